Source: an optimization exercise on an open RTL-to-GDS flow (aim: small area and a short achievable clock period). Production flows keep margins and buffers that such runs may drop.
The RTL was checked by simulation tests, not by an equivalence proof against the original design.
Order is by start time. A run may have started before the one above it ended, and the first run may already hold edits.
Some runs may be left out. An edit can pass the tests and still lose a function that they never use.
Power figures rest on the tool's default switching activity, not on a simulated workload.

$ cat flow/config.mk
export PLATFORM = sky130hd
export DESIGN_NAME = gomoku_core
export DESIGN_NICKNAME = gomoku_core
export VERILOG_FILES = /design/flow/design.v
export SDC_FILE = /design/flow/constraint.sdc
export NUM_CORES = 4
export LEC_CHECK = 0
export CAP_MARGIN = 20
export CORE_MARGIN = 2
export CORE_UTILIZATION = 40
export SLEW_MARGIN = 20
$ cat flow/constraint.sdc
create_clock -name core_clock -period 12.0 [get_ports {clk}]
set_input_delay 2.4000 -clock core_clock [delete_from_list [all_inputs] [get_ports {clk}]]
set_output_delay 2.4000 -clock core_clock [all_outputs]
set_load 0.01 [all_outputs]
$ cat flow/design.v
`default_nettype none
package gomoku_pkg;
    localparam int BOARD_N = 16;
    localparam int WIN_LEN = 5;       
    localparam int RELEASE_TH = 6;
    localparam int RELEASE_CNT_W = $clog2(RELEASE_TH + 1);
    typedef logic [3:0] coord_t;      
    typedef logic [3:0] key_code_t;   
    localparam key_code_t KEY_UP    = 4'd6;   
    localparam key_code_t KEY_DOWN  = 4'd4;   
    localparam key_code_t KEY_LEFT  = 4'd2;   
    localparam key_code_t KEY_RIGHT = 4'd8;   
    localparam key_code_t KEY_PLACE = 4'd5;   
    typedef enum logic [1:0] {
        CELL_EMPTY = 2'b00,
        PLAYER_1   = 2'b01,
        PLAYER_2   = 2'b10
    } player_t;
    typedef enum logic [1:0] {
        RESULT_NONE = 2'b00,
        RESULT_OK   = 2'b01,
        RESULT_FAIL = 2'b10
    } place_result_t;
    typedef enum logic [1:0] {
        ST_PLAY  = 2'b00,   
        ST_CHECK = 2'b01,   
        ST_OVER  = 2'b10    
    } ctrl_state_t;
    typedef logic [BOARD_N*BOARD_N*2-1:0] board_t;
endpackage
`default_nettype wire
`timescale 1ns/1ns
`default_nettype none
import gomoku_pkg::*;
module key_event_filter (
    input  wire                  clk,
    input  wire                  rst,
    input  wire                  raw_valid,    
    input  gomoku_pkg::key_code_t raw_code,
    output logic                 key_valid,    
    output gomoku_pkg::key_code_t key_code      
);
    logic                     held;       
    logic [RELEASE_CNT_W-1:0] miss_cnt;   
    logic                     released;
    logic                     press;
    assign released = held && (miss_cnt == RELEASE_CNT_W'(RELEASE_TH));
    assign press = raw_valid && (!held || released);
    always_ff @(posedge clk or negedge rst) begin
        if (!rst) begin
            held      <= 1'b0;
            miss_cnt  <= '0;
            key_valid <= 1'b0;
            key_code  <= '0;
        end else begin
            key_valid <= 1'b0;                   
            if (press) begin
                held      <= 1'b1;
                miss_cnt  <= '0;
                key_valid <= 1'b1;
                key_code  <= raw_code;           
            end else if (released) begin
                held     <= 1'b0;                
                miss_cnt <= '0;
            end else if (held) begin
                if (raw_valid) begin
                    miss_cnt <= '0;              
                end else begin
                    miss_cnt <= miss_cnt + 1'b1;   
                end
            end
        end
    end
endmodule
`default_nettype wire
`timescale 1ns/1ns
`default_nettype none
import gomoku_pkg::*;
module game_ctrl (
    input  wire                      clk,
    input  wire                      rst,
    input  wire                      key_valid,
    input  gomoku_pkg::key_code_t     key_code,
    input  wire                      btn,           
    input  gomoku_pkg::player_t       cell_data,     
    input  wire                      win,           
    output logic                     place_en,
    output gomoku_pkg::coord_t        cursor_row,
    output gomoku_pkg::coord_t        cursor_col,
    output gomoku_pkg::player_t       current_player,
    output gomoku_pkg::coord_t        last_row,
    output gomoku_pkg::coord_t        last_col,
    output gomoku_pkg::player_t       last_player,
    output gomoku_pkg::place_result_t place_result,
    output logic                     game_over,
    output gomoku_pkg::player_t       winner
);
    localparam gomoku_pkg::coord_t EDGE_MAX = gomoku_pkg::coord_t'(BOARD_N - 1);
    gomoku_pkg::ctrl_state_t state;
    logic        btn_prev;     
    logic        btn_fall;
    logic        confirm;
    assign btn_fall = btn_prev && !btn;    
    assign confirm = btn_fall || (key_valid && (key_code == KEY_PLACE));
    always_ff @(posedge clk or negedge rst) begin
        if (!rst) begin
            state          <= ST_PLAY;
            btn_prev       <= 1'b1;
            place_en       <= 1'b0;
            cursor_row     <= '0;
            cursor_col     <= '0;
            current_player <= PLAYER_1;
            last_row       <= '0;
            last_col       <= '0;
            last_player    <= CELL_EMPTY;      
            place_result   <= RESULT_NONE;
            game_over      <= 1'b0;
            winner         <= CELL_EMPTY;
        end else begin
            btn_prev <= btn;
            place_en <= 1'b0;
            case (state)
                ST_PLAY: begin
                    if (confirm) begin
                        if (cell_data == CELL_EMPTY) begin
                            place_en     <= 1'b1;         
                            place_result <= RESULT_OK;
                            last_row     <= cursor_row;
                            last_col     <= cursor_col;
                            last_player  <= current_player;
                            state        <= ST_CHECK;
                        end else begin
                            place_result <= RESULT_FAIL;  
                        end
                    end else if (key_valid) begin
                        case (key_code)
                            KEY_UP: begin
                                if (cursor_row != '0) cursor_row <= cursor_row - 1'b1;
                                place_result <= RESULT_NONE;
                            end
                            KEY_DOWN: begin
                                if (cursor_row != EDGE_MAX) cursor_row <= cursor_row + 1'b1;
                                place_result <= RESULT_NONE;
                            end
                            KEY_LEFT: begin
                                if (cursor_col != '0) cursor_col <= cursor_col - 1'b1;
                                place_result <= RESULT_NONE;
                            end
                            KEY_RIGHT: begin
                                if (cursor_col != EDGE_MAX) cursor_col <= cursor_col + 1'b1;
                                place_result <= RESULT_NONE;
                            end
                            default: ;                    
                        endcase
                    end
                end
                ST_CHECK: begin
                    if (!place_en) begin
                        if (win) begin
                            game_over <= 1'b1;
                            winner    <= last_player;
                            state     <= ST_OVER;
                        end else begin
                            current_player <= (current_player == PLAYER_1) ? PLAYER_2 : PLAYER_1;
                            state          <= ST_PLAY;
                        end
                    end
                end
                ST_OVER: ;    
                default: state <= ST_PLAY;
            endcase
        end
    end
endmodule
`default_nettype wire
`timescale 1ns/1ns
`default_nettype none
import gomoku_pkg::*;
module board_mem (
    input  wire                 clk,
    input  wire                 rst,
    input  wire                 place_en,    
    input  gomoku_pkg::coord_t   row,
    input  gomoku_pkg::coord_t   col,
    input  gomoku_pkg::player_t  player,
    output gomoku_pkg::player_t  cell_data,   
    output gomoku_pkg::board_t   board        
);
    always_ff @(posedge clk or negedge rst) begin
        if (!rst) begin
            board <= '0;
        end else if (place_en) begin
            board[{row, col, 1'b0} +: 2] <= player;
        end
    end
    assign cell_data = gomoku_pkg::player_t'(board[{row, col, 1'b0} +: 2]);
endmodule
`default_nettype wire
`timescale 1ns/1ns
`default_nettype none
import gomoku_pkg::*;
module five_row_checker (
    input  gomoku_pkg::board_t   board,
    input  gomoku_pkg::coord_t   last_row,
    input  gomoku_pkg::coord_t   last_col,
    input  gomoku_pkg::player_t  last_player,
    output logic                win
);
    logic [2:0] arm [8];
    always_comb begin
        logic signed [5:0] r;
        logic signed [5:0] c;
        logic signed [5:0] dr;
        logic signed [5:0] dc;
        logic              stop;
        for (int d = 0; d < 8; d++) begin
            case (d)
                0: begin dr =  6'sd0; dc =  6'sd1; end
                1: begin dr =  6'sd0; dc = -6'sd1; end
                2: begin dr =  6'sd1; dc =  6'sd0; end
                3: begin dr = -6'sd1; dc =  6'sd0; end
                4: begin dr =  6'sd1; dc =  6'sd1; end
                5: begin dr = -6'sd1; dc = -6'sd1; end
                6: begin dr =  6'sd1; dc = -6'sd1; end
                default: begin dr = -6'sd1; dc =  6'sd1; end
            endcase
            arm[d] = 3'd0;
            stop   = 1'b0;
            r = $signed({2'b00, last_row});
            c = $signed({2'b00, last_col});
            for (int k = 1; k < WIN_LEN; k++) begin
                r = r + dr;
                c = c + dc;
                if (!stop) begin
                    if (r[5:4] == 2'b00 && c[5:4] == 2'b00 &&
                        board[{r[3:0], c[3:0], 1'b0} +: 2] == last_player) begin
                        arm[d] = arm[d] + 3'd1;
                    end else begin
                        stop = 1'b1;   
                    end
                end
            end
        end
    end
    logic [3:0] line_h;      
    logic [3:0] line_v;      
    logic [3:0] line_d;      
    logic [3:0] line_a;      
    assign line_h = 4'd1 + arm[0] + arm[1];
    assign line_v = 4'd1 + arm[2] + arm[3];
    assign line_d = 4'd1 + arm[4] + arm[5];
    assign line_a = 4'd1 + arm[6] + arm[7];
    assign win = (last_player != CELL_EMPTY) &&
                 (line_h >= WIN_LEN || line_v >= WIN_LEN ||
                  line_d >= WIN_LEN || line_a >= WIN_LEN);
endmodule
`default_nettype wire
`timescale 1ns/1ns
`default_nettype none
import gomoku_pkg::*;
module gomoku_core (
    input  wire                      clk,
    input  wire                      rst,
    input  wire                      raw_valid,       
    input  gomoku_pkg::key_code_t     raw_code,
    input  wire                      btn,             
    output gomoku_pkg::coord_t        cursor_row,
    output gomoku_pkg::coord_t        cursor_col,
    output gomoku_pkg::player_t       current_player,
    output gomoku_pkg::place_result_t place_result,
    output logic                     game_over,
    output gomoku_pkg::player_t       winner
);
    logic      key_valid;      
    gomoku_pkg::key_code_t key_code;
    logic      place_en;
    gomoku_pkg::player_t   cell_data;      
    gomoku_pkg::board_t    board;
    gomoku_pkg::coord_t    last_row;       
    gomoku_pkg::coord_t    last_col;
    gomoku_pkg::player_t   last_player;
    logic      win;
    key_event_filter u_key_filter (
        .clk       (clk),
        .rst       (rst),
        .raw_valid (raw_valid),
        .raw_code  (raw_code),
        .key_valid (key_valid),
        .key_code  (key_code)
    );
    game_ctrl u_game_ctrl (
        .clk            (clk),
        .rst            (rst),
        .key_valid      (key_valid),
        .key_code       (key_code),
        .btn            (btn),
        .cell_data      (cell_data),
        .win            (win),
        .place_en       (place_en),
        .cursor_row     (cursor_row),
        .cursor_col     (cursor_col),
        .current_player (current_player),
        .last_row       (last_row),
        .last_col       (last_col),
        .last_player    (last_player),
        .place_result   (place_result),
        .game_over      (game_over),
        .winner         (winner)
    );
    board_mem u_board_mem (
        .clk       (clk),
        .rst       (rst),
        .place_en  (place_en),
        .row       (cursor_row),
        .col       (cursor_col),
        .player    (current_player),
        .cell_data (cell_data),
        .board     (board)
    );
    five_row_checker u_checker (
        .board       (board),
        .last_row    (last_row),
        .last_col    (last_col),
        .last_player (last_player),
        .win         (win)
    );
endmodule
`default_nettype wire
$ cat flow/run.sh
#!/bin/bash
# synth_recipe.tcl (not shown) runs the flow's synth.tcl, then flattens the netlist and writes it again
# the make line also repeats each setting of config.mk as NAME=value (left out here)
make -C /OpenROAD-flow-scripts/flow DESIGN_CONFIG=/design/flow/config.mk WORK_HOME=/design/flow/orfs CLKGATE_MAP_FILE= SYNTH_SCRIPT=/design/flow/synth_recipe.tcl finish
==> results of run 1 <==
-- sequential cells by signal (all words and copies together) (netlist names), 2 cells and up --
register / flops
u_game_ctrl.winner: 2
u_game_ctrl.last_col: 4
u_game_ctrl.cursor_row: 4
u_key_filter.miss_cnt: 3
u_game_ctrl.cursor_col: 4
u_game_ctrl.place_result: 2
u_game_ctrl.last_player: 2
u_game_ctrl.current_player: 2
u_game_ctrl.state: 2
u_key_filter.key_code: 4
u_board_mem.board: 512
u_game_ctrl.last_row: 4
-- final timing paths --
kind,from,end,slack [ns],depth (start not counted)
max in group asynchronous,rst,u_game_ctrl.last_col[1]$_DFFE_PN0P_,7.93,3
max,u_game_ctrl.last_col[0]$_DFFE_PN0P_,u_game_ctrl.current_player[1]$_DFFE_PN0P_,2.08,25
min in group asynchronous,rst,u_board_mem.board[173]$_DFFE_PN0P_,1.81,1
min reg2reg,u_game_ctrl.game_over$_DFFE_PN0P_,u_game_ctrl.game_over$_DFFE_PN0P_,0.49,1
max reg2reg,u_game_ctrl.last_col[0]$_DFFE_PN0P_,u_game_ctrl.current_player[1]$_DFFE_PN0P_,2.08,25
min,u_game_ctrl.game_over$_DFFE_PN0P_,u_game_ctrl.game_over$_DFFE_PN0P_,0.49,1
-- routing by layer --
layer	vias to the layer above	global-route usage [%]	share of wire, %
met1	25731	46.4	37
met4	26	22.0	7.7
met3	801	14.6	14
met2	3656	49.9	41
met5	-	0.298	0.073
li1	20461	-	-
-- logic make-up after synthesis --
group / synth area share (%)
multiplexers: 48.0
XOR/XNOR: 1.66
buffers and inverters: 4.45
AND/OR/NAND/NOR: 11.3
flip-flops: 24.0
adder cells (fa/ha/maj): 1.03
AO/OA/AOI/OAI: 9.46
-- synth_stat cells, types with 8 or more instances --
| library cell | number |
|---|---|
| a22oi_1 | 12 |
| nor2_1 | 353 |
| o22ai_1 | 13 |
| xnor2_2 | 12 |
| a221oi_1 | 13 |
| xnor2_1 | 57 |
| a21oi_1 | 241 |
| o21a_1 | 18 |
| nor2b_1 | 21 |
| dfrtp_1 | 548 |
| inv_1 | 97 |
| buf_2 | 132 |
| or2_2 | 8 |
| nand2b_1 | 13 |
| o21ai_0 | 335 |
| o31ai_1 | 13 |
| and3_1 | 31 |
| buf_6 | 18 |
| buf_1 | 58 |
| mux4_2 | 739 |
| nand3_1 | 79 |
| clkbuf_1 | 233 |
| nor4_1 | 12 |
| or4_1 | 8 |
| ha_1 | 37 |
| nor3_1 | 186 |
| xor2_1 | 9 |
| mux2i_1 | 557 |
| nand2_1 | 678 |
| a211oi_1 | 99 |
| a31oi_1 | 18 |
| or3_1 | 22 |
| mux2_2 | 467 |
| a21o_1 | 13 |
| nand4_1 | 18 |
| buf_4 | 25 |
| and2_1 | 30 |
| o211ai_1 | 22 |
-- where the power goes --
part	total, mW	internal, mW	switching [mW]	leakage, nW
clock	2.27	1.37	0.908	1.17
sequential	2.00	1.90	0.105	7.61
combinational	3.54	1.17	2.37	14.3
-- cell type report --
type                       count  area share [%]
antenna                       14          0.0568
clock buffer                  88            3.16
clock inverter                34           0.740
inverter                     108           0.685
multi-input combinational   4285            66.9
sequential                   550            22.3
tap                         1890            3.83
timing repair buffer         159            2.27
-- worst register-to-register path: cells and delay by family (launching register included) --
kind                     cells  cell delay (ns)
adder cells (fa/ha/maj)      3             1.55
buffers and inverters        3             0.85
multiplexers                 2             0.65
AO/OA/AOI/OAI               12             3.87
AND/OR/NAND/NOR              5             2.03
flip-flops                   1             0.86
-- stage by stage --
stage | setup WS, ns | hold WS, ns
2_1_floorplan | 3.93 | 0.497
3_3_place_gp | 2.13 | 0.497
3_5_place_dp | 2.38 | 0.496
4_1_cts | 2.36 | 0.511
5_1_grt | 1.70 | 0.526
6_report | 2.08 | 0.493
==> summary.txt, run 1 <==
Floorplan
  – Initial Utilization: 40.4%
  – I/O pin total: 23
  – # rows: 138
  – Die width: 383 um
  – Die Y-Extent: 383 um
  – Die ar.: 146000 um2
  – Core ar.: 142000 um2

Clocking
  – Postcts setup bufs: 0
  – Clock Tree Root: clkbuf_16
  – # clock sinks: 550
  – H-tree levels: 3
  – Post-cts hold buffer count: 0
  – Worst-path clk slew: 0.07 ns
  – CTS buffer count: 69
  – Worst skew pair latency: 0.68 ns
  – CTS resizes: 0
  – Clock Path Buffers: 3
  – CTS tree: built

Yosys
  – Area leader, netlist: mux4_2
  – Flops & latches, synth: 550
  – Share of the synthesized area in the top cell type: 29.0%
  – Synth area leaders: mux4_2, dfrtp_1, mux2i_1
  – Post-Syn Instances: 5409
  – Post-synth ARST share: 100%
  – Mapped cell area: 57300 um2
  – Yosys cell types: 102
  – YS warnings: 5
  – Number of synthesized flops with an enable pin: 0
  – Seq/Total Area, Yosys: 24.0%
  – Top_reg_cell synth: dfrtp_1
  – Syn_area_per_cell: 10.6 um2
  – Post-Synthesis Net Count: 5460

GRT
  – Largest net degree at the start of global routing: 156
  – GRT overflow: 0
  – Global-route wire length before repair: 374000 um
  – Vias in the first global route: 46853
  – Initial antenna violation count: 26
  – GRT Resource Usage Total: 35.9%

Critical path
  – CP Capture Type: flip-flop
  – Critical Path Most Common Cell: o21a_1
  – Crit path buf inv count: 3
  – Worst Setup Start Kind: flip-flop
  – Max stage delay on crit path: 1.07 ns
  – Slowest CP cell: o41ai_1
  – Worst Path Max Fanout: 89
  – Critical path type: reg -> reg
  – Required time of the worst setup path: 12.55 ns
  – CP arrival: 10.47 ns
  – Top Family by Delay on Critical Path: compound AO/OA/AOI/OAI gates

STA
  – Slew Limit Fails: 0
  – Final setup viols: 0
  – Worst Tran Pin Value: 1.25 ns
  – Slew HR: 16.2%
  – Min Tclk post-route: 9.92 ns
  – RSZ-0062 raised after global routing: no
  – Final period util: 82.7%
  – Peak Freq: 101 MHz
  – Clock Skews: 0.0209 ns
  – Final hold violations: 0
  – Final setup TNS: 0 ns

Power and ir drop
  – Worst vdd ir: 0.122 mV
  – Tot Pwr: 7.82 mW
  – PwrDens: 127 nW/um2
  – Leakage Power: 23.1 nW

Finish
  – Final core occ: 43.5%
  – Fin cells: 7128
  – Reg area: 13800 um2
  – Share of post-route cells with drive strength above 1: 29.9%
  – Layout net count: 5224
  – Area grow syn2layout: 7.67%
  – Leading cell type in the layout, fill and taps excluded: mux4_2
  – Most frequent cells in the layout: mux4_2, nand2_1, mux2i_1, dfrtp_1, mux2_2
  – Finished Cell Area: 61700 um2
  – Fill cells: 13418
  – Multi-input logic area: 41300 um2

Place
  – IO buf count: 22
  – Number of instances in the placed design: 6992
  – Routability cong.: 1.13
  – Detailed Place HPWL: 199000 um
  – Post-DP Area: 59300 um2

Route
  – Drt pass-1 iters: 8
  – # DRC: 0
  – Initial DRC count: 8157
  – Total wire length: 266000 um
  – Vias: 50675
  – WL/cell: 37.4 um
  – ANT nets after route: 0
  – Vias per cell: 7.11

Flow run
  – # Max-Cap Violations: 0

Outcome
  – Status: finished clean

Worst hold path
  – HP Class: reg -> reg
==> run 2: changes to the inputs <==
==> flow/design.v (replaced) <==
`default_nettype none
package gomoku_pkg;
    localparam int BOARD_N = 16;
    localparam int WIN_LEN = 5;       
    typedef logic [3:0] coord_t;      
    typedef logic [3:0] key_code_t;   
    localparam key_code_t KEY_UP    = 4'd6;   
    localparam key_code_t KEY_DOWN  = 4'd4;   
    localparam key_code_t KEY_LEFT  = 4'd2;   
    localparam key_code_t KEY_RIGHT = 4'd8;   
    localparam key_code_t KEY_PLACE = 4'd5;   
endpackage
`default_nettype wire
`timescale 1ns/1ns
`default_nettype none
import gomoku_pkg::*;
module key_event_filter (
    input  wire                   clk,
    input  wire                   rst,
    input  wire                   raw_valid,   
    input  gomoku_pkg::key_code_t raw_code,
    output logic                  k_place,     
    output logic                  k_vert,      
    output logic                  k_horz,      
    output logic                  k_inc        
);
    logic [2:0] idle_cnt;
    logic       press;
    assign press = raw_valid && idle_cnt[2] && idle_cnt[1];
    always_ff @(posedge clk or negedge rst) begin
        if (!rst) begin
            idle_cnt <= 3'd7;
            k_place  <= 1'b0;
            k_vert   <= 1'b0;
            k_horz   <= 1'b0;
        end else begin
            if (raw_valid)            idle_cnt <= 3'd0;
            else if (idle_cnt != 3'd7) idle_cnt <= idle_cnt + 3'd1;
            k_place <= press && (raw_code == KEY_PLACE);
            k_vert  <= press && (raw_code == KEY_UP   || raw_code == KEY_DOWN);
            k_horz  <= press && (raw_code == KEY_LEFT || raw_code == KEY_RIGHT);
        end
    end
    always_ff @(posedge clk) begin
        k_inc <= (raw_code == KEY_DOWN) || (raw_code == KEY_RIGHT);
    end
endmodule
`default_nettype wire
`timescale 1ns/1ns
`default_nettype none
import gomoku_pkg::*;
module game_ctrl (
    input  wire                clk,
    input  wire                rst,
    input  wire                k_place,
    input  wire                k_vert,
    input  wire                k_horz,
    input  wire                k_inc,
    input  wire                btn,           
    input  wire                occ_cur,       
    input  wire                win,           
    output logic               place_en,      
    output logic               fill,          
    output logic               pl,            
    output gomoku_pkg::coord_t cursor_row,
    output gomoku_pkg::coord_t cursor_col,
    output logic [1:0]         current_player,
    output logic [1:0]         place_result,
    output logic               game_over,
    output logic [1:0]         winner
);
    logic btn_prev;    
    logic judge;       
    logic play;
    logic confirm;
    logic step;
    assign play    = !place_en && !judge && !game_over;
    assign confirm = (btn_prev && !btn) || k_place;
    assign step    = play && !confirm;
    assign pl      = current_player[1];
    assign fill    = current_player[1] ^ place_en;
    always_ff @(posedge clk or negedge rst) begin
        if (!rst) begin
            btn_prev       <= 1'b1;
            place_en       <= 1'b0;
            judge          <= 1'b0;
            cursor_row     <= '0;
            cursor_col     <= '0;
            current_player <= 2'b01;
            place_result   <= 2'b00;
            game_over      <= 1'b0;
            winner         <= 2'b00;
        end else begin
            btn_prev <= btn;
            place_en <= play && confirm && !occ_cur;
            judge    <= place_en;
            if (play && confirm)
                place_result <= occ_cur ? 2'b10 : 2'b01;
            else if (step && (k_vert || k_horz))
                place_result <= 2'b00;
            if (step && k_vert) begin
                if (k_inc) begin
                    if (cursor_row != 4'd15) cursor_row <= cursor_row + 4'd1;
                end else begin
                    if (cursor_row != 4'd0)  cursor_row <= cursor_row - 4'd1;
                end
            end
            if (step && k_horz) begin
                if (k_inc) begin
                    if (cursor_col != 4'd15) cursor_col <= cursor_col + 4'd1;
                end else begin
                    if (cursor_col != 4'd0)  cursor_col <= cursor_col - 4'd1;
                end
            end
            if (judge) begin
                if (win) begin
                    game_over <= 1'b1;
                    winner    <= current_player;
                end else begin
                    current_player <= {current_player[0], current_player[1]};
                end
            end
        end
    end
endmodule
`default_nettype wire
`timescale 1ns/1ns
`default_nettype none
import gomoku_pkg::*;
module board_mem (
    input  wire                clk,
    input  wire                rst,
    input  wire                we,          
    input  gomoku_pkg::coord_t row,
    input  gomoku_pkg::coord_t col,
    input  wire                fill,        
    output logic               occ_cur,     
    output logic [255:0]       color        
);
    logic [255:0] occ;
    logic [15:0]  rsel;
    logic [15:0]  csel;
    always_comb begin
        for (int i = 0; i < 16; i++) begin
            rsel[i] = we && (row == 4'(i));
            csel[i] = (col == 4'(i));
        end
    end
    for (genvar i = 0; i < 256; i++) begin : g_cell
        logic occ_n;
        assign occ_n = occ[i] || (rsel[i / 16] && csel[i % 16]);
        always_ff @(posedge clk or negedge rst) begin
            if (!rst) occ[i] <= 1'b0;
            else      occ[i] <= occ_n;
        end
        always_ff @(posedge clk) begin
            if (!occ_n) color[i] <= fill;
        end
    end
    assign occ_cur = occ[{row, col}];
endmodule
`default_nettype wire
`timescale 1ns/1ns
`default_nettype none
import gomoku_pkg::*;
module five_row_checker (
    input  wire  [255:0]       color,
    input  gomoku_pkg::coord_t row,
    input  gomoku_pkg::coord_t col,
    input  wire                pl,         
    output logic               win
);
    logic [3:0]  kd;      
    logic [3:0]  ka;      
    logic [15:0] vh, vv, vd, va;
    logic [11:0] md, ma;  
    assign kd = col - row;
    assign ka = col + row;
    always_comb begin
        for (int i = 0; i < 16; i++) begin
            vh[i] = color[{row, 4'(i)}] ~^ pl;
            vv[i] = color[{4'(i), col}] ~^ pl;
            vd[i] = color[{4'(i), 4'(kd + 4'(i))}] ~^ pl;
            va[i] = color[{4'(i), 4'(ka - 4'(i))}] ~^ pl;
        end
        for (int s = 0; s < 12; s++) begin
            md[s] = (kd != 4'd0) && (5'(16 - kd) >= 5'(s + 1)) && (5'(16 - kd) <= 5'(s + 4));
            ma[s] = (ka != 4'd15) && (ka >= 4'(s)) && (ka <= 4'(s + 3));
        end
    end
    logic fh, fv, fd, fa;
    always_comb begin
        fh = 1'b0;
        fv = 1'b0;
        fd = 1'b0;
        fa = 1'b0;
        for (int s = 0; s < 12; s++) begin
            fh = fh | (&vh[s +: 5]);
            fv = fv | (&vv[s +: 5]);
            fd = fd | (&vd[s +: 5] & !md[s]);
            fa = fa | (&va[s +: 5] & !ma[s]);
        end
    end
    assign win = fh || fv || fd || fa;
endmodule
`default_nettype wire
`timescale 1ns/1ns
`default_nettype none
import gomoku_pkg::*;
module gomoku_core (
    input  wire                   clk,
    input  wire                   rst,
    input  wire                   raw_valid,
    input  gomoku_pkg::key_code_t raw_code,
    input  wire                   btn,
    output gomoku_pkg::coord_t    cursor_row,
    output gomoku_pkg::coord_t    cursor_col,
    output logic [1:0]            current_player,
    output logic [1:0]            place_result,
    output logic                  game_over,
    output logic [1:0]            winner
);
    logic         k_place, k_vert, k_horz, k_inc;
    logic         place_en, fill, pl, occ_cur, win;
    logic [255:0] color;
    key_event_filter u_key_filter (
        .clk       (clk),
        .rst       (rst),
        .raw_valid (raw_valid),
        .raw_code  (raw_code),
        .k_place   (k_place),
        .k_vert    (k_vert),
        .k_horz    (k_horz),
        .k_inc     (k_inc)
    );
    game_ctrl u_game_ctrl (
        .clk            (clk),
        .rst            (rst),
        .k_place        (k_place),
        .k_vert         (k_vert),
        .k_horz         (k_horz),
        .k_inc          (k_inc),
        .btn            (btn),
        .occ_cur        (occ_cur),
        .win            (win),
        .place_en       (place_en),
        .fill           (fill),
        .pl             (pl),
        .cursor_row     (cursor_row),
        .cursor_col     (cursor_col),
        .current_player (current_player),
        .place_result   (place_result),
        .game_over      (game_over),
        .winner         (winner)
    );
    board_mem u_board_mem (
        .clk     (clk),
        .rst     (rst),
        .we      (place_en),
        .row     (cursor_row),
        .col     (cursor_col),
        .fill    (fill),
        .occ_cur (occ_cur),
        .color   (color)
    );
    five_row_checker u_checker (
        .color (color),
        .row   (cursor_row),
        .col   (cursor_col),
        .pl    (pl),
        .win   (win)
    );
endmodule
`default_nettype wire
==> run 2 against run 1 <==
  * Now fails the layout checks on max-slew violations
  * Utilization grew 1.1 points
  * Sequential cell count decreased by 13
  * Synthesized cell count down 59%
  * Global-route usage fell by 7.9 points
  * Critical path type unchanged
  * Setup slack improved by 3.3 ns
  * Register-to-register slack gained 3.3 ns
  * Critical path depth down 11
  * Sequential share of layout area increased by 22 points
  * Area after synthesis fell by 48%
  * Hold slack got worse by 0.022 ns
==> summary.txt, run 2 <==
GRT
  – GRT met3 Usage: 7.23%
  – Largest net degree at the start of global routing: 257
  – GRT Resource Usage Total: 28.0%
  – M2 GR Usage: 42.3%
  – Initial antenna violation count: 7
  – Vias in the first global route: 20921
  – GRT overflow: 0
  – Global-route wire length before repair: 155000 um
  – Busiest grt layer: met2
  – GR Util met1: 38.0%

Clocking
  – CTS tree: built
  – Postcts setup bufs: 0
  – # clock sinks: 537
  – Worst skew pair latency: 0.62 ns
  – Clock Tree Root: clkbuf_16
  – CTS resizes: 0
  – Worst-path clk slew: 0.07 ns
  – H-tree levels: 2
  – CTS buffer count: 57
  – Clock Path Buffers: 3
  – Post-cts hold buffer count: 0

Place
  – IO buf count: 22
  – Detailed Place HPWL: 75400 um
  – Routability cong.: 1.01

Floorplan
  – Core ar.: 74400 um2
  – # rows: 100
  – Die width: 278 um
  – Die ar.: 77400 um2
  – Initial Utilization: 40.4%
  – Die Y-Extent: 278 um
  – I/O pin total: 23

STA
  – Peak Freq: 152 MHz
  – Clock Skews: 0.0253 ns
  – Worst Tran Pin Value: 1.62 ns
  – Slew HR: -8.19%
  – Final hold violations: 0
  – Final setup viols: 0
  – Min Tclk post-route: 6.58 ns
  – RSZ-0062 raised after global routing: no
  – Final setup TNS: 0 ns
  – Slew Limit Fails: 110
  – Final period util: 54.8%

Yosys
  – Syn_area_per_cell: 13.6 um2
  – Share of the synthesized area in the top cell type: 25.6%
  – Yosys cell types: 82
  – YS warnings: 4
  – Count leader, synth: mux4_2
  – Number of synthesized flops with an enable pin: 256
  – Mapped cell area: 30100 um2
  – Post-Syn Instances: 2215
  – Area leader, netlist: edfxtp_1
  – Top_reg_cell synth: dfrtp_1
  – Post-Synthesis Net Count: 2263
  – Flops & latches, synth: 537
  – Seq/Total Area, Yosys: 49.0%
  – Post-synth ARST share: 52.1%
  – Commonest cells post-synth: mux4_2, a21oi_1, dfrtp_1, inv_1, edfxtp_1
  – Synth area leaders: edfxtp_1, mux4_2, dfrtp_1

Worst hold path
  – Hold depth: 2
  – WHS Endpoint: u_board_mem.occ[110]$_DFF_PN0_
  – Hold Startpoint: u_board_mem.occ[110]$_DFF_PN0_
  – HP Class: reg -> reg

Finish
  – Leading cell type in the layout, fill and taps excluded: mux4_2
  – Area grow syn2layout: 10.3%
  – Most frequent cells in the layout: mux4_2, a21oi_1, inv_1, dfrtp_1, edfxtp_1
  – Top flop regs: u_board_mem.color (256), u_board_mem.occ (256)
  – Share of post-route cells with drive strength above 1: 23.3%
  – Layout net count: 2224

Outcome
  – Status: finished with violations
  – Violated checks: max-slew violations

Critical path
  – Worst Path Max Fanout: 51
  – Reg2Reg Launch Point: u_game_ctrl.cursor_col[0]$_DFFE_PN0P_
  – Worst reg-to-reg path cell count: 14
  – Worst Setup Start Kind: flip-flop
  – RR Endpoint: u_game_ctrl.winner[1]$_DFFE_PN0P_
  – CP arrival: 7.08 ns
  – Required time of the worst setup path: 12.51 ns
  – Critical path type: reg -> reg
  – CP Capture Type: flip-flop
  – R2r setup slk: 5.42 ns

Power and ir drop
  – PwrDens: 132 nW/um2
  – Tot Pwr: 4.36 mW
  – Worst vdd ir: 0.0956 mV
  – Leakage Power: 15.2 nW

Route
  – ANT nets after route: 0
  – Total wire length: 107000 um
  – WL/cell: 33.6 um
  – Vias: 21017
  – Drt pass-1 iters: 5
  – Vias per cell: 6.58
  – Initial DRC count: 3035
  – # DRC: 0

Flow run
  – # Max-Cap Violations: 0
==> run 2: routing by layer <==
layer | wire length, um | part of all wire, % | up-vias
li1 | - | - | 8374
met1 | 42000 | 39 | 10941
met2 | 48500 | 45 | 1422
met3 | 11300 | 11 | 274
met4 | 5610 | 5.2 | 6
met5 | 41 | 0.038 | -
==> run 2: layout make-up <==
| cell class | count | area [um2] |
|---|---|---|
| Inverter | 280 | 1050 |
| Clock inverter | 29 | 353 |
| Fill cell | 6523 | 41300 |
| Sequential cell | 537 | 14700 |
| Clock buffer | 77 | 1550 |
| Timing Repair Buffer | 63 | 546 |
| Multi-Input combinational cell | 1237 | 13700 |
| Antenna cell | 4 | 10.0 |
| Tap cell | 969 | 1210 |
==> run 2: kinds of logic after synthesis <==
kind of cell,share of synthesized area (%)
adders and majority gates,1.71
buffers and inverters,5.75
muxes,28.4
xor gates and xnor gates,1.90
and+or+nand+nor,4.55
DFF,49.0
AOI/OAI and AO/OA,8.66
==> run 2: worst max-delay path, stage by stage (launching register included) <==
cell and delay [ns]:
dfrtp_4 0.79, inv_1 0.27, ha_4 0.90, inv_2 0.50, ha_1 0.50, xnor2_2 0.74, mux4_2 0.59, mux2i_1 0.46
or3_1 0.22, o22ai_1 0.08, and3_1 0.17, a311oi_1 0.31, nand4_2 0.16, o21ai_2 0.35, mux2_1 0.35
==> run 2: how the worst max path moves through the flow <==
| stage | depth (start not counted) | endpoint | startpoint | slack [ns] |
|---|---|---|---|---|
| finish | 14 | u_game_ctrl.winner[1]$_DFFE_PN0P_ | u_game_ctrl.cursor_col[0]$_DFFE_PN0P_ | 5.42 |
| CTS | 14 | u_game_ctrl.winner[1]$_DFFE_PN0P_ | u_game_ctrl.cursor_col[0]$_DFFE_PN0P_ | 5.40 |
| floorplan | 4 | u_board_mem.color[0]$_DFFE_PN_ | u_game_ctrl.current_player[1]$_DFFE_PN0P_ | 2.71 |
| detailed placement | 14 | u_game_ctrl.winner[1]$_DFFE_PN0P_ | u_game_ctrl.cursor_col[0]$_DFFE_PN0P_ | 5.42 |
| global route | 14 | u_game_ctrl.winner[1]$_DFFE_PN0P_ | u_game_ctrl.cursor_col[0]$_DFFE_PN0P_ | 5.04 |
| global placement | 14 | u_game_ctrl.winner[1]$_DFFE_PN0P_ | u_game_ctrl.cursor_col[0]$_DFFE_PN0P_ | 5.60 |
==> run 2: metrics by stage <==
| step | utilization, % | setup WS, ns | hold slack (ns) | instance area, um2 | instances |
|---|---|---|---|---|---|
| floorplan | - | 2.71 | 0.352 | 30100 | 2215 |
| global placement | 41.9 | 5.60 | 0.450 | 31200 | 3086 |
| detailed placement | 41.9 | 5.42 | 0.458 | 31200 | 3086 |
| CTS | 44.5 | 5.40 | 0.474 | 33100 | 3192 |
| global route | 44.5 | 5.04 | 0.491 | 33200 | 3192 |
| finish | 44.5 | 5.42 | 0.471 | 33200 | 3196 |
==> run 2: power by group <==
part / internal, mW / switching [mW] / total [mW] / leakage, nW
sequential: 1.98 / 0.0850 / 2.07 / 7.01
combinational: 0.206 / 0.274 / 0.481 / 7.28
clock: 1.06 / 0.753 / 1.81 / 0.930
total: 3.25 / 1.11 / 4.36 / 15.2
==> run 3: changes to the inputs <==
--- a/flow/design.v
+++ b/flow/design.v
@@ -157,13 +157,24 @@
             if (!occ_n) color[i] <= fill;
         end
     end
-    assign occ_cur = occ[{row, col}];
+    logic [15:0] orow;
+    always_comb begin
+        for (int r = 0; r < 16; r++) begin
+            orow[r] = 1'b0;
+            for (int c = 0; c < 16; c++)
+                orow[r] = orow[r] | ((col == 4'(c)) & occ[{4'(r), 4'(c)}]);
+        end
+        occ_cur = 1'b0;
+        for (int r = 0; r < 16; r++)
+            occ_cur = occ_cur | ((row == 4'(r)) & orow[r]);
+    end
 endmodule
 `default_nettype wire
 `timescale 1ns/1ns
 `default_nettype none
 import gomoku_pkg::*;
 module five_row_checker (
+    input  wire                clk,
     input  wire  [255:0]       color,
     input  gomoku_pkg::coord_t row,
     input  gomoku_pkg::coord_t col,
@@ -172,16 +183,38 @@
 );
     logic [3:0]  kd;      
     logic [3:0]  ka;      
+    always_ff @(posedge clk) begin
+        kd <= col - row;
+        ka <= col + row;
+    end
+    logic [15:0] sr, sc, sd, sa;
+    always_comb begin
+        for (int i = 0; i < 16; i++) begin
+            sr[i] = (row == 4'(i));
+            sc[i] = (col == 4'(i));
+            sd[i] = (kd  == 4'(i));
+            sa[i] = (ka  == 4'(i));
+        end
+    end
     logic [15:0] vh, vv, vd, va;
     logic [11:0] md, ma;  
-    assign kd = col - row;
-    assign ka = col + row;
     always_comb begin
         for (int i = 0; i < 16; i++) begin
-            vh[i] = color[{row, 4'(i)}] ~^ pl;
-            vv[i] = color[{4'(i), col}] ~^ pl;
-            vd[i] = color[{4'(i), 4'(kd + 4'(i))}] ~^ pl;
-            va[i] = color[{4'(i), 4'(ka - 4'(i))}] ~^ pl;
+            logic eh, ev, ed, ea;
+            eh = 1'b0;
+            ev = 1'b0;
+            ed = 1'b0;
+            ea = 1'b0;
+            for (int k = 0; k < 16; k++) begin
+                eh = eh | (sr[k] & color[{4'(k), 4'(i)}]);
+                ev = ev | (sc[k] & color[{4'(i), 4'(k)}]);
+                ed = ed | (sd[k] & color[{4'(i), 4'(k + i)}]);
+                ea = ea | (sa[k] & color[{4'(i), 4'(k - i)}]);
+            end
+            vh[i] = eh ~^ pl;
+            vv[i] = ev ~^ pl;
+            vd[i] = ed ~^ pl;
+            va[i] = ea ~^ pl;
         end
         for (int s = 0; s < 12; s++) begin
             md[s] = (kd != 4'd0) && (5'(16 - kd) >= 5'(s + 1)) && (5'(16 - kd) <= 5'(s + 4));
@@ -264,6 +297,7 @@
         .color   (color)
     );
     five_row_checker u_checker (
+        .clk   (clk),
         .color (color),
         .row   (cursor_row),
         .col   (cursor_col),
--- a/flow/config.mk
+++ b/flow/config.mk
@@ -5,7 +5,7 @@
 export SDC_FILE = /design/flow/constraint.sdc
 export NUM_CORES = 4
 export LEC_CHECK = 0
-export CAP_MARGIN = 20
+export CAP_MARGIN = 40
 export CORE_MARGIN = 2
 export CORE_UTILIZATION = 40
-export SLEW_MARGIN = 20
+export SLEW_MARGIN = 40
==> run 3 against run 2 <==
  * Now clean on timing, DRC and antenna
  * Largest cell class unchanged
  * Setup slack better by 0.46 ns
  * Global-route usage is 14 points higher
  * Via count is 37% higher
  * Critical endpoint is now u_game_ctrl.winner[0]$_DFFE_PN0P_
  * Register-to-register slack better by 0.46 ns
==> summary.txt, run 3 <==
Outcome
  – Status: finished clean

Clocking
  – Clock Tree Root: clkbuf_16
  – Postcts setup bufs: 0
  – Worst-path clk slew: 0.07 ns
  – Worst skew pair latency: 0.65 ns
  – Clock Path Buffers: 3
  – CTS resizes: 0
  – # clock sinks: 544
  – CTS buffer count: 56
  – Post-cts hold buffer count: 0
  – CTS tree: built
  – H-tree levels: 2

Finish
  – Leading cell type in the layout, fill and taps excluded: a21oi_1
  – Final core occ: 44.6%
  – Area grow syn2layout: 10.5%
  – Most frequent cells in the layout: a21oi_1, inv_1, dfrtp_1, edfxtp_1, a22oi_1
  – Layout net count: 2920
  – Top flop regs: u_board_mem.color (256), u_board_mem.occ (256)
  – Fin cells: 3912
  – Share of post-route cells with drive strength above 1: 10.8%
  – Finished Cell Area: 33100 um2

Route
  – WL/cell: 42.3 um
  – ANT nets after route: 0
  – # DRC: 0
  – Initial DRC count: 5276
  – Drt pass-1 iters: 9
  – Vias per cell: 7.36
  – Vias: 28774
  – Total wire length: 165000 um

Critical path
  – Crit. path cell count: 15
  – CP Launch Point: u_game_ctrl.cursor_col[1]$_DFFE_PN0P_
  – Worst reg-to-reg path cell count: 15
  – R2r setup slk: 5.88 ns
  – Slowest CP cell: ha_2
  – Crit path buf inv count: 3
  – Worst Setup EP: u_game_ctrl.winner[0]$_DFFE_PN0P_
  – Required time of the worst setup path: 12.52 ns
  – CP Capture Type: flip-flop
  – Critical path type: reg -> reg
  – Worst Path Max Fanout: 32
  – Top Family by Delay on Critical Path: simple AND/OR/NAND/NOR gates
  – Crit path cell chain: inv_1 -> ha_2 -> buf_4 -> nor2b_1 -> and2_2 -> buf_4 -> a221oi_1 -> nand4_1 -> nor3_1 -> nand3_1 -> o31ai_1 -> a21o_1 -> a2111oi_2 -> a41o_1 -> mux2_1
  – Max stage delay on crit path: 0.75 ns
  – Reg2Reg Launch Point: u_game_ctrl.cursor_col[1]$_DFFE_PN0P_
  – RR Endpoint: u_game_ctrl.winner[0]$_DFFE_PN0P_
  – CP arrival: 6.64 ns
  – Worst Setup Start Kind: flip-flop
  – Critical Path Most Common Cell: buf_4

Yosys
  – Yosys cell types: 92
  – Number of synthesized flops with an enable pin: 256
  – Post-Synthesis Net Count: 3007
  – Post-synth ARST share: 51.5%
  – Commonest cells post-synth: a21oi_1, inv_1, dfrtp_1, edfxtp_1, a22oi_1
  – Share of the synthesized area in the top cell type: 25.6%
  – Mapped cell area: 30000 um2
  – Top_reg_cell synth: dfrtp_1
  – YS warnings: 4
  – Area leader, netlist: edfxtp_1
  – Synth area leaders: edfxtp_1, dfrtp_1, a21oi_1
  – Post-Syn Instances: 2975
  – Seq/Total Area, Yosys: 49.6%
  – Flops & latches, synth: 544
  – Count leader, synth: a21oi_1
  – Syn_area_per_cell: 10.1 um2

Place
  – IO buf count: 22
  – Number of instances in the placed design: 3796
  – Detailed Place HPWL: 118000 um
  – Post-DP Area: 31200 um2
  – Routability cong.: 1.15

Power and ir drop
  – Sequential power share: 47.3%
  – Tot Pwr: 4.55 mW
  – Clock power share: 38.8%
  – Worst vdd ir: 0.118 mV
  – Cell-internal power: 3.20 mW
  – Sw Ratio: 29.7%
  – PwrDens: 137 nW/um2
  – Logic pwr share: 13.8%
  – Leakage Power: 14.8 nW
  – Sw Pwr: 1.35 mW

GRT
  – Global-route wire length before repair: 227000 um
  – Initial antenna violation count: 12
  – Largest net degree at the start of global routing: 99
  – GRT overflow: 0
  – Vias in the first global route: 26738
  – GRT Resource Usage Total: 42.2%

Floorplan
  – Core ar.: 74300 um2
  – I/O pin total: 23
  – Die Y-Extent: 278 um
  – # rows: 100
  – Initial Utilization: 40.3%
  – Die width: 278 um
  – Die ar.: 77200 um2

STA
  – Final period util: 51.0%
  – Final setup TNS: 0 ns
  – Worst Tran Pin Value: 0.996 ns
  – RSZ-0062 raised after global routing: no
  – Min Tclk post-route: 6.12 ns
  – Peak Freq: 163 MHz
  – Clock Skews: 0.0229 ns
  – Final hold violations: 0
  – Final setup viols: 0
  – Slew HR: 33.5%
  – Slew Limit Fails: 0

Worst hold path
  – HP Class: reg -> reg
  – Hold depth: 2

Flow run
  – # Max-Cap Violations: 0
-- run 3: changes by cell type in the layout (fill, tap and decap cells not counted), moves of 34 or more --
cell      previous run  this run
nand2_1             76       152
nand3_1             30        90
mux4_2             333         8
a21oi_1            282       353
a222oi_1             0        56
mux2_2               4        38
a22o_1               2        74
a221oi_1             4       115
a22oi_1             45       158
buf_4               40        81
o21ai_0             27       100
-- run 3: worst min path at each step --
stage | to | start | slack, ns
detailed placement | u_board_mem.occ[39]$_DFF_PN0_ | u_board_mem.occ[39]$_DFF_PN0_ | 0.46
CTS | u_board_mem.occ[53]$_DFF_PN0_ | u_board_mem.occ[53]$_DFF_PN0_ | 0.48
floorplan | u_game_ctrl.judge$_DFF_PN0_ | u_game_ctrl.place_en$_DFF_PN0_ | 0.35
finish | u_board_mem.occ[255]$_DFF_PN0_ | u_board_mem.occ[255]$_DFF_PN0_ | 0.47
global route | u_board_mem.occ[62]$_DFF_PN0_ | u_board_mem.occ[62]$_DFF_PN0_ | 0.49
global placement | u_board_mem.occ[255]$_DFF_PN0_ | u_board_mem.occ[255]$_DFF_PN0_ | 0.46
-- run 3: area by class of cell --
class                           count  area (um2)
Inverter                          291        1090
Fill cell                        7052       41200
Antenna cell                        7        17.5
Timing Repair Buffer              113         953
Sequential cell                   544       14900
Clock buffer                       80        1580
Clock inverter                     26         275
Multi-Input combinational cell   1882       13100
Tap cell                          969        1210
-- run 3: cell families after synthesis --
group	count (synthesis)	synth area share (%)
adder cells (fa/ha/maj)	24	1.05
AND/OR/NAND/NOR	555	9.54
flip-flops	544	49.6
multiplexers	141	5.21
AO/OA/AOI/OAI	1136	26.5
buffers and inverters	549	7.39
XOR/XNOR	26	0.759
-- run 3: through the flow --
stage | hold slack (ns) | worst slack (ns)
2_1_floorplan | 0.352 | 2.35
3_3_place_gp | 0.455 | 6.03
3_5_place_dp | 0.463 | 6.13
4_1_cts | 0.477 | 6.11
5_1_grt | 0.492 | 5.82
6_report | 0.473 | 5.88
-- run 3: worst min-delay path: stages (launching register included) --
cell and delay, ns:
dfrtp_1 0.34, a21oi_1 0.06, inv_1 0.05
-- run 3: power groups by stage --
stage / Clock, mW / Sequential, mW / Combinational (mW)
global placement: 0 / 2.18 / 0.583
CTS: 1.80 / 2.14 / 0.587
floorplan: 0 / 2.09 / 0.334
finish: 1.77 / 2.15 / 0.629
detailed placement: 0 / 2.18 / 0.585
global route: 1.87 / 2.15 / 0.638
-- run 3: per-layer routing --
| metal | vias to the layer above | wire [um] | GRT usage [%] |
|---|---|---|---|
| met4 | 10 | 11900 | 24.7 |
| met3 | 558 | 21800 | 13.4 |
| met1 | 14507 | 65000 | 57.2 |
| met2 | 2478 | 66700 | 58.8 |
| li1 | 11221 | - | - |
| met5 | - | 71 | 0 |
==> run 4: changes to the inputs <==
--- a/flow/config.mk
+++ b/flow/config.mk
@@ -5,7 +5,7 @@
 export SDC_FILE = /design/flow/constraint.sdc
 export NUM_CORES = 4
 export LEC_CHECK = 0
-export CAP_MARGIN = 40
+export CAP_MARGIN = 20
 export CORE_MARGIN = 2
 export CORE_UTILIZATION = 40
-export SLEW_MARGIN = 40
+export SLEW_MARGIN = 50
==> run 4 against run 3 <==
  * Power is 0.13% higher
  * Maximum frequency is 3.5% higher
  * Cell count is 0.23% higher
  * Register-to-register slack better by 0.21 ns
  * Largest cell class unchanged
  * Highest routed layer unchanged
==> summary.txt, run 4 <==
Outcome
  – Status: finished clean

Worst hold path
  – Hold Startpoint: u_board_mem.occ[115]$_DFF_PN0_
  – HP Class: reg -> reg
  – Hold depth: 2
  – WHS Endpoint: u_board_mem.occ[115]$_DFF_PN0_

Yosys
  – Post-synth ARST share: 51.5%
  – Commonest cells post-synth: a21oi_1, inv_1, dfrtp_1, edfxtp_1, a22oi_1
  – Largest family of logic cells by synthesized area: compound AO/OA/AOI/OAI gates
  – Share of the synthesized area in the top cell type: 25.6%
  – Area leader, netlist: edfxtp_1
  – Simple-gate share of the synthesized area: 9.54%
  – Compound-cell area share of the yosys netlist: 26.5%
  – Mapped cell area: 30000 um2
  – Seq/Total Area, Yosys: 49.6%
  – Number of synthesized flops with an enable pin: 256
  – Adder-Cell Fraction of Synth Area: 1.05%
  – Yosys cell types: 92
  – YS warnings: 4
  – Mux cell area share after synthesis: 5.21%
  – Top_reg_cell synth: dfrtp_1
  – Syn_area_per_cell: 10.1 um2
  – XOR/XNOR Fraction of Synth Area: 0.759%
  – Count leader, synth: a21oi_1
  – Flops & latches, synth: 544
  – Post-Synthesis Net Count: 3007
  – Post-Syn Instances: 2975
  – Synth area leaders: edfxtp_1, dfrtp_1, a21oi_1

Floorplan
  – Core ar.: 74300 um2
  – # rows: 100
  – Initial Utilization: 40.3%
  – I/O pin total: 23
  – Die width: 278 um
  – Die Y-Extent: 278 um
  – Die ar.: 77200 um2

Critical path
  – Worst Path Max Fanout: 32
  – Reg2Reg Launch Point: u_game_ctrl.cursor_col[1]$_DFFE_PN0P_
  – Required time of the worst setup path: 12.52 ns
  – CP Capture Type: flip-flop
  – Worst Setup Start Kind: flip-flop
  – R2r setup slk: 6.09 ns
  – Critical path type: reg -> reg
  – RR Endpoint: u_game_ctrl.winner[0]$_DFFE_PN0P_
  – CP arrival: 6.44 ns
  – Worst reg-to-reg path cell count: 15

Route
  – Total wire length: 165000 um
  – Vias: 28831
  – Drt pass-1 iters: 9
  – Vias per cell: 7.35
  – # DRC: 0
  – Initial DRC count: 5682
  – ANT nets after route: 0
  – WL/cell: 42.1 um

Power and ir drop
  – Cell-internal power: 3.19 mW
  – Worst vdd ir: 0.124 mV
  – Leakage Power: 14.9 nW
  – Sequential power share: 47.1%
  – Sw Ratio: 29.9%
  – Tot Pwr: 4.56 mW
  – Clock power share: 38.6%
  – PwrDens: 136 nW/um2
  – Sw Pwr: 1.36 mW
  – Logic pwr share: 14.3%

GRT
  – GRT met3 Usage: 13.1%
  – Busiest grt layer: met2
  – GRT Resource Usage Total: 42.0%
  – Largest net degree at the start of global routing: 99
  – Vias in the first global route: 26992
  – Global-route wire length before repair: 226000 um
  – GR Util met1: 57.8%
  – GRT overflow: 0
  – Initial antenna violation count: 14
  – M2 GR Usage: 57.8%

STA
  – Peak Freq: 169 MHz
  – RSZ-0062 raised after global routing: no
  – Final period util: 49.3%
  – Slew Limit Fails: 0
  – Min Tclk post-route: 5.91 ns
  – Slew HR: 39.7%
  – Final setup viols: 0
  – Final setup TNS: 0 ns
  – Final hold violations: 0
  – Hold WS: 0.474 ns
  – Worst Tran Pin Value: 0.895 ns
  – Clock Skews: 0.0217 ns

Finish
  – Most frequent cells in the layout: a21oi_1, inv_1, dfrtp_1, edfxtp_1, a22oi_1
  – Finished Cell Area: 33500 um2
  – Layout net count: 2932
  – Fill cells: 7049
  – Top flop regs: u_board_mem.color (256), u_board_mem.occ (256)
  – Leading cell type in the layout, fill and taps excluded: a21oi_1
  – Multi-input logic area: 13200 um2
  – Share of post-route cells with drive strength above 1: 12.0%
  – Reg area: 14900 um2
  – Fin cells: 3921
  – Area grow syn2layout: 11.6%

Clocking
  – Clock Tree Root: clkbuf_16
  – Postcts setup bufs: 0
  – CTS tree: built
  – Worst-path clk slew: 0.07 ns
  – Clock Path Buffers: 3
  – H-tree levels: 2
  – Post-cts hold buffer count: 0
  – # clock sinks: 544
  – Worst skew pair latency: 0.65 ns
  – CTS resizes: 0
  – CTS buffer count: 56

Place
  – Post-DP Area: 31400 um2
  – Routability cong.: 1.15
  – Number of instances in the placed design: 3806
  – IO buf count: 22
  – Detailed Place HPWL: 118000 um

Flow run
  – # Max-Cap Violations: 0
-- run 4: cell types whose count changed in the layout (fill, tap and decap cells not counted), moves of 4 or more --
cell and change:
clkinvlp_4 +5, nor2_2 -5, clkbuf_1 -4, inv_2 +5, clkinv_2 -4, buf_12 +4
nor2_4 +6, clkbuf_8 +6
-- run 4: how the worst max path moves through the flow --
stage                                                   end  cells past startpoint                                      start
floorplan                    u_board_mem.color[0]$_DFFE_PN_                      5  u_game_ctrl.current_player[1]$_DFFE_PN0P_
global placement    u_game_ctrl.place_result[0]$_DFFE_PN0P_                     12      u_game_ctrl.cursor_col[2]$_DFFE_PN0P_
detailed placement        u_game_ctrl.winner[0]$_DFFE_PN0P_                     15      u_game_ctrl.cursor_col[1]$_DFFE_PN0P_
CTS                       u_game_ctrl.winner[1]$_DFFE_PN0P_                     15      u_game_ctrl.cursor_col[1]$_DFFE_PN0P_
global route              u_game_ctrl.winner[1]$_DFFE_PN0P_                     15      u_game_ctrl.cursor_col[1]$_DFFE_PN0P_
finish                    u_game_ctrl.winner[0]$_DFFE_PN0P_                     15      u_game_ctrl.cursor_col[1]$_DFFE_PN0P_
-- run 4: logic make-up after synthesis --
family                     count (synthesis)
xor gates and xnor gates                  26
buffers and inverters                    549
and+or+nand+nor                          555
muxes                                    141
adders and majority gates                 24
DFF                                      544
AOI/OAI and AO/OA                       1136
-- run 4: cell type report --
type	instances	share of cell area, %
antenna	4	0.0299
clock buffer	81	4.89
clock inverter	25	0.673
inverter	291	3.26
multi-input combinational	1882	39.5
sequential	544	44.5
tap	969	3.62
timing repair buffer	125	3.51
-- run 4: layer usage --
| metal | wire length [um] | vias to the layer above |
|---|---|---|
| met5 | 57 | - |
| met4 | 11800 | 8 |
| met3 | 21600 | 537 |
| met2 | 66300 | 2439 |
| met1 | 65200 | 14605 |
| li1 | - | 11242 |
-- run 4: per-stage QoR --
| step | setup slack, ns | utilization (%) |
|---|---|---|
| CTS | 6.10 | 44.8 |
| detailed placement | 6.12 | 42.3 |
| floorplan | 2.35 | - |
| finish | 6.09 | 45.0 |
| global route | 6.12 | 45.0 |
| global placement | 6.03 | 41.9 |
-- run 4: power by group through the flow --
stage	registers, mW	clock network [mW]	logic (mW)
after floorplan	2.09	0	0.334
after global placement	2.18	0	0.583
after detailed placement	2.18	0	0.594
after CTS	2.14	1.78	0.596
after global routing	2.14	1.85	0.659
final	2.15	1.76	0.651
-- run 4: worst max-delay path, cell delays in order, from the launching register on --
cell and delay [ns]:
dfrtp_1 0.50, inv_1 0.30, ha_4 0.49, buf_4 0.50, nor2b_1 0.74, and2_2 0.62, buf_4 0.45, a221oi_1 0.16
nand4_1 0.23, nor3_1 0.08, nand3_1 0.10, o31ai_1 0.10, a21o_1 0.21, a2111oi_2 0.53, a41o_1 0.33, mux2_1 0.33
==> run 5: changes to the inputs <==
--- a/flow/design.v
+++ b/flow/design.v
@@ -137,9 +137,14 @@
     output logic               occ_cur,     
     output logic [255:0]       color        
 );
-    logic [255:0] occ;
+    logic [255:0] empty;      
+    logic         pend;       
     logic [15:0]  rsel;
     logic [15:0]  csel;
+    always_ff @(posedge clk or negedge rst) begin
+        if (!rst) pend <= 1'b1;
+        else      pend <= 1'b0;
+    end
     always_comb begin
         for (int i = 0; i < 16; i++) begin
             rsel[i] = we && (row == 4'(i));
@@ -147,27 +152,26 @@
         end
     end
     for (genvar i = 0; i < 256; i++) begin : g_cell
-        logic occ_n;
-        assign occ_n = occ[i] || (rsel[i / 16] && csel[i % 16]);
-        always_ff @(posedge clk or negedge rst) begin
-            if (!rst) occ[i] <= 1'b0;
-            else      occ[i] <= occ_n;
-        end
+        logic empty_n;
+        assign empty_n = (empty[i] || pend) && !(rsel[i / 16] && csel[i % 16]);
         always_ff @(posedge clk) begin
-            if (!occ_n) color[i] <= fill;
+            empty[i] <= empty_n;
+            if (empty_n) color[i] <= fill;
         end
     end
-    logic [15:0] orow;
+    logic [15:0] erow;
+    logic        empty_cur;
     always_comb begin
         for (int r = 0; r < 16; r++) begin
-            orow[r] = 1'b0;
+            erow[r] = 1'b0;
             for (int c = 0; c < 16; c++)
-                orow[r] = orow[r] | ((col == 4'(c)) & occ[{4'(r), 4'(c)}]);
+                erow[r] = erow[r] | ((col == 4'(c)) & empty[{4'(r), 4'(c)}]);
         end
-        occ_cur = 1'b0;
+        empty_cur = 1'b0;
         for (int r = 0; r < 16; r++)
-            occ_cur = occ_cur | ((row == 4'(r)) & orow[r]);
+            empty_cur = empty_cur | ((row == 4'(r)) & erow[r]);
     end
+    assign occ_cur = !(empty_cur || pend);
 endmodule
 `default_nettype wire
 `timescale 1ns/1ns
@@ -183,17 +187,15 @@
 );
     logic [3:0]  kd;      
     logic [3:0]  ka;      
-    always_ff @(posedge clk) begin
-        kd <= col - row;
-        ka <= col + row;
-    end
     logic [15:0] sr, sc, sd, sa;
-    always_comb begin
+    assign kd = col - row;
+    assign ka = col + row;
+    always_ff @(posedge clk) begin
         for (int i = 0; i < 16; i++) begin
-            sr[i] = (row == 4'(i));
-            sc[i] = (col == 4'(i));
-            sd[i] = (kd  == 4'(i));
-            sa[i] = (ka  == 4'(i));
+            sr[i] <= (row == 4'(i));
+            sc[i] <= (col == 4'(i));
+            sd[i] <= (kd  == 4'(i));
+            sa[i] <= (ka  == 4'(i));
         end
     end
     logic [15:0] vh, vv, vd, va;
@@ -217,8 +219,12 @@
             va[i] = ea ~^ pl;
         end
         for (int s = 0; s < 12; s++) begin
-            md[s] = (kd != 4'd0) && (5'(16 - kd) >= 5'(s + 1)) && (5'(16 - kd) <= 5'(s + 4));
-            ma[s] = (ka != 4'd15) && (ka >= 4'(s)) && (ka <= 4'(s + 3));
+            md[s] = 1'b0;
+            ma[s] = 1'b0;
+            for (int k = 12 - s; k <= 15 - s; k++)
+                if (k != 0) md[s] = md[s] | sd[k];
+            for (int k = s; k <= s + 3; k++)
+                if (k != 15) ma[s] = ma[s] | sa[k];
         end
     end
     logic fh, fv, fd, fa;
==> run 5 against run 4 <==
  * First-iteration DRC count down 6.0%
  * Sequential share of layout area up 4.3 points
  * Routed wire length down 1.5%
  * Combinational power down 54%
  * Largest power group unchanged
  * Design area down 9.5%
  * Register-to-register slack better by 1.1 ns
  * Maximum frequency up 22%
  * Cell count down 16%
  * Still clean
  * Synthesized cell count down 18%
  * Area after synthesis down 9.3%
==> summary.txt, run 5 <==
Clocking
  – Clock Path Buffers: 3
  – # clock sinks: 602
  – Postcts setup bufs: 0
  – CTS buffer count: 61
  – Clock Tree Root: clkbuf_16
  – CTS resizes: 0
  – H-tree levels: 2
  – Post-cts hold buffer count: 0
  – Worst skew pair latency: 0.65 ns
  – CTS tree: built
  – Worst-path clk slew: 0.06 ns

Yosys
  – Synth area leaders: edfxtp_1, dfxtp_1, a22o_1
  – Count leader, synth: dfxtp_1
  – Syn_area_per_cell: 11.1 um2
  – Post-Synthesis Net Count: 2476
  – Top_reg_cell synth: dfxtp_1
  – Number of synthesized flops with an enable pin: 256
  – YS warnings: 4
  – Seq/Total Area, Yosys: 54.2%
  – Area leader, netlist: edfxtp_1
  – Post-Syn Instances: 2449
  – Post-synth ARST share: 4.15%
  – Share of the synthesized area in the top cell type: 28.3%
  – Yosys cell types: 73
  – Commonest cells post-synth: dfxtp_1, edfxtp_1, a22oi_1, a22o_1, a221oi_1
  – Mapped cell area: 27200 um2
  – Flops & latches, synth: 602

Route
  – Vias per cell: 7.87
  – Initial DRC count: 5339
  – Drt pass-1 iters: 8
  – WL/cell: 49.5 um
  – Vias: 25858
  – Total wire length: 163000 um
  – ANT nets after route: 0
  – # DRC: 0

Power and ir drop
  – Clock power share: 41.7%
  – PwrDens: 154 nW/um2
  – Cell-internal power: 3.40 mW
  – Worst vdd ir: 0.114 mV
  – Sw Pwr: 1.26 mW
  – Sw Ratio: 27.1%
  – Sequential power share: 51.9%
  – Logic pwr share: 6.4%
  – Leakage Power: 10.6 nW

Critical path
  – Worst Setup Start Kind: flip-flop
  – Critical path type: reg -> reg
  – Worst Path Max Fanout: 17
  – CP arrival: 5.38 ns
  – Required time of the worst setup path: 12.54 ns
  – CP Capture Type: flip-flop

Finish
  – Fin cells: 3286
  – Top flop regs: u_board_mem.color (256), u_board_mem.empty (256)
  – Most frequent cells in the layout: dfxtp_1, edfxtp_1, a22oi_1, a22o_1, a221oi_1
  – Final core occ: 45.0%
  – Share of post-route cells with drive strength above 1: 9.96%
  – Layout net count: 2386
  – Leading cell type in the layout, fill and taps excluded: dfxtp_1
  – Area grow syn2layout: 11.4%

GRT
  – Busiest grt layer: met2
  – Largest net degree at the start of global routing: 134
  – GRT Resource Usage Total: 45.5%
  – GRT met3 Usage: 22.7%
  – Global-route wire length before repair: 216000 um
  – M2 GR Usage: 61.1%
  – Vias in the first global route: 23641
  – GR Util met1: 59.2%
  – GRT overflow: 0
  – Initial antenna violation count: 4

STA
  – Worst Tran Pin Value: 0.776 ns
  – Final hold violations: 0
  – Slew Limit Fails: 0
  – Final setup TNS: 0 ns
  – Final period util: 40.3%
  – Peak Freq: 207 MHz
  – Hold WS: 0.481 ns
  – Final setup viols: 0
  – Min Tclk post-route: 4.84 ns
  – Clock Skews: 0.0218 ns
  – Worst setup margin: 7.16 ns
  – Slew HR: 48.3%
  – RSZ-0062 raised after global routing: no

Floorplan
  – Die ar.: 70100 um2
  – I/O pin total: 23
  – Die width: 265 um
  – Die Y-Extent: 265 um
  – Core ar.: 67300 um2
  – Initial Utilization: 40.4%
  – # rows: 95

Place
  – Number of instances in the placed design: 3168
  – Detailed Place HPWL: 117000 um
  – IO buf count: 22
  – Dpl ws: 7.34 ns
  – Routability cong.: 1.15

Flow run
  – # Max-Cap Violations: 0

Outcome
  – Status: finished clean

Worst hold path
  – HP Class: reg -> reg
[run 5: final timing paths]
check	from	to	slack [ns]	cells after the start
min in group asynchronous	rst	u_game_ctrl.cursor_col[3]$_DFFE_PN0P_	2.17	2
max in group asynchronous	rst	u_game_ctrl.cursor_col[2]$_DFFE_PN0P_	9.44	2
hold / removal	u_game_ctrl.place_result[0]$_DFFE_PN0P_	u_game_ctrl.place_result[0]$_DFFE_PN0P_	0.48	1
setup reg to reg	u_game_ctrl.cursor_col[1]$_DFFE_PN0P_	u_game_ctrl.place_result[0]$_DFFE_PN0P_	7.16	12
hold reg to reg	u_game_ctrl.place_result[0]$_DFFE_PN0P_	u_game_ctrl.place_result[0]$_DFFE_PN0P_	0.48	1
setup / recovery	u_game_ctrl.cursor_col[1]$_DFFE_PN0P_	u_game_ctrl.place_result[0]$_DFFE_PN0P_	7.16	12
[run 5: worst max-delay path, stage by stage, from the launching register on]
cell and delay [ns]:
dfrtp_1 0.57, inv_1 0.17, ha_1 0.48, nand2_1 0.64, clkinv_2 0.58, a22oi_1 0.33, nand4_1 0.14, o21ai_0 0.49
and4_1 0.31, nand4_1 0.10, nor4_1 0.59, nor2_1 0.14, a21o_1 0.18
[run 5: logic make-up (layout without fill, tap and decap cells)]
logic type	Yosys count	after routing	share of synthesized area, %
other	1	4	0.0138
buffers and inverters	292	253	4.32
adders and majority gates	19	19	0.930
DFF	602	602	54.2
muxes	21	21	0.879
AOI/OAI and AO/OA	992	992	29.3
xor gates and xnor gates	26	26	0.838
and+or+nand+nor	496	496	9.52
[run 5: layer usage]
metal	routed length [um]	vias to the layer above
met5	184	-
met2	62600	2591
met1	61700	12852
li1	-	9765
met4	11400	6
met3	26800	644
[run 5: through the flow]
stage | total power [mW] | instance area [um2]
after floorplan | 2.48 | 27200
after global placement | 2.71 | 28100
after detailed placement | 2.72 | 28300
after CTS | 4.62 | 30200
after global routing | 4.74 | 30300
final | 4.66 | 30300
[run 5: final cells by class]
type	count	area (um2)
clock inverter	31	345
fill	6165	37000
clock buffer	83	1640
sequential	602	14800
timing repair buffer	104	923
inverter	35	138
tap	873	1090
multi-input combinational	1555	11400
antenna	3	7.51
[run 5: power by group through the flow]
stage	registers (mW)	clock network, mW	logic, mW
after floorplan	2.31	0	0.163
after global placement	2.44	0	0.269
after detailed placement	2.44	0	0.282
after CTS	2.39	1.95	0.283
after global routing	2.41	2.03	0.306
final	2.42	1.94	0.298
==> run 6: changes to the inputs <==
--- a/flow/design.v
+++ b/flow/design.v
@@ -64,6 +64,8 @@
     output logic               pl,            
     output gomoku_pkg::coord_t cursor_row,
     output gomoku_pkg::coord_t cursor_col,
+    output logic [15:0]        row_oh,        
+    output logic [15:0]        col_oh,        
     output logic [1:0]         current_player,
     output logic [1:0]         place_result,
     output logic               game_over,
@@ -86,6 +88,8 @@
             judge          <= 1'b0;
             cursor_row     <= '0;
             cursor_col     <= '0;
+            row_oh         <= 16'd1;
+            col_oh         <= 16'd1;
             current_player <= 2'b01;
             place_result   <= 2'b00;
             game_over      <= 1'b0;
@@ -100,16 +104,28 @@
                 place_result <= 2'b00;
             if (step && k_vert) begin
                 if (k_inc) begin
-                    if (cursor_row != 4'd15) cursor_row <= cursor_row + 4'd1;
+                    if (!row_oh[15]) begin
+                        cursor_row <= cursor_row + 4'd1;
+                        row_oh     <= row_oh << 1;
+                    end
                 end else begin
-                    if (cursor_row != 4'd0)  cursor_row <= cursor_row - 4'd1;
+                    if (!row_oh[0]) begin
+                        cursor_row <= cursor_row - 4'd1;
+                        row_oh     <= row_oh >> 1;
+                    end
                 end
             end
             if (step && k_horz) begin
                 if (k_inc) begin
-                    if (cursor_col != 4'd15) cursor_col <= cursor_col + 4'd1;
+                    if (!col_oh[15]) begin
+                        cursor_col <= cursor_col + 4'd1;
+                        col_oh     <= col_oh << 1;
+                    end
                 end else begin
-                    if (cursor_col != 4'd0)  cursor_col <= cursor_col - 4'd1;
+                    if (!col_oh[0]) begin
+                        cursor_col <= cursor_col - 4'd1;
+                        col_oh     <= col_oh >> 1;
+                    end
                 end
             end
             if (judge) begin
@@ -131,8 +147,8 @@
     input  wire                clk,
     input  wire                rst,
     input  wire                we,          
-    input  gomoku_pkg::coord_t row,
-    input  gomoku_pkg::coord_t col,
+    input  wire  [15:0]        row_oh,      
+    input  wire  [15:0]        col_oh,      
     input  wire                fill,        
     output logic               occ_cur,     
     output logic [255:0]       color        
@@ -147,8 +163,8 @@
     end
     always_comb begin
         for (int i = 0; i < 16; i++) begin
-            rsel[i] = we && (row == 4'(i));
-            csel[i] = (col == 4'(i));
+            rsel[i] = we && row_oh[i];
+            csel[i] = col_oh[i];
         end
     end
     for (genvar i = 0; i < 256; i++) begin : g_cell
@@ -165,11 +181,11 @@
         for (int r = 0; r < 16; r++) begin
             erow[r] = 1'b0;
             for (int c = 0; c < 16; c++)
-                erow[r] = erow[r] | ((col == 4'(c)) & empty[{4'(r), 4'(c)}]);
+                erow[r] = erow[r] | (col_oh[c] & empty[{4'(r), 4'(c)}]);
         end
         empty_cur = 1'b0;
         for (int r = 0; r < 16; r++)
-            empty_cur = empty_cur | ((row == 4'(r)) & erow[r]);
+            empty_cur = empty_cur | (row_oh[r] & erow[r]);
     end
     assign occ_cur = !(empty_cur || pend);
 endmodule
@@ -182,18 +198,20 @@
     input  wire  [255:0]       color,
     input  gomoku_pkg::coord_t row,
     input  gomoku_pkg::coord_t col,
+    input  wire  [15:0]        row_oh,
+    input  wire  [15:0]        col_oh,
     input  wire                pl,         
     output logic               win
 );
     logic [3:0]  kd;      
     logic [3:0]  ka;      
     logic [15:0] sr, sc, sd, sa;
+    assign sr = row_oh;
+    assign sc = col_oh;
     assign kd = col - row;
     assign ka = col + row;
     always_ff @(posedge clk) begin
         for (int i = 0; i < 16; i++) begin
-            sr[i] <= (row == 4'(i));
-            sc[i] <= (col == 4'(i));
             sd[i] <= (kd  == 4'(i));
             sa[i] <= (ka  == 4'(i));
         end
@@ -262,6 +280,7 @@
     logic         k_place, k_vert, k_horz, k_inc;
     logic         place_en, fill, pl, occ_cur, win;
     logic [255:0] color;
+    logic [15:0]  row_oh, col_oh;
     key_event_filter u_key_filter (
         .clk       (clk),
         .rst       (rst),
@@ -287,6 +306,8 @@
         .pl             (pl),
         .cursor_row     (cursor_row),
         .cursor_col     (cursor_col),
+        .row_oh         (row_oh),
+        .col_oh         (col_oh),
         .current_player (current_player),
         .place_result   (place_result),
         .game_over      (game_over),
@@ -296,8 +317,8 @@
         .clk     (clk),
         .rst     (rst),
         .we      (place_en),
-        .row     (cursor_row),
-        .col     (cursor_col),
+        .row_oh  (row_oh),
+        .col_oh  (col_oh),
         .fill    (fill),
         .occ_cur (occ_cur),
         .color   (color)
@@ -307,6 +328,8 @@
         .color (color),
         .row   (cursor_row),
         .col   (cursor_col),
+        .row_oh(row_oh),
+        .col_oh(col_oh),
         .pl    (pl),
         .win   (win)
     );
==> flow/flow/run.sh (new file) <==
#!/bin/bash
# Standard synthesis and layout, with timing repair asked to leave setup slack
# of MARGIN ns at the design's clock period (the SDC is the standard flow's, unchanged).
set -euo pipefail
MARGIN=8.3
bash standard.sh synth > synth.log 2>&1
bash standard.sh SETUP_SLACK_MARGIN=$MARGIN SLEW_MARGIN=50 finish > layout.log 2>&1
==> flow/standard.sh (new file) <==
#!/bin/bash
# synth_recipe.tcl (not shown) runs the flow's synth.tcl, then flattens the netlist and writes it again
# the make line also repeats each setting of config.mk as NAME=value (left out here)
make -C /OpenROAD-flow-scripts/flow DESIGN_CONFIG=/design/flow/config.mk WORK_HOME=/design/flow/orfs CLKGATE_MAP_FILE= SYNTH_SCRIPT=/design/flow/synth_recipe.tcl "${@:-finish}"
--- a/flow/config.mk
+++ b/flow/config.mk
@@ -8,4 +8,6 @@
 export CAP_MARGIN = 20
 export CORE_MARGIN = 2
 export CORE_UTILIZATION = 40
+export CTS_BUF_LIST = sky130_fd_sc_hd__clkbuf_4 sky130_fd_sc_hd__clkbuf_8
+export CTS_CLUSTER_SIZE = 30
 export SLEW_MARGIN = 50
removed: flow/run.sh
==> run 6 against run 5 <==
  * Clock skew increased by 0.0087 ns
  * Critical path depth decreased by 10
  * Still clean on timing, DRC and antenna
  * Clock power hardly changed
  * Hold slack better by 0.024 ns
  * Sequential share of layout area is 0.65 points lower
  * Critical path type is now reg -> out
  * Largest power group unchanged
  * Combinational power shrank 37%
  * Utilization is 0.31 points higher
  * Critical endpoint is now current_player[1]
  * Maximum frequency increased by 28%
  * Routed wire length fell by 24%
  * Setup slack better by 1.1 ns
==> summary.txt, run 6 <==
Outcome
  – Status: finished clean

Power and ir drop
  – Sw Pwr: 1.04 mW
  – PwrDens: 141 nW/um2
  – Sequential power share: 51.6%
  – Clock power share: 44.1%
  – Cell-internal power: 3.33 mW
  – Tot Pwr: 4.37 mW
  – Sw Ratio: 23.9%
  – Logic pwr share: 4.3%
  – Leakage Power: 11.2 nW
  – Worst vdd ir: 0.107 mV

Yosys
  – Seq/Total Area, Yosys: 53.7%
  – Post-Syn Instances: 2658
  – Count leader, synth: nor2_1
  – Synth area leaders: edfxtp_1, dfxtp_1, a22o_1
  – Yosys cell types: 81
  – YS warnings: 4
  – Number of synthesized flops with an enable pin: 256
  – Post-synth ARST share: 9.47%
  – Post-Synthesis Net Count: 2682
  – Share of the synthesized area in the top cell type: 27.7%
  – Flops & latches, synth: 602
  – Syn_area_per_cell: 10.4 um2
  – Mapped cell area: 27700 um2
  – Area leader, netlist: edfxtp_1
  – Commonest cells post-synth: nor2_1, dfxtp_1, a21oi_1, edfxtp_1, a22o_1
  – Top_reg_cell synth: dfxtp_1

STA
  – Clock Skews: 0.0305 ns
  – Min Tclk post-route: 3.79 ns
  – Worst Tran Pin Value: 0.809 ns
  – Final period util: 31.6%
  – Peak Freq: 264 MHz
  – Final hold violations: 0
  – Slew Limit Fails: 0
  – Hold WS: 0.504 ns
  – Final setup viols: 0
  – Slew HR: 46.1%
  – RSZ-0062 raised after global routing: yes
  – Final setup TNS: 0 ns

Finish
  – Multi-input logic area: 11600 um2
  – Reg area: 15000 um2
  – Fill cells: 6346
  – Share of post-route cells with drive strength above 1: 14.2%
  – Fin cells: 3614
  – Layout net count: 2619
  – Area grow syn2layout: 12.1%
  – Most frequent cells in the layout: nor2_1, dfxtp_1, a21oi_1, edfxtp_1, a22o_1
  – Leading cell type in the layout, fill and taps excluded: nor2_1
  – Finished Cell Area: 31100 um2
  – Top flop regs: u_board_mem.color (256), u_board_mem.empty (256)

Place
  – Number of instances in the placed design: 3410
  – Routability cong.: 1.07
  – Post-DP Area: 28600 um2
  – IO buf count: 22
  – Detailed Place HPWL: 82000 um

Clocking
  – Clock Tree Root: clkbuf_8
  – # clock sinks: 602
  – Clock Path Buffers: 3
  – H-tree levels: 3
  – CTS buffer count: 97
  – Worst skew pair latency: 0.73 ns
  – Worst-path clk slew: 0.06 ns
  – CTS tree: built

GRT
  – GRT Resource Usage Total: 34.0%
  – GRT overflow: 0
  – Vias in the first global route: 24282
  – Initial antenna violation count: 9
  – Global-route wire length before repair: 175000 um
  – Largest net degree at the start of global routing: 126

Critical path
  – Top Family by Delay on Critical Path: flip-flops
  – Crit path cell chain: buf_12 -> buf_6
  – Required time of the worst setup path: 9.60 ns
  – Critical path type: reg -> out
  – Slowest CP cell: dfrtp_2
  – Worst Path Max Fanout: 2
  – CP arrival: 1.39 ns
  – Worst Setup Start Kind: flip-flop
  – Crit path buf inv count: 2
  – CP Capture Type: output pin
  – Max stage delay on crit path: 0.42 ns

Floorplan
  – Initial Utilization: 40.4%
  – Die ar.: 71500 um2
  – Die Y-Extent: 267 um
  – # rows: 96
  – I/O pin total: 23
  – Core ar.: 68600 um2
  – Die width: 267 um

Route
  – # DRC: 0
  – Drt pass-1 iters: 10
  – WL/cell: 34.3 um
  – Total wire length: 124000 um
  – Initial DRC count: 4850
  – ANT nets after route: 0
  – Vias: 25438
  – Vias per cell: 7.04

Worst hold path
  – HP Class: reg -> reg

Flow run
  – # Max-Cap Violations: 0
## run 6: changes by cell type after synthesis, sizes merged, moves of 22 or more
cell | previous run | this run
dfxtp | 321 | 289
clkbuf | 185 | 161
a21oi | 85 | 279
o22a | 194 | 1
a22o | 202 | 231
o21ai | 32 | 54
nor2 | 130 | 320
buf | 72 | 114
dfrtp | 19 | 49
a221oi | 198 | 231
## run 6: routing by layer
| layer | vias up | wire, um | track usage, % |
|---|---|---|---|
| met5 | - | 56 | 0.277 |
| met3 | 519 | 15400 | 11.2 |
| li1 | 10324 | - | - |
| met2 | 2061 | 52600 | 50.2 |
| met4 | 8 | 6990 | 17.1 |
| met1 | 12526 | 48900 | 44.6 |
## run 6: area by class of cell
cell class                 count  share of cell area, %
sequential                   602                   48.1
multi-input combinational   1763                   37.5
clock buffer                 158                   6.37
tap                          931                   3.75
timing repair buffer         113                   3.37
clock inverter                25                  0.668
inverter                      18                  0.217
antenna                        4                 0.0322
## run 6: path summary, 6_finish.rpt
check	start	end	cells past startpoint	slack, ns
min in group asynchronous	rst	u_key_filter.k_place$_DFF_PN0_	2	1.73
min reg2reg	u_board_mem.empty[252]$_DFF_P_	u_board_mem.empty[252]$_DFF_P_	2	0.50
min	u_board_mem.empty[252]$_DFF_P_	u_board_mem.empty[252]$_DFF_P_	2	0.50
max in group asynchronous	rst	u_game_ctrl.col_oh[12]$_DFFE_PN0P_	2	9.74
max reg2reg	u_game_ctrl.col_oh[14]$_DFFE_PN0P_	u_game_ctrl.place_result[0]$_DFFE_PN0P_	10	8.31
max	u_game_ctrl.current_player[1]$_DFFE_PN0P_	current_player[1]	2	8.21
## run 6: tightest hold or removal path, cell delays in order (launching register included)
cell and delay (ns):
dfxtp_1 0.31, nor2_1 0.09, a21oi_1 0.06
## run 6: power by group through the flow
stage / clock [mW] / sequential, mW / combinational [mW]
6_report: 1.93 / 2.26 / 0.187
5_1_grt: 2.05 / 2.25 / 0.192
4_1_cts: 1.96 / 2.25 / 0.176
3_5_place_dp: 0 / 2.29 / 0.172
3_3_place_gp: 0 / 2.29 / 0.164
2_1_floorplan: 0 / 2.25 / 0.101
## run 6: metrics by stage
| step | util, % | setup slack (ns) |
|---|---|---|
| floorplan | - | 8.13 |
| global placement | 41.5 | 7.22 |
| detailed placement | 41.7 | 7.41 |
| CTS | 45.3 | 8.18 |
| global route | 45.3 | 8.17 |
| finish | 45.3 | 8.21 |
## run 6: cell families after synthesis
family	synth area share [%]
DFF	53.7
AOI/OAI and AO/OA	28.4
buffers and inverters	4.71
xor gates and xnor gates	0.758
and+or+nand+nor	11.1
adders and majority gates	0.830
muxes	0.496
other	0.0135
## run 6: what timing repair did
action,CTS,global route
gates resized for setup,97,11
setup buffers,13,2
hold buffers,0,0
cloned,2,0
endpoints found under the setup margin,31,26
==> run 7: changes to the inputs <==
--- a/flow/config.mk
+++ b/flow/config.mk
@@ -8,6 +8,4 @@
 export CAP_MARGIN = 20
 export CORE_MARGIN = 2
 export CORE_UTILIZATION = 40
-export CTS_BUF_LIST = sky130_fd_sc_hd__clkbuf_4 sky130_fd_sc_hd__clkbuf_8
-export CTS_CLUSTER_SIZE = 30
 export SLEW_MARGIN = 50
==> run 7 against run 6 <==
  * Still clean on timing, DRC and antenna
  * Sequential share of layout area down 0.17 points
  * Area after synthesis unchanged
  * Count of clock-buffer cells in the layout down 65
  * Sequential cell count unchanged
  * Design area up 0.37%
  * Register-to-register slack about the same
  * Highest routed layer unchanged
==> summary.txt, run 7 <==
Outcome
  – Status: finished clean

Yosys
  – Top_reg_cell synth: dfxtp_1
  – YS warnings: 4
  – Mapped cell area: 27700 um2
  – Synth area leaders: edfxtp_1, dfxtp_1, a22o_1
  – Seq/Total Area, Yosys: 53.7%
  – Flops & latches, synth: 602
  – Post-Syn Instances: 2658
  – Syn_area_per_cell: 10.4 um2
  – Commonest cells post-synth: nor2_1, dfxtp_1, a21oi_1, edfxtp_1, a22o_1
  – Area leader, netlist: edfxtp_1
  – Post-synth ARST share: 9.47%
  – Count leader, synth: nor2_1
  – Yosys cell types: 81
  – Share of the synthesized area in the top cell type: 27.7%
  – Post-Synthesis Net Count: 2682
  – Number of synthesized flops with an enable pin: 256

GRT
  – GRT overflow: 0
  – GRT Resource Usage Total: 34.0%
  – Global-route wire length before repair: 175000 um
  – Initial antenna violation count: 5
  – Largest net degree at the start of global routing: 126
  – Vias in the first global route: 23995

Critical path
  – Critical path type: reg -> reg
  – Slowest CP cell: or4_4
  – Crit path cell chain: a22oi_1 -> nand2_1 -> or4_4 -> o211ai_2 -> a2bb2oi_2 -> o311ai_1 -> nor4_1 -> and4_4 -> nand3_1 -> mux2_1
  – Crit. path cell count: 10
  – Crit path buf inv count: 0
  – Max stage delay on crit path: 0.64 ns
  – CP Launch Point: u_game_ctrl.row_oh[14]$_DFFE_PN0P_
  – R2r setup slk: 8.32 ns
  – Worst Path Max Fanout: 22
  – RR Endpoint: u_game_ctrl.current_player[1]$_DFFE_PN0P_
  – CP Capture Type: flip-flop
  – Required time of the worst setup path: 12.50 ns
  – Worst Setup Start Kind: flip-flop
  – Reg2Reg Launch Point: u_game_ctrl.row_oh[14]$_DFFE_PN0P_
  – Top Family by Delay on Critical Path: simple AND/OR/NAND/NOR gates
  – Worst reg-to-reg path cell count: 10
  – CP arrival: 4.18 ns

Route
  – Drt pass-1 iters: 9
  – Total wire length: 124000 um
  – WL/cell: 34.8 um
  – Vias: 25390
  – # DRC: 0
  – ANT nets after route: 0
  – Initial DRC count: 4782
  – Vias per cell: 7.16

Worst hold path
  – Hold Startpoint: u_board_mem.empty[95]$_DFF_P_
  – Hold depth: 2
  – WHS Endpoint: u_board_mem.empty[95]$_DFF_P_
  – HP Class: reg -> reg

Finish
  – Share of post-route cells with drive strength above 1: 11.5%
  – Leading cell type in the layout, fill and taps excluded: nor2_1
  – Area grow syn2layout: 12.5%
  – Fill cells: 6273
  – Final core occ: 45.5%
  – Layout net count: 2588
  – Antenna cells: 0
  – Most frequent cells in the layout: nor2_1, dfxtp_1, a21oi_1, edfxtp_1, a22o_1
  – Top flop regs: u_board_mem.color (256), u_board_mem.empty (256)
  – Finished Cell Area: 31200 um2

STA
  – Clock Skews: 0.0137 ns
  – Slew HR: 45.9%
  – Final setup viols: 0
  – Final setup TNS: 0 ns
  – Slew Limit Fails: 0
  – Min Tclk post-route: 3.68 ns
  – Final period util: 30.7%
  – Final hold violations: 0
  – Peak Freq: 272 MHz
  – Worst setup margin: 8.32 ns
  – RSZ-0062 raised after global routing: no
  – Worst Tran Pin Value: 0.812 ns

Place
  – Routability cong.: 1.07
  – IO buf count: 22
  – Post-DP Area: 28600 um2
  – Dpl ws: 7.41 ns
  – Detailed Place HPWL: 82000 um

Clocking
  – Post-cts hold buffer count: 0
  – Worst-path clk slew: 0.06 ns
  – CTS buffer count: 66
  – CTS tree: built
  – # clock sinks: 602
  – Clock Tree Root: clkbuf_16
  – H-tree levels: 3
  – Worst skew pair latency: 0.62 ns
  – Clock Path Buffers: 3

Floorplan
  – Initial Utilization: 40.4%
  – Die ar.: 71500 um2
  – # rows: 96
  – I/O pin total: 23
  – Core ar.: 68600 um2
  – Die Y-Extent: 267 um
  – Die width: 267 um

Power and ir drop
  – PwrDens: 145 nW/um2
  – Worst vdd ir: 0.153 mV
  – Leakage Power: 11.2 nW

Flow run
  – # Max-Cap Violations: 0
run 7: cell counts after synthesis:
No cell type changed its count.
run 7: layer usage:
| metal | up-vias | share of wire (%) | track usage, % |
|---|---|---|---|
| li1 | 10233 | - | - |
| met1 | 12567 | 39 | 45.2 |
| met2 | 2073 | 43 | 50.2 |
| met3 | 511 | 12 | 10.7 |
| met4 | 6 | 5.3 | 16.3 |
| met5 | - | 0.041 | 0.0693 |
run 7: worst max path at each step:
stage,to,slack [ns]
floorplan,u_board_mem.color[0]$_DFFE_PP_,8.13
global placement,u_game_ctrl.cursor_col[1]$_DFFE_PN0P_,7.22
detailed placement,u_game_ctrl.cursor_col[1]$_DFFE_PN0P_,7.41
CTS,current_player[1],8.11
global route,current_player[1],8.30
finish,u_game_ctrl.current_player[1]$_DFFE_PN0P_,8.32
run 7: tightest hold or removal path: stages, from the launching register on:
cell     delay, ns
dfxtp_1       0.31
nor2_1        0.09
a21oi_1       0.06
run 7: repair_timing:
| action | 4_1_cts | 5_1_grt |
|---|---|---|
| setup endpoints to repair | 37 | 17 |
| hold endpoints to repair | 0 | 0 |
| resized for setup | 62 | 26 |
| setup buffers | 13 | 1 |
| gates cloned | 3 | 0 |
| pin swaps | 0 | 1 |
run 7: layout make-up:
type                       instances  area [um2]  share of cell area, %
inverter                          18        67.6                  0.216
tap                              931        1160                   3.73
multi-input combinational       1764       11700                   37.4
clock inverter                    27         298                  0.954
timing repair buffer             112        1080                   3.48
clock buffer                      93        1940                   6.23
sequential                       602       15000                   48.0
run 7: report_power, final:
part	switching (mW)	internal (mW)	leakage, nW	total, mW
Clock	0.848	1.23	1.11	2.08
Sequential	0.0817	2.17	6.18	2.25
Combinational	0.126	0.0594	3.88	0.185
run 7: logic make-up after synthesis:
logic type,share of synthesized area (%)
adders and majority gates,0.830
xor gates and xnor gates,0.758
muxes,0.496
AOI/OAI and AO/OA,28.4
other,0.0135
DFF,53.7
and+or+nand+nor,11.1
buffers and inverters,4.71
run 7: per-stage QoR:
stage               hold slack (ns)  cells  total power [mW]
floorplan                     0.460   2658              2.35
global placement              0.491   3407              2.46
detailed placement            0.498   3410              2.46
CTS                           0.510   3546              4.52
global route                  0.528   3547              4.63
finish                        0.508   3547              4.52
==> run 8: changes to the inputs <==
==> flow/flow/run.sh (replaced) <==
#!/bin/bash
# Standard synthesis and layout, with timing repair asked to leave setup slack
# of MARGIN ns at the design's clock period (the SDC is the standard flow's, unchanged),
# and a clock tree of clkbuf_8 cells without dummy loads.
set -euo pipefail
MARGIN=8.3
CTS="-sink_clustering_enable -repair_clock_nets -dont_use_dummy_load -buf_list sky130_fd_sc_hd__clkbuf_8"
bash standard.sh synth > synth.log 2>&1
bash standard.sh SETUP_SLACK_MARGIN=$MARGIN SLEW_MARGIN=50 "CTS_ARGS=$CTS" finish > layout.log 2>&1
==> run 8 against run 7 <==
  * Still clean on timing, DRC and antenna
  * Global-route usage hardly changed
  * Setup slack got worse by 0.083 ns
  * Maximum frequency shrank 2.2%
  * Critical path type is now reg -> out
  * Critical endpoint is now current_player[1]
==> summary.txt, run 8 <==
Power and ir drop
  – PwrDens: 128 nW/um2
  – Worst vdd ir: 0.0832 mV
  – Tot Pwr: 3.87 mW
  – Leakage Power: 10.7 nW

Route
  – # DRC: 0
  – Total wire length: 124000 um
  – Detailed route wirelength on metal2: 52700 um
  – Met3 WL post-DR: 14900 um
  – Vias: 25351
  – Drt pass-1 iters: 11
  – WL/cell: 35.1 um
  – Top sig layer: met5
  – Vias per cell: 7.19
  – Met1 WL: 49000 um
  – ANT nets after route: 0
  – Initial DRC count: 4783

Critical path
  – Worst Setup Start Kind: flip-flop
  – Worst Path Max Fanout: 2
  – CP Launch Point: u_game_ctrl.current_player[1]$_DFFE_PN0P_
  – Slowest CP cell: dfrtp_2
  – Top Family by Delay on Critical Path: flip-flops
  – Critical path type: reg -> out
  – Max stage delay on crit path: 0.42 ns
  – CP arrival: 1.36 ns
  – Crit. path cell count: 2
  – Reg2Reg Launch Point: u_game_ctrl.row_oh[14]$_DFFE_PN0P_
  – Crit path cell chain: buf_12 -> buf_6
  – R2r setup slk: 8.30 ns
  – Worst reg-to-reg path cell count: 10
  – Crit path buf inv count: 2
  – Required time of the worst setup path: 9.60 ns
  – CP Capture Type: output pin

GRT
  – Global-route wire length before repair: 175000 um
  – GRT Resource Usage Total: 34.0%
  – Vias in the first global route: 24121
  – Initial antenna violation count: 9
  – Largest net degree at the start of global routing: 126
  – GRT overflow: 0

Worst hold path
  – Hold Startpoint: u_board_mem.empty[252]$_DFF_P_
  – Hold depth: 2
  – HP Class: reg -> reg

STA
  – Final setup TNS: 0 ns
  – Peak Freq: 266 MHz
  – Clock Skews: 0.0666 ns
  – RSZ-0062 raised after global routing: yes
  – Slew HR: 45.6%
  – Worst Tran Pin Value: 0.815 ns
  – Final setup viols: 0
  – Min Tclk post-route: 3.76 ns
  – Final hold violations: 0
  – Final period util: 31.4%
  – Slew Limit Fails: 0

Finish
  – Layout net count: 2618
  – Top flop regs: u_board_mem.color (256), u_board_mem.empty (256)
  – Most frequent cells in the layout: nor2_1, dfxtp_1, a21oi_1, edfxtp_1, a22o_1
  – Leading cell type in the layout, fill and taps excluded: nor2_1
  – Final core occ: 44.1%
  – Reg area: 15000 um2
  – Multi-input logic area: 11700 um2
  – Fill cells: 6399
  – Share of post-route cells with drive strength above 1: 11.4%
  – Area grow syn2layout: 9.13%

Floorplan
  – I/O pin total: 23
  – Die Y-Extent: 267 um
  – Core ar.: 68600 um2
  – Die width: 267 um
  – Initial Utilization: 40.4%
  – # rows: 96
  – Die ar.: 71500 um2

Place
  – Routability cong.: 1.07
  – IO buf count: 22
  – Detailed Place HPWL: 82000 um

Yosys
  – Seq/Total Area, Yosys: 53.7%
  – Yosys cell types: 81
  – Count leader, synth: nor2_1
  – YS warnings: 4
  – Commonest cells post-synth: nor2_1, dfxtp_1, a21oi_1, edfxtp_1, a22o_1
  – Post-Synthesis Net Count: 2682
  – Post-synth ARST share: 9.47%
  – Share of the synthesized area in the top cell type: 27.7%
  – Number of synthesized flops with an enable pin: 256
  – Mapped cell area: 27700 um2
  – Area leader, netlist: edfxtp_1
  – Synth area leaders: edfxtp_1, dfxtp_1, a22o_1
  – Top_reg_cell synth: dfxtp_1
  – Flops & latches, synth: 602
  – Syn_area_per_cell: 10.4 um2
  – Post-Syn Instances: 2658

Clocking
  – Worst skew pair latency: 0.72 ns
  – Worst-path clk slew: 0.05 ns
  – H-tree levels: 3
  – # clock sinks: 602
  – Clock Tree Root: clkbuf_8
  – Clock Path Buffers: 3
  – CTS tree: built
  – Post-cts hold buffer count: 0
  – CTS buffer count: 97

Outcome
  – Status: finished clean

Flow run
  – # Max-Cap Violations: 0
## run 8: changes by cell type in the layout (fill, tap and decap cells not counted), moves of 4 or more
cell and change:
buf_2 +5, buf_6 +7, bufinv_16 -4, clkbuf_1 -9, clkbuf_16 -67, clkbuf_8 +80, clkdlybuf4s15_1 -9, clkinv_2 -8
inv_6 -7
## run 8: cell families (layout without fill, tap and decap cells)
logic type	after synthesis	in the layout	share of synthesized area [%]
buf+inv	293	227	4.71
xor+xnor	24	24	0.758
other cells	1	3	0.0135
flops	602	602	53.7
simple gates	647	647	11.1
compound gates	1063	1063	28.4
fa+ha+maj	16	16	0.830
mux	12	12	0.496
## run 8: worst reg2reg max path, stage by stage, from the launching register on
cell and delay (ns):
dfrtp_2 0.61, a22oi_1 0.52, nand2_1 0.23, or4_4 0.64, o211ai_2 0.20, a2bb2oi_2 0.18, o311ai_1 0.14, nor4_1 0.32
and4_4 0.29, nand3_1 0.13, mux2_1 0.35
## run 8: power breakdown
group          internal, mW  switching (mW)  leakage [nW]  total (mW)
Sequential             2.17          0.0824          6.18        2.26
Combinational        0.0602           0.126          3.88       0.186
Clock                 0.708           0.719         0.697        1.43
## run 8: layout make-up
class	instances	area share, %
Multi-Input combinational cell	1763	38.5
Clock buffer	97	4.41
Inverter	18	0.223
Tap cell	931	3.85
Sequential cell	602	49.5
Antenna cell	2	0.0165
Timing Repair Buffer	112	3.54
## run 8: what timing repair did
action,4_1_cts,5_1_grt
cloned,2,0
setup buffers,13,1
endpoints found under the hold margin,0,0
pin swaps,0,1
gates resized for setup,93,23
endpoints found under the setup margin,36,29
## run 8: worst paths after layout
kind / endpoint
min in group asynchronous: u_key_filter.k_place$_DFF_PN0_
worst max-delay path: current_player[1]
max in group asynchronous: u_game_ctrl.col_oh[11]$_DFFE_PN0P_
worst min register to register: u_board_mem.empty[252]$_DFF_P_
worst max register to register: u_game_ctrl.current_player[1]$_DFFE_PN0P_
worst min-delay path: u_board_mem.empty[252]$_DFF_P_
## run 8: per-stage QoR
step | cells | worst slack (ns) | cell area [um2] | hold slack [ns]
after floorplan | 2658 | 8.13 | 27800 | 0.460
after global placement | 3407 | 7.22 | 28500 | 0.491
after detailed placement | 3410 | 7.41 | 28600 | 0.498
after CTS | 3522 | 8.20 | 30200 | 0.509
after global routing | 3525 | 8.19 | 30300 | 0.528
final | 3525 | 8.24 | 30300 | 0.507
## run 8: per-layer routing
| layer | up-vias | track usage, % |
|---|---|---|
| met5 | - | 0.139 |
| met2 | 2016 | 49.7 |
| met1 | 12551 | 44.5 |
| met4 | 14 | 16.8 |
| met3 | 531 | 11.9 |
| li1 | 10239 | - |
==> run 9: changes to the inputs <==
--- a/flow/flow/run.sh
+++ b/flow/flow/run.sh
@@ -4,6 +4,6 @@
 # and a clock tree of clkbuf_8 cells without dummy loads.
 set -euo pipefail
 MARGIN=8.3
-CTS="-sink_clustering_enable -repair_clock_nets -dont_use_dummy_load -buf_list sky130_fd_sc_hd__clkbuf_8"
+CTS="-sink_clustering_enable -repair_clock_nets -dont_use_dummy_load -buf_list sky130_fd_sc_hd__clkbuf_16 -sink_clustering_size 24 -sink_clustering_max_diameter 100"
 bash standard.sh synth > synth.log 2>&1
 bash standard.sh SETUP_SLACK_MARGIN=$MARGIN SLEW_MARGIN=50 "CTS_ARGS=$CTS" finish > layout.log 2>&1
==> run 9 against run 8 <==
  * Critical path depth is the same
  * Still clean on timing, DRC and antenna
  * Hold slack gained 0.0051 ns
  * Utilization shrank 0.79 points
  * Via count shrank 1.1%
  * Global-route usage shrank 0.60 points
  * First-iteration DRC count shrank 1.6%
  * Power shrank 9.2%
  * Clock power shrank 24%
  * Synthesized cell count is the same
  * Sequential cell count is the same
  * Clock skew shrank 0.012 ns
  * Maximum frequency grew 1.9%
==> summary.txt, run 9 <==
Floorplan
  – Die Y-Extent: 267 um
  – I/O pin total: 23
  – # rows: 96
  – Die ar.: 71500 um2
  – Core ar.: 68600 um2
  – Initial Utilization: 40.4%
  – Die width: 267 um

Critical path
  – Crit path buf inv count: 2
  – Max stage delay on crit path: 0.44 ns
  – CP arrival: 1.29 ns
  – Worst Path Max Fanout: 2
  – Critical path type: reg -> out
  – CP Capture Type: output pin
  – Top Family by Delay on Critical Path: flip-flops
  – Worst Setup Start Kind: flip-flop
  – Crit path cell chain: buf_12 -> buf_6
  – Slowest CP cell: dfrtp_2
  – R2r setup slk: 8.34 ns
  – Required time of the worst setup path: 9.60 ns

Yosys
  – Count leader, synth: nor2_1
  – Post-Synthesis Net Count: 2682
  – Mux cell area share after synthesis: 0.496%
  – YS warnings: 4
  – Syn_area_per_cell: 10.4 um2
  – Number of synthesized flops with an enable pin: 256
  – Post-Syn Instances: 2658
  – Seq/Total Area, Yosys: 53.7%
  – Post-synth ARST share: 9.47%
  – Adder-Cell Fraction of Synth Area: 0.830%
  – Share of the synthesized area in the top cell type: 27.7%
  – Mapped cell area: 27700 um2
  – Commonest cells post-synth: nor2_1, dfxtp_1, a21oi_1, edfxtp_1, a22o_1
  – Simple-gate share of the synthesized area: 11.1%
  – Flops & latches, synth: 602
  – Largest family of logic cells by synthesized area: compound AO/OA/AOI/OAI gates
  – Compound-cell area share of the yosys netlist: 28.4%
  – XOR/XNOR Fraction of Synth Area: 0.758%
  – Yosys cell types: 81
  – Synth area leaders: edfxtp_1, dfxtp_1, a22o_1
  – Area leader, netlist: edfxtp_1
  – Top_reg_cell synth: dfxtp_1

Clocking
  – Post-cts hold buffer count: 0
  – H-tree levels: 1
  – Worst skew pair latency: 0.63 ns
  – CTS tree: built
  – Worst-path clk slew: 0.09 ns
  – CTS buffer count: 31
  – # clock sinks: 602
  – Clock Path Buffers: 3
  – Clock Tree Root: clkbuf_16

Finish
  – Leading cell type in the layout, fill and taps excluded: nor2_1
  – Fin cells: 3462
  – Top flop regs: u_board_mem.color (256), u_board_mem.empty (256)
  – Area grow syn2layout: 7.18%
  – Most frequent cells in the layout: nor2_1, dfxtp_1, a21oi_1, edfxtp_1, a22o_1
  – Finished Cell Area: 29700 um2
  – Share of post-route cells with drive strength above 1: 9.05%
  – Layout net count: 2556

Route
  – Drt pass-1 iters: 8
  – Vias: 25064
  – ANT nets after route: 0
  – Vias per cell: 7.24
  – # DRC: 0
  – WL/cell: 35.4 um
  – Initial DRC count: 4706
  – Total wire length: 122000 um

STA
  – Slew HR: 46.1%
  – Final hold violations: 0
  – Final setup viols: 0
  – Hold WS: 0.512 ns
  – Final setup TNS: 0 ns
  – Worst Tran Pin Value: 0.809 ns
  – RSZ-0062 raised after global routing: yes
  – Peak Freq: 271 MHz
  – Clock Skews: 0.0542 ns
  – Slew Limit Fails: 0
  – Worst setup margin: 8.31 ns
  – Final period util: 30.8%
  – Min Tclk post-route: 3.69 ns

GRT
  – Global-route wire length before repair: 173000 um
  – Initial antenna violation count: 4
  – GRT overflow: 0
  – Largest net degree at the start of global routing: 126
  – GRT Resource Usage Total: 33.4%
  – Vias in the first global route: 23542

Power and ir drop
  – Leakage Power: 10.5 nW
  – PwrDens: 118 nW/um2
  – Worst vdd ir: 0.106 mV

Place
  – Dpl ws: 7.41 ns
  – Detailed Place HPWL: 82000 um
  – Number of instances in the placed design: 3410
  – IO buf count: 22
  – Routability cong.: 1.07
  – Post-DP Area: 28600 um2

Outcome
  – Status: finished clean

Flow run
  – # Max-Cap Violations: 0

Worst hold path
  – HP Class: reg -> reg
## run 9: changes by cell type in the layout (fill, tap and decap cells not counted), moves of 2 or more
cell	delta
buf_4	+3
buf_6	-7
clkbuf_16	+31
clkbuf_2	+2
clkbuf_8	-97
clkdlybuf4s15_1	+4
## run 9: cell families (layout without fill, tap and decap cells)
kind of cell,Yosys count,after routing
AOI/OAI and AO/OA,1063,1063
xor gates and xnor gates,24,24
adders and majority gates,16,16
buffers and inverters,293,164
DFF,602,602
muxes,12,12
other,1,2
and+or+nand+nor,647,648
## run 9: layout make-up
cell class / instances / area, um2
Tap cell: 931 / 1160
Clock buffer: 31 / 776
Fill cell: 6407 / 38900
Multi-Input combinational cell: 1764 / 11700
Sequential cell: 602 / 15000
Antenna cell: 1 / 2.50
Inverter: 18 / 67.6
Timing Repair Buffer: 115 / 1060
## run 9: final timing paths
path	from	endpoint	cells after the start
hold / removal	u_board_mem.empty[14]$_DFF_P_	u_board_mem.empty[14]$_DFF_P_	2
max in group asynchronous	rst	u_game_ctrl.col_oh[11]$_DFFE_PN0P_	2
min in group asynchronous	rst	u_key_filter.k_place$_DFF_PN0_	2
hold reg to reg	u_board_mem.empty[14]$_DFF_P_	u_board_mem.empty[14]$_DFF_P_	2
setup reg to reg	u_game_ctrl.row_oh[14]$_DFFE_PN0P_	u_game_ctrl.current_player[1]$_DFFE_PN0P_	10
setup / recovery	u_game_ctrl.current_player[1]$_DFFE_PN0P_	current_player[1]	2
## run 9: where the power goes
part | leakage [nW] | switching (mW) | internal [mW]
Combinational | 3.91 | 0.126 | 0.0587
Clock | 0.382 | 0.623 | 0.457
Sequential | 6.18 | 0.0813 | 2.17
Total | 10.5 | 0.830 | 2.69
## run 9: tightest hold or removal path: cells and delay by family (launching register included)
kind	cells	cell delay, ns
compound gates	1	0.06
flops	1	0.32
simple gates	1	0.09
## run 9: metal layers
| metal | up-vias | wire (um) | share of wire, % | GRT usage, % |
|---|---|---|---|---|
| met5 | - | 51 | 0.042 | 0.0693 |
| met4 | 6 | 6110 | 5.0 | 13.7 |
| met3 | 481 | 14900 | 12 | 10.3 |
| met2 | 2024 | 52500 | 43 | 50.1 |
| met1 | 12437 | 48900 | 40 | 44.6 |
| li1 | 10116 | - | - | - |
## run 9: through the flow
stage / total power, mW / util (%)
floorplan: 2.35 / -
detailed placement: 2.46 / 41.7
global placement: 2.46 / 41.5
CTS: 3.52 / 43.3
global route: 3.61 / 43.3
finish: 3.52 / 43.4
## run 9: timing repair
| action | CTS | global route |
|---|---|---|
| pin swaps | 0 | 1 |
| cloned | 3 | 0 |
| endpoints found under the setup margin | 37 | 40 |
| gates resized for setup | 76 | 22 |
| setup buffers | 15 | 2 |
==> run 10: changes to the inputs <==
--- a/flow/config.mk
+++ b/flow/config.mk
@@ -7,5 +7,5 @@
 export LEC_CHECK = 0
 export CAP_MARGIN = 20
 export CORE_MARGIN = 2
-export CORE_UTILIZATION = 40
+export CORE_UTILIZATION = 50
 export SLEW_MARGIN = 50
==> run 10 against run 9 <==
  * Critical endpoint unchanged
  * Cell count fell by 5.2%
  * Largest cell class unchanged
  * Via count is 0.77% higher
  * Die area decreased by 20%
  * Count of clock-buffer cells in the layout shrank 2
  * Register-to-register slack about the same
==> summary.txt, run 10 <==
Outcome
  – Status: finished clean

Critical path
  – Critical path type: reg -> out
  – RR Endpoint: u_game_ctrl.winner[0]$_DFFE_PN0P_
  – Worst reg-to-reg path cell count: 12
  – CP Launch Point: u_game_ctrl.current_player[1]$_DFFE_PN0P_
  – Slowest CP cell: dfrtp_2
  – R2r setup slk: 8.33 ns
  – Worst Setup Start Kind: flip-flop
  – Required time of the worst setup path: 9.60 ns
  – Crit path buf inv count: 2
  – Top Family by Delay on Critical Path: flip-flops
  – Max stage delay on crit path: 0.44 ns
  – Crit path cell chain: buf_12 -> clkbuf_2
  – CP Capture Type: output pin
  – CP arrival: 1.29 ns
  – Reg2Reg Launch Point: u_game_ctrl.col_oh[0]$_DFFE_PN1P_
  – Worst Path Max Fanout: 4

Worst hold path
  – HP Class: reg -> reg
  – Hold Startpoint: u_game_ctrl.winner[1]$_DFFE_PN0P_
  – WHS Endpoint: u_game_ctrl.winner[1]$_DFFE_PN0P_
  – Hold depth: 1

Clocking
  – Post-cts hold buffer count: 0
  – Worst skew pair latency: 0.62 ns
  – Clock Tree Root: clkbuf_16
  – H-tree levels: 1
  – Clock Path Buffers: 3
  – CTS tree: built
  – # clock sinks: 602
  – Worst-path clk slew: 0.10 ns
  – CTS buffer count: 29

Route
  – # DRC: 0
  – Met1 WL: 46900 um
  – Top sig layer: met5
  – Detailed route wirelength on metal2: 50700 um
  – Drt pass-1 iters: 10
  – ANT nets after route: 0
  – Vias: 25257
  – Met3 WL post-DR: 16400 um
  – Initial DRC count: 4949
  – Total wire length: 122000 um
  – WL/cell: 37.1 um
  – Vias per cell: 7.70

Power and ir drop
  – Sw Pwr: 0.821 mW
  – Worst vdd ir: 0.180 mV
  – Sequential power share: 65.0%
  – Sw Ratio: 23.6%
  – Leakage Power: 10.4 nW
  – Cell-internal power: 2.66 mW
  – PwrDens: 118 nW/um2
  – Clock power share: 30.1%
  – Tot Pwr: 3.48 mW
  – Logic pwr share: 4.9%

STA
  – Final setup viols: 0
  – Clock Skews: 0.0561 ns
  – Final hold violations: 0
  – Final setup TNS: 0 ns
  – RSZ-0062 raised after global routing: yes
  – Slew HR: 49.4%
  – Slew Limit Fails: 0
  – Final period util: 30.7%
  – Worst Tran Pin Value: 0.758 ns
  – Peak Freq: 271 MHz
  – Min Tclk post-route: 3.69 ns

Yosys
  – Share of the synthesized area in the top cell type: 27.7%
  – Post-Syn Instances: 2658
  – Synth area leaders: edfxtp_1, dfxtp_1, a22o_1
  – Syn_area_per_cell: 10.4 um2
  – Count leader, synth: nor2_1
  – Yosys cell types: 81
  – Top_reg_cell synth: dfxtp_1
  – Number of synthesized flops with an enable pin: 256
  – Seq/Total Area, Yosys: 53.7%
  – Mapped cell area: 27700 um2
  – Post-synth ARST share: 9.47%
  – Flops & latches, synth: 602
  – Commonest cells post-synth: nor2_1, dfxtp_1, a21oi_1, edfxtp_1, a22o_1
  – Post-Synthesis Net Count: 2682
  – YS warnings: 4
  – Area leader, netlist: edfxtp_1

Floorplan
  – Die width: 240 um
  – I/O pin total: 23
  – # rows: 86
  – Core ar.: 55000 um2
  – Initial Utilization: 50.5%
  – Die ar.: 57400 um2
  – Die Y-Extent: 240 um

GRT
  – Vias in the first global route: 23459
  – Initial antenna violation count: 3
  – Largest net degree at the start of global routing: 104
  – GRT overflow: 0
  – Global-route wire length before repair: 173000 um
  – GRT Resource Usage Total: 41.8%

Finish
  – Top flop regs: u_board_mem.color (256), u_board_mem.empty (256)
  – Most frequent cells in the layout: nor2_1, dfxtp_1, a21oi_1, edfxtp_1, a22o_1
  – Share of post-route cells with drive strength above 1: 8.85%
  – Fill cells: 4789
  – Leading cell type in the layout, fill and taps excluded: nor2_1
  – Layout net count: 2557
  – Area grow syn2layout: 6.20%

Place
  – Routability cong.: 1.10
  – IO buf count: 22
  – Detailed Place HPWL: 80900 um

Flow run
  – # Max-Cap Violations: 0
[run 10: power by group through the flow]
stage | clock [mW] | sequential, mW | combinational, mW
finish | 1.05 | 2.26 | 0.170
global placement | 0 | 2.30 | 0.154
floorplan | 0 | 2.25 | 0.101
CTS | 1.06 | 2.25 | 0.164
global route | 1.13 | 2.26 | 0.178
detailed placement | 0 | 2.30 | 0.161
[run 10: cells by family after synthesis]
group           share of synthesized area [%]
fa+ha+maj                               0.830
compound gates                           28.4
other cells                            0.0135
flops                                    53.7
xor+xnor                                0.758
buf+inv                                  4.71
mux                                     0.496
simple gates                             11.1
[run 10: worst max-delay path by stage]
stage | slack, ns | cells past startpoint | end
floorplan | 8.13 | 4 | u_board_mem.color[0]$_DFFE_PP_
global placement | 7.17 | 8 | u_game_ctrl.cursor_col[1]$_DFFE_PN0P_
detailed placement | 7.37 | 8 | u_game_ctrl.cursor_col[1]$_DFFE_PN0P_
CTS | 8.10 | 2 | current_player[1]
global route | 8.24 | 9 | u_game_ctrl.cursor_col[2]$_DFFE_PN0P_
finish | 8.31 | 2 | current_player[1]
[run 10: routing by layer]
| layer | vias to the layer above | GRT usage (%) |
|---|---|---|
| met5 | - | 0.606 |
| met4 | 2 | 21.0 |
| met3 | 551 | 13.7 |
| met2 | 2215 | 59.7 |
| met1 | 12365 | 56.6 |
| li1 | 10124 | - |
[run 10: through the flow]
stage / cells / hold slack, ns / util, % / cell area (um2) / setup WS [ns]
CTS: 3275 / 0.511 / 53.4 / 29400 / 8.10
finish: 3282 / 0.509 / 53.6 / 29500 / 8.31
floorplan: 2658 / 0.460 / - / 27800 / 8.13
detailed placement: 3230 / 0.497 / 51.7 / 28400 / 7.37
global route: 3281 / 0.529 / 53.6 / 29500 / 8.24
global placement: 3228 / 0.491 / 51.4 / 28300 / 7.17
[run 10: timing repair]
item | 4_1_cts | 5_1_grt
endpoints found under the setup margin | 37 | 27
gates cloned | 4 | 0
setup buffers | 12 | 4
gates resized for setup | 56 | 14
pin swaps | 0 | 2
[run 10: layout make-up]
type,instances,area (um2),area share (%)
sequential,602,15000,50.8
multi-input combinational,1765,11700,39.7
timing repair buffer,117,1070,3.62
tap,748,936,3.18
clock buffer,29,726,2.46
inverter,18,67.6,0.229
antenna,3,7.51,0.0255
==> run 11: changes to the inputs <==
==> flow/flow/run.sh (replaced) <==
#!/bin/bash
# Standard synthesis and layout, with timing repair asked to leave setup slack
# of MARGIN ns at the design's clock period (the SDC is the standard flow's, unchanged),
# and a clock tree of clkbuf_8 cells without dummy loads.
set -euo pipefail
MARGIN=8.3
CTS="-sink_clustering_enable -repair_clock_nets -dont_use_dummy_load -buf_list sky130_fd_sc_hd__clkbuf_16 -sink_clustering_size 30 -sink_clustering_max_diameter 110"
bash standard.sh synth > synth.log 2>&1
bash standard.sh SETUP_SLACK_MARGIN=$MARGIN SLEW_MARGIN=50 "CTS_ARGS=$CTS" finish > layout.log 2>&1
--- a/flow/config.mk
+++ b/flow/config.mk
@@ -7,5 +7,5 @@
 export LEC_CHECK = 0
 export CAP_MARGIN = 20
 export CORE_MARGIN = 2
-export CORE_UTILIZATION = 50
+export CORE_UTILIZATION = 40
 export SLEW_MARGIN = 50
==> run 11 against run 10 <==
  * Still clean on timing, DRC and antenna
  * Maximum frequency is 2.4% lower
  * Non-clock buffer count is 2 lower
  * Global-route usage is 8.4 points lower
  * Setup slack worse by 0.090 ns
  * Count of clock-buffer cells in the layout is 3 lower
  * Routed wire length is 0.51% higher
  * Clock power is 5% lower
  * First-iteration DRC count is 2.0% lower
  * Power is 1.3% lower
  * Die area is 25% higher
  * Combinational power is 8% higher
  * Critical path depth is 8 higher
  * Critical path type is now reg -> reg
==> summary.txt, run 11 <==
Finish
  – Most frequent cells in the layout: nor2_1, dfxtp_1, a21oi_1, edfxtp_1, a22o_1
  – Layout net count: 2552
  – Finished Cell Area: 29600 um2
  – Leading cell type in the layout, fill and taps excluded: nor2_1
  – Reg area: 15000 um2
  – Fill cells: 6419
  – Top flop regs: u_board_mem.color (256), u_board_mem.empty (256)
  – Share of post-route cells with drive strength above 1: 8.83%
  – Area grow syn2layout: 6.79%
  – Antenna cells: 0
  – Multi-input logic area: 11700 um2
  – Final core occ: 43.2%

Critical path
  – CP arrival: 4.29 ns
  – Worst Path Max Fanout: 22
  – CP Capture Type: flip-flop
  – R2r setup slk: 8.22 ns
  – Worst Setup Start Kind: flip-flop
  – RR Endpoint: u_game_ctrl.current_player[1]$_DFFE_PN0P_
  – Worst reg-to-reg path cell count: 10
  – Required time of the worst setup path: 12.51 ns
  – Reg2Reg Launch Point: u_game_ctrl.row_oh[14]$_DFFE_PN0P_
  – Critical path type: reg -> reg

STA
  – Slew HR: 44.9%
  – Slew Limit Fails: 0
  – Worst setup margin: 8.22 ns
  – Worst Tran Pin Value: 0.826 ns
  – Final hold violations: 0
  – Peak Freq: 265 MHz
  – Final setup TNS: 0 ns
  – RSZ-0062 raised after global routing: yes
  – Clock Skews: 0.0599 ns
  – Final period util: 31.5%
  – Hold WS: 0.513 ns
  – Final setup viols: 0
  – Min Tclk post-route: 3.78 ns

Place
  – Post-DP Area: 28600 um2
  – IO buf count: 22
  – Dpl ws: 7.41 ns
  – Detailed Place HPWL: 82000 um
  – Routability cong.: 1.07

Worst hold path
  – WHS Endpoint: u_board_mem.empty[252]$_DFF_P_
  – HP Class: reg -> reg
  – Hold Startpoint: u_board_mem.empty[252]$_DFF_P_
  – Hold depth: 2

Yosys
  – Mapped cell area: 27700 um2
  – Yosys cell types: 81
  – Post-Synthesis Net Count: 2682
  – Share of the synthesized area in the top cell type: 27.7%
  – Flops & latches, synth: 602
  – YS warnings: 4
  – Syn_area_per_cell: 10.4 um2
  – Commonest cells post-synth: nor2_1, dfxtp_1, a21oi_1, edfxtp_1, a22o_1
  – Synth area leaders: edfxtp_1, dfxtp_1, a22o_1
  – Number of synthesized flops with an enable pin: 256
  – Post-synth ARST share: 9.47%
  – Top_reg_cell synth: dfxtp_1
  – Area leader, netlist: edfxtp_1
  – Post-Syn Instances: 2658
  – Count leader, synth: nor2_1
  – Seq/Total Area, Yosys: 53.7%

Outcome
  – Status: finished clean

Clocking
  – Worst skew pair latency: 0.62 ns
  – # clock sinks: 602
  – Post-cts hold buffer count: 0
  – Clock Path Buffers: 3
  – Clock Tree Root: clkbuf_16
  – CTS buffer count: 26
  – Worst-path clk slew: 0.12 ns
  – CTS tree: built
  – H-tree levels: 1

Route
  – Initial DRC count: 4852
  – # DRC: 0
  – ANT nets after route: 0
  – Drt pass-1 iters: 10
  – Total wire length: 122000 um
  – Vias per cell: 7.25
  – Vias: 25066
  – WL/cell: 35.4 um

Power and ir drop
  – PwrDens: 116 nW/um2
  – Leakage Power: 10.4 nW
  – Worst vdd ir: 0.109 mV

Floorplan
  – Initial Utilization: 40.4%
  – Die width: 267 um
  – Die ar.: 71500 um2
  – Core ar.: 68600 um2
  – I/O pin total: 23
  – Die Y-Extent: 267 um
  – # rows: 96

GRT
  – Largest net degree at the start of global routing: 126
  – Initial antenna violation count: 6
  – Global-route wire length before repair: 173000 um
  – Vias in the first global route: 23562
  – GRT overflow: 0
  – GRT Resource Usage Total: 33.4%

Flow run
  – # Max-Cap Violations: 0
==> run 11: layer usage <==
| layer | part of all wire [%] | GRT usage, % | up-vias |
|---|---|---|---|
| met5 | 0.060 | 0.624 | - |
| met4 | 5.6 | 15.0 | 6 |
| met3 | 12 | 10.2 | 503 |
| met2 | 43 | 49.8 | 2047 |
| met1 | 39 | 44.4 | 12396 |
| li1 | - | - | 10114 |
==> run 11: metrics by stage <==
step / power, mW / instances
3_3_place_gp: 2.46 / 3407
2_1_floorplan: 2.35 / 2658
4_1_cts: 3.43 / 3456
3_5_place_dp: 2.46 / 3410
6_report: 3.43 / 3457
5_1_grt: 3.52 / 3457
==> run 11: worst max path at each step <==
| stage | start | to | slack [ns] | cells after the start |
|---|---|---|---|---|
| after floorplan | u_game_ctrl.current_player[1]$_DFFE_PN0P_ | u_board_mem.color[0]$_DFFE_PP_ | 8.13 | 4 |
| after global placement | btn | u_game_ctrl.cursor_col[1]$_DFFE_PN0P_ | 7.22 | 8 |
| after detailed placement | btn | u_game_ctrl.cursor_col[1]$_DFFE_PN0P_ | 7.41 | 8 |
| after CTS | u_game_ctrl.current_player[1]$_DFFE_PN0P_ | current_player[1] | 8.19 | 2 |
| after global routing | u_game_ctrl.current_player[1]$_DFFE_PN0P_ | current_player[1] | 8.28 | 2 |
| final | u_game_ctrl.row_oh[14]$_DFFE_PN0P_ | u_game_ctrl.current_player[1]$_DFFE_PN0P_ | 8.22 | 10 |
==> run 11: critical path, cell delays in order (launching register included) <==
cell and delay (ns):
dfrtp_2 0.64, a22oi_1 0.51, nand2_1 0.24, or4_4 0.64, o211ai_2 0.20, a2bb2oi_2 0.18
o311ai_1 0.14, nor4_1 0.33, and4_4 0.29, nand3_1 0.13, mux2_1 0.35
==> run 11: area by class of cell <==
type	instances	area share, %
well taps	931	3.93
multi-input cells	1765	39.5
inverters	18	0.228
repair buffers	115	3.63
flip-flops and latches	602	50.5
clock buffers	26	2.20
==> run 11: power breakdown <==
group | switching, mW | internal, mW
combinational | 0.126 | 0.0587
clock | 0.607 | 0.388
sequential | 0.0814 | 2.17
==> run 11: timing repair <==
action                                 CTS  global route
cloned                                   3             1
endpoints found under the hold margin    0             0
pin swaps                                0             1
setup endpoints to repair               37            41
setup buffers                           17             0
gates resized for setup                 69            25
==> run 11: cells by family (layout without fill, tap and decap cells) <==
| group | count (synthesis) | in the layout | synth area share [%] |
|---|---|---|---|
| adders and majority gates | 16 | 16 | 0.830 |
| AOI/OAI and AO/OA | 1063 | 1063 | 28.4 |
| DFF | 602 | 602 | 53.7 |
| and+or+nand+nor | 647 | 649 | 11.1 |
| other | 1 | 1 | 0.0135 |
| xor gates and xnor gates | 24 | 24 | 0.758 |
| buffers and inverters | 293 | 159 | 4.71 |
| muxes | 12 | 12 | 0.496 |

-- separate check: timing with driven ports --
The results above use ideal ports. As a check the final layouts listed here were re-extracted and re-timed, cells and wires unchanged. Step 1 sets driving cells, clkbuf_16 on the clock port and buf_2 on the other inputs (assumed; they add their load-dependent delay and slew). Step 2 also shifts input and output timing later by t, the mid clock arrival at the registers, as if the neighbouring blocks saw the same clock. Three values: ideal ports, drivers, drivers and shift; two values: the first two.
| run | t, ns | slack for setup (ns) | hold slack, ns | latest minus earliest clock arrival (ns) |
|---|---|---|---|---|
| run 1 | 0.747 | 2.082 / 2.082 / 2.082 | 0.493 / 0.493 / 0.493 | 0.022 / 0.022 |
| run 2 | 0.680 | 5.424 / 5.424 / 5.424 | 0.471 / 0.471 / 0.471 | 0.031 / 0.032 |
| run 3 | 0.710 | 5.880 / 5.880 / 5.880 | 0.473 / 0.473 / 0.473 | 0.023 / 0.023 |
| run 4 | 0.707 | 6.088 / 6.088 / 6.088 | 0.474 / 0.474 / 0.474 | 0.022 / 0.022 |
| run 5 | 0.714 | 7.162 / 7.162 / 7.162 | 0.481 / 0.481 / 0.481 | 0.026 / 0.026 |
| run 6 | 0.776 | 8.214 / 8.158 / 7.651 | 0.504 / 0.504 / 0.504 | 0.034 / 0.035 |
| run 7 | 0.673 | 8.318 / 8.267 / 7.773 | 0.508 / 0.508 / 0.508 | 0.018 / 0.018 |
| run 8 | 0.748 | 8.235 / 8.176 / 7.681 | 0.507 / 0.507 / 0.507 | 0.068 / 0.069 |
| run 9 | 0.664 | 8.305 / 8.240 / 7.752 | 0.512 / 0.512 / 0.512 | 0.055 / 0.055 |
| run 10 | 0.658 | 8.313 / 8.248 / 7.725 | 0.509 / 0.509 / 0.509 | 0.056 / 0.056 |
| run 11 | 0.652 | 8.223 / 8.223 / 7.787 | 0.513 / 0.513 / 0.513 | 0.064 / 0.064 |
The setup slack of run 10, which loses most, moves by -0.065 ns with the drivers and by -0.588 ns with both steps.
